This is an optimization exercise on Yosys and OpenROAD, whose aim is small area, a short achievable clock period and few clock cycles per item, not a production implementation. RTL that was checked went through simulation tests only; none was proved equivalent to the original. Runs are listed by start time; runs that overlapped did not see each other's results, and the first one shown may already differ from the original design. The series may have gaps, and a smaller design here may also do less where the tests do not look. For run 3, only the layout was checked, not whether the RTL still works. Power and IR drop assume default switching activity.

### flow/constraint.sdc
create_clock -name core_clock -period 5.0 [get_ports {clk}]
set_input_delay 1.0000 -clock core_clock [delete_from_list [all_inputs] [get_ports {clk}]]
set_output_delay 1.0000 -clock core_clock [all_outputs]
set_load 0.01 [all_outputs]
### flow/run.sh
#!/bin/bash
# synth_recipe.tcl (not shown) runs the flow's synth.tcl, then flattens the netlist and writes it again
# the make line also repeats each setting of config.mk as NAME=value (left out here)
make -C /OpenROAD-flow-scripts/flow DESIGN_CONFIG=/design/flow/config.mk WORK_HOME=/design/flow/orfs CLKGATE_MAP_FILE= SYNTH_SCRIPT=/design/flow/synth_recipe.tcl finish
### flow/config.mk
export PLATFORM = sky130hd
export DESIGN_NAME = dmem_responder
export DESIGN_NICKNAME = dmem_responder
export VERILOG_FILES = /design/flow/design.v
export SDC_FILE = /design/flow/constraint.sdc
export NUM_CORES = 4
export LEC_CHECK = 0
export CAP_MARGIN = 20
export CORE_MARGIN = 2
export CORE_UTILIZATION = 40
export SLEW_MARGIN = 20
### flow/design.v
package dmem_pkg;
  typedef enum logic [1:0] {IDLE, WAIT, RESP} state_t;
  localparam int WORD_BYTES = 4;
  localparam int WCOUNT_W = 16;
  function automatic logic [29:0] word_index(input logic [31:0] adr);
    word_index = adr[31:2];
  endfunction
endpackage
module dmem_array #(
  parameter int DEPTH = 64,
  parameter int AW = $clog2(DEPTH)
) (
  input  logic          clk,
  input  logic          we,
  input  logic [AW-1:0] widx,
  input  logic [31:0]   wdata,
  input  logic [AW-1:0] ridx,
  output logic [31:0]   rdata
);
  logic [31:0] mem [DEPTH];
  always_ff @(posedge clk)
    if (we) mem[widx] <= wdata;
  assign rdata = mem[ridx];
endmodule
module dmem_responder #(
  parameter int DEPTH = 64,
  parameter int LATENCY = 2
) (
  input  logic                clk,
  input  logic                reset,
  input  logic                memread,
  input  logic                memwrite,
  input  logic [31:0]         dataadr,
  input  logic [31:0]         writedata,
  output logic [31:0]         readdata,
  output logic                ready,
  output logic                err,
  output logic [dmem_pkg::WCOUNT_W-1:0] wr_count,
  output logic [31:0]         last_wr_adr,
  output logic [31:0]         last_wr_data
);
  localparam int AW = $clog2(DEPTH);
  localparam logic [2:0] CNT_INIT = 3'(LATENCY > 0 ? LATENCY - 1 : 0);
  dmem_pkg::state_t st;
  logic [2:0] cnt;
  logic wr_q, cf_q, idle, rq_wr, rq_cf, rq_bad, go_resp, we;
  logic [31:0] adr_q, wd_q, rq_adr, rdata;
  logic [AW-1:0] ridx, widx;
  always_comb begin
    idle = st == dmem_pkg::IDLE;
    rq_adr = idle ? dataadr : adr_q;
    rq_wr = idle ? memwrite : wr_q;
    rq_cf = idle ? memread & memwrite : cf_q;
    rq_bad = rq_cf | (|rq_adr[1:0]) | (rq_adr >= 32'(dmem_pkg::WORD_BYTES * DEPTH));
    ridx = AW'(dmem_pkg::word_index(rq_adr));
    widx = AW'(dmem_pkg::word_index(adr_q));
    go_resp = idle ? (memread | memwrite) && LATENCY == 0 : st == dmem_pkg::WAIT && cnt == 3'd0;
    we = st == dmem_pkg::RESP && wr_q && !err;
  end
  dmem_array #(.DEPTH(DEPTH)) u_array (
    .clk(clk), .we(we), .widx(widx), .wdata(wd_q), .ridx(ridx), .rdata(rdata)
  );
  always_ff @(posedge clk or negedge reset) begin
    if (!reset) begin
      st <= dmem_pkg::IDLE;
      cnt <= '0;
      ready <= 1'b0;
      err <= 1'b0;
      readdata <= '0;
      wr_count <= '0;
      last_wr_adr <= '0;
      last_wr_data <= '0;
      adr_q <= '0;
      wd_q <= '0;
      wr_q <= 1'b0;
      cf_q <= 1'b0;
    end else begin
      ready <= go_resp;
      err <= go_resp && rq_bad;
      readdata <= (go_resp && !rq_bad && !rq_wr) ? rdata : '0;
      if (we) begin
        last_wr_adr <= adr_q;
        last_wr_data <= wd_q;
        wr_count <= (wr_count == '1) ? wr_count : wr_count + 1'b1;
      end
      if (idle && (memread | memwrite)) begin
        adr_q <= dataadr;
        wd_q <= writedata;
        wr_q <= memwrite;
        cf_q <= memread & memwrite;
        cnt <= CNT_INIT;
        st <= (LATENCY == 0) ? dmem_pkg::RESP : dmem_pkg::WAIT;
      end else if (st == dmem_pkg::WAIT) begin
        cnt <= (cnt == 3'd0) ? cnt : cnt - 3'd1;
        st <= (cnt == 3'd0) ? dmem_pkg::RESP : dmem_pkg::WAIT;
      end else if (st == dmem_pkg::RESP) begin
        st <= dmem_pkg::IDLE;
      end
    end
  end
endmodule
==> results.txt, run 1 <==
Outcome: complete, no violations
Mapped Cells: 4859
Post-CTS Setup Inserts: 0
Worst Skew: 0.05524 ns
Reg clk slew, reported paths: 0.07 ns
Avg Cell Area, Syn: 17.73 µm²
Top FF cell, synth: edfxtp_1
Fin crit period: 4.316 ns
Headroom to the max-slew limit: 27.02%
Max Clk Rate: 231.7 MHz
Initial Util: 40.19%
First-pass GRT wire length: 353800 µm
Sequential area share after synthesis: 76.74%
Max clock buf depth: 3
Vias in the first global route: 47800
Setup TNS: 0 ns
Wire per inst: 30.10 µm
Clock latency on the worst-skew pair: 0.87 ns
Routed Antenna Nets: 0
Critical path capture point type: flop
Final worst-path cycle share: 86.32%
Core area: 214400 µm²
Post-DR vias/cell: 5.820
H-tree depth: 4
FP Rows: 170
PortBufs: 181
Slew at the pin closest to its max-slew limit: 1.092 ns
Hpwl dp: 140800 µm
Critical Path Start Type: flop
Crit path arrival time: 5.12 ns
EDFF count, synth: 2048
Die span in y: 468.1 µm
Max-slew violation count: 0
DR iter-0 viols: 5685
Kind of critical path: reg -> reg
Total GRT Usage: 22.53%
Ratio of cells with drive above 1 in the final layout: 19.81%
Final WL: 249200 µm
MaxCap Viol Count: 0
Die area: 219200 µm²
Pre-Repair DR Iteration Count: 8
Setup-failing EPs final: 0
Synth warn: 2
CP required: 5.80 ns
Via count: 48180
Gr ovfl total: 0
Post-CTS resize count: 0
RSZ-0062 raised after global routing: no
Clock sinks: 2233
Clk root buf: clkbuf_16
Chip Width: 468.1 µm
# IOs: 182
DRC viols: 0
Ys async rst share: 8.285%
Initial antenna violation count: 8
CTS Hold Bufs: 0
Largest net degree at the start of global routing: 126
Final nets: 5321
CTS tree: done
Post-Syn Area: 86170 µm²
Final Hold Vio Count: 0
Count of cell types in the netlist: 59
CP max FO: 16
CTS Buf Count: 221
RePlAce Congestion: 0.8136
Area grow syn2layout: 16.92%
#FFs+latches synth: 2233
HP Class: in -> async
stage by stage:
stage | area [µm²] | instances | hold WS (ns) | util, % | worst slack [ns]
2_1_floorplan | 86170 | 4859 | 0.4463 | - | 1.030
3_3_place_gp | 93420 | 7860 | 0.4586 | 43.57 | 0.2054
3_5_place_dp | 93460 | 7862 | 0.4622 | 43.59 | 0.2002
4_1_cts | 100700 | 8275 | 0.1290 | 46.98 | 0.7183
5_1_grt | 100700 | 8276 | 0.1770 | 46.99 | 0.6665
6_report | 100800 | 8278 | 0.1721 | 46.99 | 0.6839
routing by layer:
metal | vias up | global-route usage (%) | wire, µm
li1 | 20010 | - | -
met1 | 25540 | 31.04 | 102100
met2 | 2225 | 36.56 | 119700
met3 | 397 | 3.685 | 19550
met4 | 2 | 7.439 | 7834
met5 | - | 0 | 13
state kept, by name, indices dropped and copies added (netlist names):
name          flops
adr_q            32
cf_q              1
cnt               3
err               1
last_wr_adr      32
last_wr_data     32
readdata         32
ready             1
st                2
u_array.mem    2048
wd_q             32
wr_count         16
wr_q              1
kinds of logic after synthesis:
kind of cell             Yosys count  share of synthesized area, %
adder cells (fa/ha/maj)            6                       0.08712
XOR/XNOR                          16                        0.1626
buffers and inverters            282                         1.620
flip-flops                      2233                         76.74
multiplexers                     596                         11.29
AND/OR/NAND/NOR                 1107                         5.266
AO/OA/AOI/OAI                    619                         4.829
synthesized netlist by cell type, types with 62 or more instances:
| cell type | instances | area share [%] |
|---|---|---|
| nand3_1 | 87 | 0.51 |
| nor2_1 | 84 | 0.37 |
| buf_2 | 78 | 0.45 |
| a31oi_1 | 112 | 0.81 |
| mux2i_1 | 224 | 2.6 |
| mux2_2 | 78 | 1.0 |
| clkbuf_1 | 120 | 0.52 |
| o21ai_0 | 161 | 0.94 |
| nand2_1 | 833 | 3.6 |
| a21oi_1 | 62 | 0.36 |
| dfrtp_1 | 185 | 5.4 |
| mux4_2 | 293 | 7.7 |
| a221oi_1 | 98 | 1.0 |
| a22oi_1 | 75 | 0.65 |
| edfxtp_1 | 2048 | 71 |
final timing paths:
path	from	depth (start not counted)	slack, ns	to
setup / recovery	st[0]	11	0.68	readdata[18]
hold / removal	reset	1	0.17	wr_count[5]
setup reg to reg	st[0]	11	0.68	readdata[18]
hold reg to reg	last_wr_adr[22]	2	0.48	last_wr_adr[22]
max in group asynchronous	reset	2	3.83	wd_q[27]
min in group core_clock	last_wr_adr[22]	2	0.48	last_wr_adr[22]
worst max-delay path, stage by stage, from the launching register on:
cell and delay, ns:
dfrtp_1 0.40, inv_1 0.09, ha_2 0.40, buf_4 0.42
nor4b_1 0.31, nand4_1 0.21, o22ai_1 0.32, nand4b_1 0.13
buf_4 0.22, or2_2 0.57, a21oi_1 0.91, or4_1 0.21
cell type report:
class | count | area (µm²)
Fill cell | 18030 | 113700
Sequential cell | 2233 | 66180
Multi-Input combinational cell | 2344 | 19270
Clock buffer | 288 | 5943
Timing Repair Buffer | 441 | 4444
Tap cell | 2838 | 3551
Clock inverter | 125 | 1329
Inverter | 6 | 22.52
Antenna cell | 3 | 7.507
cells in the final DEF (no fill, tap or decap), types with 39 or more instances in the layout:
| cell type | count |
|---|---|
| nor2_4 | 63 |
| mux2_2 | 74 |
| a221oi_1 | 98 |
| buf_4 | 206 |
| mux2i_1 | 221 |
| nand2_1 | 833 |
| a22oi_1 | 75 |
| a21oi_1 | 62 |
| clkdlybuf4s50_1 | 180 |
| edfxtp_1 | 2048 |
| nand3_1 | 87 |
| clkinv_1 | 41 |
| mux4_2 | 293 |
| clkinv_2 | 39 |
| o21ai_0 | 159 |
| a31oi_1 | 112 |
| clkbuf_1 | 52 |
| buf_12 | 54 |
| clkbuf_16 | 222 |
| dfrtp_1 | 153 |
Testbench counts, summed over its fixed seeds: cycles 64,000, accesses 16,000.
Power of run 1 is not shown: the default activity estimate is doubtful for this run.
==> run 2: changes to the inputs <==
==> flow/design.v (replaced) <==
package dmem_pkg;
  typedef enum logic [1:0] {IDLE, WAIT, RESP} state_t;
  localparam int WORD_BYTES = 4;
  localparam int WCOUNT_W = 16;
  function automatic logic [29:0] word_index(input logic [31:0] adr);
    word_index = adr[31:2];
  endfunction
endpackage
module dmem_array #(
  parameter int DEPTH = 64
) (
  input  logic             clk,
  input  logic [DEPTH-1:0] wsel,
  input  logic [31:0]      wdata,
  input  logic [DEPTH-1:0] rsel,
  output logic [31:0]      rdata
);
  logic [31:0] mem [DEPTH];
  always_ff @(posedge clk)
    for (int i = 0; i < DEPTH; i++)
      if (wsel[i]) mem[i] <= wdata;
  always_comb begin
    rdata = '0;
    for (int i = 0; i < DEPTH; i++)
      rdata = rdata | (mem[i] & {32{rsel[i]}});
  end
endmodule
module dmem_responder #(
  parameter int DEPTH = 64
) (
  input  logic                clk,
  input  logic                reset,
  input  logic                memread,
  input  logic                memwrite,
  input  logic [31:0]         dataadr,
  input  logic [31:0]         writedata,
  output logic [31:0]         readdata,
  output logic                ready,
  output logic                err,
  output logic [dmem_pkg::WCOUNT_W-1:0] wr_count,
  output logic [31:0]         last_wr_adr,
  output logic [31:0]         last_wr_data
);
  localparam int AW = $clog2(DEPTH);
  logic act, req, bad, ld_ok, st_ok;
  logic [AW-1:0] idx, last_idx;
  logic [DEPTH-1:0] dec, wsel, rsel;
  logic [31:0] rdata;
  always_comb begin
    req = memread | memwrite;
    bad = (memread & memwrite) | (|dataadr[1:0]) |
          (dataadr >= 32'(dmem_pkg::WORD_BYTES * DEPTH));
    ld_ok = act & memread & ~memwrite & ~bad;
    st_ok = act & memwrite & ~memread & ~bad;
    idx = dataadr[AW+1:2];
    for (int i = 0; i < DEPTH; i++) dec[i] = 32'(idx) == i;
    wsel = dec & {DEPTH{st_ok}};
    rsel = dec & {DEPTH{ld_ok}};
    ready = act & req;
    err = act & req & bad;
    readdata = rdata;
    last_wr_adr = 32'(last_idx) << 2;
  end
  dmem_array #(.DEPTH(DEPTH)) u_array (
    .clk(clk), .wsel(wsel), .wdata(writedata), .rsel(rsel), .rdata(rdata)
  );
  always_ff @(posedge clk or negedge reset) begin
    if (!reset) begin
      act <= 1'b0;
      wr_count <= '0;
      last_idx <= '0;
      last_wr_data <= '0;
    end else begin
      act <= 1'b1;
      if (st_ok) begin
        last_idx <= idx;
        last_wr_data <= writedata;
        wr_count <= (wr_count == '1) ? wr_count : wr_count + 1'b1;
      end
    end
  end
endmodule
==> run 2 against run 1 <==
Net effect: the layout now fails its checks (negative setup slack); hold slack gained 0.11 ns; critical path type is now in -> out; via count fell by 2.7%; die area shrank 8.8%; synthesized cell count fell by 8.6%; wire length shrank 4.2%; critical path depth grew 1; setup slack got worse by 0.69 ns.
==> results.txt, run 2 <==
Post-DR vias/cell: 5.989 (was 5.820)
CP required: 4.00 ns (was 5.80 ns)
Top FF cell, synth: edfxtp_1 (unchanged)
Pre-Repair DR Iteration Count: 6 (was 8)
Ratio of cells with drive above 1 in the final layout: 21.16% (was 19.81%)
CTS Buf Count: 203 (was 221)
Die area: 199900 µm² (was 219200 µm²)
Mapped Cells: 4439 (was 4859)
#FFs+latches synth: 2103 (was 2233)
Final nets: 5104 (was 5321)
PortBufs: 155 (was 181)
Final Hold Vio Count: 0 (unchanged)
Vias in the first global route: 44800 (was 47800)
Max Clk Rate: 199.6 MHz (was 231.7 MHz)
Area grow syn2layout: 21.46% (was 16.92%)
Max-slew violation count: 0 (unchanged)
Max FFs per register: 2048 (unchanged)
Clock sinks: 2103 (was 2233)
CTS Hold Bufs: 0 (unchanged)
Most frequent cells in the layout: edfxtp_1 (2048), a22oi_1 (505), buf_4 (412) (was edfxtp_1 (2048), nand2_1 (833), mux4_2 (293))
Pwr Density: 371.1 nW/µm²
CP max FO: 30 (was 16)
Via count: 46880 (was 48180)
Wire per inst: 30.49 µm (was 30.10 µm)
Worst Skew: 0.03453 ns (was 0.05524 ns)
Fin crit period: 5.010 ns (was 4.316 ns)
Final WL: 238600 µm (was 249200 µm)
DR iter-0 viols: 6486 (was 5685)
Post-route cell area: 95380 µm² (was 100800 µm²)
Top-area cell type share of the netlist area: 78.31% (was 71.37%)
Clock latency on the worst-skew pair: 0.85 ns (was 0.87 ns)
Reg clk slew, reported paths: 0.06 ns (was 0.07 ns)
Outcome: finished with violations (was complete, no violations)
Initial Util: 40.27% (was 40.19%)
Post-Syn Area: 78530 µm² (was 86170 µm²)
FP Rows: 162 (was 170)
VDD IR max: 0.0003195 V
Core area: 195000 µm² (was 214400 µm²)
Largest reg by FF count: u_array.mem (unchanged)
Placed cell areas: 88010 µm² (was 93460 µm²)
Kind of critical path: in -> out (was reg -> reg)
Max clock buf depth: 3 (unchanged)
Critical path capture point type: output port (was flop)
Count of cell types in the netlist: 63 (was 59)
H-tree depth: 4 (unchanged)
Initial antenna violation count: 8 (unchanged)
CP max stage cell: clkdlybuf4s50_1 (was a21oi_1)
EDFF count, synth: 2048 (unchanged)
Avg Cell Area, Syn: 17.69 µm² (was 17.73 µm²)
First-pass GRT wire length: 336000 µm (was 353800 µm)
Count leader, synth: edfxtp_1 (unchanged)
MaxCap Viol Count: 0 (unchanged)
RePlAce Congestion: 0.8851 (was 0.8136)
Sequential area share after synthesis: 80.07% (was 76.74%)
Hold slack: 0.2869 ns (was 0.1721 ns)
Final worst-path cycle share: 100.2% (was 86.32%)
Biggest regs: u_array.mem (2048), last_wr_data (32), wr_count (16)
RSZ-0062 raised after global routing: no (unchanged)
Synth cell count leaders: edfxtp_1 (2048), a22oi_1 (507), nand3_1 (277), clkbuf_1 (197), a22o_1 (160) (was edfxtp_1 (2048), nand2_1 (833), mux4_2 (293), mux2i_1 (224), dfrtp_1 (185))
CTS tree: done (unchanged)
Synth top area cells: edfxtp_1 (78%), a22oi_1 (4.8%), a22o_1 (1.8%) (was edfxtp_1 (71%), mux4_2 (7.7%), dfrtp_1 (5.4%))
Most common cell after layout, fill and taps aside: edfxtp_1 (unchanged)
Slew at the pin closest to its max-slew limit: 1.067 ns (was 1.092 ns)
Headroom to the max-slew limit: 28.86% (was 27.02%)
Routed Antenna Nets: 0 (unchanged)
Largest net degree at the start of global routing: 66 (was 126)
Gr ovfl total: 0 (unchanged)
# IOs: 182 (unchanged)
Final WS setup: -0.009823 ns (was 0.6839 ns)
HP Class: in -> async (unchanged)
Ys async rst share: 2.615% (was 8.285%)
Critical Path Start Type: input pin (was flop)
Area leader, netlist: edfxtp_1 (unchanged)
Pleak: 30.49 nW
Hpwl dp: 148100 µm (was 140800 µm)
Setup-failing EPs final: 1 (was 0)
Synth warn: 3 (was 2)
Total GRT Usage: 23.37% (was 22.53%)
Crit path arrival time: 4.01 ns (was 5.12 ns)
Die span in y: 447.1 µm (was 468.1 µm)
DRC viols: 0 (unchanged)
SO Viols: negative setup slack
Clk root buf: clkbuf_16 (unchanged)
Chip Width: 447.1 µm (was 468.1 µm)
Worst-path cell chain: dlygate4sd2_1 > and4b_4 > buf_4 > nand2_4 > buf_12 > buf_12 > a21oi_1 > nor3_2 > a41o_1 > nand4_1 > buf_4 > clkdlybuf4s50_1 (was inv_1 > ha_2 > buf_4 > nor4b_1 > nand4_1 > o22ai_1 > nand4b_1 > buf_4 > or2_2 > a21oi_1 > or4_1)
Slowest stage delay, CP: 0.55 ns (was 0.91 ns)
[run 2: cell types whose count changed after synthesis, moves of 77 or more]
| cell | change |
|---|---|
| o21ai_0 | -129 |
| a22oi_1 | +432 |
| a31oi_1 | -105 |
| clkbuf_1 | +77 |
| a22o_1 | +159 |
| mux4_2 | -293 |
| nand3_1 | +190 |
| mux2i_1 | -127 |
| nand2_1 | -737 |
| dfrtp_1 | -130 |
[run 2: path summary, 6_finish.rpt]
kind | from | to | slack (ns) | cells after the start
setup / recovery | memread | readdata[29] | -0.01 | 12
hold / removal | reset | wr_count[8] | 0.29 | 2
setup reg to reg | act | wr_count[1] | 2.34 | 5
hold reg to reg | wr_count[9] | wr_count[9] | 0.50 | 1
max in group asynchronous | reset | wr_count[1] | 4.22 | 2
min in group core_clock | wr_count[9] | wr_count[9] | 0.50 | 1
[run 2: logic make-up after synthesis]
family	synth area share, %
flip-flops	80.07
AO/OA/AOI/OAI	11.65
AND/OR/NAND/NOR	4.238
buffers and inverters	2.057
multiplexers	1.810
XOR/XNOR	0.1561
other	0.009563
adder cells (fa/ha/maj)	0.01593
[run 2: final cells by class]
class | count | area, µm²
flip-flops and latches | 2103 | 62880
repair buffers | 714 | 7353
clock buffers | 270 | 5495
clock inverters | 102 | 953.4
diodes | 2 | 5.005
well taps | 2624 | 3283
multi-input cells | 2011 | 15410
fillers | 16050 | 99610
inverters | 2 | 10.01
[run 2: worst max-delay path, delay by kind of cell]
kind,cells,cell delay (ns)
buffers and inverters,6,1.61
and+or+nand+nor,4,0.68
AOI/OAI and AO/OA,2,0.69
[run 2: per-layer routing]
layer / track usage (%) / wire length, µm / up-vias
met4: 8.430 / 8808 / 4
met5: 0 / 14 / -
li1: - / - / 19720
met3: 3.838 / 20200 / 376
met2: 37.59 / 114500 / 2405
met1: 32.14 / 95170 / 24370
[run 2: what timing repair did]
action                     in CTS  in global routing
pin swaps                      19                  1
gates cloned                    6                  2
setup buffers                  11                  4
gates resized for setup       139                 15
setup endpoints to repair      32                  8
[run 2: metrics by stage]
step / TNS [ns] / instances / setup WS [ns] / total power [mW] / utilization [%]
3_3_place_gp: -13.64 / 7431 / -0.5580 / 20.82 / 45.14
6_report: -0.009823 / 7828 / -0.009823 / 35.40 / 48.92
2_1_floorplan: 0 / 4464 / 0.5380 / 20.08 / -
4_1_cts: 0 / 7820 / 0.02977 / 35.55 / 48.84
5_1_grt: 0 / 7826 / 0.002602 / 36.30 / 48.91
3_5_place_dp: -14.65 / 7431 / -0.6085 / 20.84 / 45.14
[run 2: power by group]
part / internal (mW) / total (mW) / switching, mW / leakage [nW]
combinational: 0.341 / 1.16 / 0.821 / 8.21
clock: 8.31 / 14.9 / 6.60 / 3.12
sequential: 19.3 / 19.3 / 0.000486 / 19.2
Testbench counts for the RTL of run 2, summed over its fixed seeds: cycles 16,000, accesses 16,000.
==> run 3: changes to the inputs <==
--- a/flow/design.v
+++ b/flow/design.v
@@ -42,41 +42,36 @@
   output logic [31:0]         last_wr_data
 );
   localparam int AW = $clog2(DEPTH);
-  logic act, req, bad, ld_ok, st_ok;
+  logic req, bad, ld_ok, st_ok;
   logic [AW-1:0] idx, last_idx;
-  logic [DEPTH-1:0] dec, wsel, rsel;
+  logic [DEPTH-1:0] dec, wsel;
   logic [31:0] rdata;
   always_comb begin
     req = memread | memwrite;
     bad = (memread & memwrite) | (|dataadr[1:0]) |
           (dataadr >= 32'(dmem_pkg::WORD_BYTES * DEPTH));
-    ld_ok = act & memread & ~memwrite & ~bad;
-    st_ok = act & memwrite & ~memread & ~bad;
+    ld_ok = reset & memread & ~memwrite & ~bad;
+    st_ok = reset & memwrite & ~memread & ~bad;
     idx = dataadr[AW+1:2];
     for (int i = 0; i < DEPTH; i++) dec[i] = 32'(idx) == i;
     wsel = dec & {DEPTH{st_ok}};
-    rsel = dec & {DEPTH{ld_ok}};
-    ready = act & req;
-    err = act & req & bad;
-    readdata = rdata;
+    ready = reset & req;
+    err = reset & req & bad;
+    readdata = rdata & {32{ld_ok}};
     last_wr_adr = 32'(last_idx) << 2;
   end
   dmem_array #(.DEPTH(DEPTH)) u_array (
-    .clk(clk), .wsel(wsel), .wdata(writedata), .rsel(rsel), .rdata(rdata)
+    .clk(clk), .wsel(wsel), .wdata(writedata), .rsel(dec), .rdata(rdata)
   );
   always_ff @(posedge clk or negedge reset) begin
     if (!reset) begin
-      act <= 1'b0;
       wr_count <= '0;
       last_idx <= '0;
       last_wr_data <= '0;
-    end else begin
-      act <= 1'b1;
-      if (st_ok) begin
-        last_idx <= idx;
-        last_wr_data <= writedata;
-        wr_count <= (wr_count == '1) ? wr_count : wr_count + 1'b1;
-      end
+    end else if (st_ok) begin
+      last_idx <= idx;
+      last_wr_data <= writedata;
+      wr_count <= (wr_count == '1) ? wr_count : wr_count + 1'b1;
     end
   end
 endmodule
--- a/flow/config.mk
+++ b/flow/config.mk
@@ -7,5 +7,6 @@
 export LEC_CHECK = 0
 export CAP_MARGIN = 20
 export CORE_MARGIN = 2
-export CORE_UTILIZATION = 40
+export CORE_UTILIZATION = 70
+export SETUP_SLACK_MARGIN = 2
 export SLEW_MARGIN = 20
==> run 3 against run 2 <==
Net effect: the run now fails in global routing; area after synthesis shrank 1.3%; synthesized cell count shrank 3.8%.
==> results.txt, run 3 <==
Synth cell count leaders: edfxtp_1 (2048), a22oi_1 (787), clkbuf_1 (151), nand4_1 (141), nand2_1 (132) (was edfxtp_1 (2048), a22oi_1 (507), nand3_1 (277), clkbuf_1 (197), a22o_1 (160))
#FFs+latches synth: 2102 (was 2103)
RePlAce Congestion: 1.054 (was 0.8851)
EDFF count, synth: 2048 (unchanged)
Count leader, synth: edfxtp_1 (unchanged)
Synth warn: 3 (unchanged)
Synth top area cells: edfxtp_1 (79%), a22oi_1 (7.6%), dfrtp_1 (1.7%) (was edfxtp_1 (78%), a22oi_1 (4.8%), a22o_1 (1.8%))
H-tree depth: 4 (unchanged)
Top-area cell type share of the netlist area: 79.33% (was 78.31%)
Initial Util: 70.34% (was 40.27%)
Clock sinks: 2102 (was 2103)
Outcome: stopped before the end (was finished with violations)
Count of cell types in the netlist: 72 (was 63)
Clk root buf: clkbuf_16 (unchanged)
CTS Hold Bufs: 0 (unchanged)
Sequential area share after synthesis: 81.08% (was 80.07%)
Hpwl dp: 209500 µm (was 148100 µm)
Ys async rst share: 2.569% (was 2.615%)
# IOs: 182 (unchanged)
Post-Syn Area: 77520 µm² (was 78530 µm²)
Gr ovfl total: 250
Largest net degree at the start of global routing: 66
Die span in y: 336.8 µm (was 447.1 µm)
Avg Cell Area, Syn: 18.15 µm² (was 17.69 µm²)
FP Rows: 122 (was 162)
Top FF cell, synth: edfxtp_1 (unchanged)
Max clock buf depth: 3 (unchanged)
CTS Buf Count: 196 (was 203)
Area leader, netlist: edfxtp_1 (unchanged)
Placed Instances: 6356 (was 7431)
Total GRT Usage: 85.22%
Chip Width: 336.8 µm (was 447.1 µm)
PortBufs: 155 (unchanged)
Halt Stage: global routing
Mapped Cells: 4270 (was 4439)
Err: [ERROR GRT-0232] Routing congestion too high. Check the congestion heatmap in the GUI.
run 3: cell types whose count changed after synthesis, sizes merged, moves of 39 or more:
cell / before / now
a22oi: 507 / 787
nand3: 277 / 54
a221oi: 126 / 7
nor3: 7 / 123
a22o: 160 / 61
nand4: 70 / 142
nor4: 11 / 80
a21oi: 94 / 29
o22a: 61 / 1
clkbuf: 197 / 152
o21ai: 55 / 10
and3: 4 / 45
mux2i: 97 / 58
run 3: cells by family after synthesis:
logic type,share of synthesized area [%]
AOI/OAI and AO/OA,10.07
xor gates and xnor gates,0.1243
adders and majority gates,0.01614
buffers and inverters,1.691
DFF,81.08
muxes,1.896
other,0.004837
and+or+nand+nor,5.120
run 3: per-layer routing:
metal	overflow	global-route usage [%]
met3	4	78.38
met2	126	94.53
met1	8	85.18
met4	111	82.39
met5	1	58.43
run 3: worst min path at each step:
stage | startpoint | end | slack, ns
after floorplan | last_idx[2] | last_idx[2] | 0.51
after global placement | last_idx[2] | last_idx[2] | 0.48
after detailed placement | wr_count[4] | wr_count[4] | 0.48
after CTS | reset | last_wr_data[19] | 0.23
run 3: power groups by stage:
stage          logic [mW]  registers, mW  clock network, mW
4_1_cts              1.43           19.3               15.1
3_5_place_dp         1.25           19.7                  0
3_3_place_gp         1.22           19.7                  0
2_1_floorplan       0.378           19.7                  0
run 3: timing repair:
item / 4_1_cts
gates cloned: 19
setup buffers: 95
pin swaps: 70
resized for setup: 497
setup endpoints to repair: 2090
run 3: through the flow:
step                      area [µm²]  setup WS [ns]  total power, mW  setup TNS [ns]
after floorplan                78470         0.7927            20.07               0
after detailed placement       88440        -0.4202            20.94          -5.122
after CTS                      98000         0.5569            35.86               0
after global placement         88420        -0.6910            20.92          -6.094
==> run 4: changes to the inputs <==
--- a/flow/design.v
+++ b/flow/design.v
@@ -42,36 +42,41 @@
   output logic [31:0]         last_wr_data
 );
   localparam int AW = $clog2(DEPTH);
-  logic req, bad, ld_ok, st_ok;
+  logic act, req, bad, ld_ok, st_ok;
   logic [AW-1:0] idx, last_idx;
-  logic [DEPTH-1:0] dec, wsel;
+  logic [DEPTH-1:0] dec, wsel, rsel;
   logic [31:0] rdata;
   always_comb begin
     req = memread | memwrite;
     bad = (memread & memwrite) | (|dataadr[1:0]) |
           (dataadr >= 32'(dmem_pkg::WORD_BYTES * DEPTH));
-    ld_ok = reset & memread & ~memwrite & ~bad;
-    st_ok = reset & memwrite & ~memread & ~bad;
+    ld_ok = act & memread & ~memwrite & ~bad;
+    st_ok = act & memwrite & ~memread & ~bad;
     idx = dataadr[AW+1:2];
     for (int i = 0; i < DEPTH; i++) dec[i] = 32'(idx) == i;
     wsel = dec & {DEPTH{st_ok}};
-    ready = reset & req;
-    err = reset & req & bad;
-    readdata = rdata & {32{ld_ok}};
+    rsel = dec & {DEPTH{ld_ok}};
+    ready = act & req;
+    err = act & req & bad;
+    readdata = rdata;
     last_wr_adr = 32'(last_idx) << 2;
   end
   dmem_array #(.DEPTH(DEPTH)) u_array (
-    .clk(clk), .wsel(wsel), .wdata(writedata), .rsel(dec), .rdata(rdata)
+    .clk(clk), .wsel(wsel), .wdata(writedata), .rsel(rsel), .rdata(rdata)
   );
   always_ff @(posedge clk or negedge reset) begin
     if (!reset) begin
+      act <= 1'b0;
       wr_count <= '0;
       last_idx <= '0;
       last_wr_data <= '0;
-    end else if (st_ok) begin
-      last_idx <= idx;
-      last_wr_data <= writedata;
-      wr_count <= (wr_count == '1) ? wr_count : wr_count + 1'b1;
+    end else begin
+      act <= 1'b1;
+      if (st_ok) begin
+        last_idx <= idx;
+        last_wr_data <= writedata;
+        wr_count <= (wr_count == '1) ? wr_count : wr_count + 1'b1;
+      end
     end
   end
 endmodule
--- a/flow/config.mk
+++ b/flow/config.mk
@@ -7,6 +7,6 @@
 export LEC_CHECK = 0
 export CAP_MARGIN = 20
 export CORE_MARGIN = 2
-export CORE_UTILIZATION = 70
-export SETUP_SLACK_MARGIN = 2
+export CORE_UTILIZATION = 40
+export SETUP_SLACK_MARGIN = 0.3
 export SLEW_MARGIN = 20
==> run 4 against run 3 <==
Net effect: now clean on timing, DRC and antenna; synthesized cell count rose by 4.0%; area after synthesis rose by 1.3%.
==> results.txt, run 4 <==
Critical path capture point type: output port
Synth cell count leaders: edfxtp_1 (2048), a22oi_1 (507), nand3_1 (277), clkbuf_1 (197), a22o_1 (160) (was edfxtp_1 (2048), a22oi_1 (787), clkbuf_1 (151), nand4_1 (141), nand2_1 (132))
Initial Util: 40.27% (was 70.34%)
First-pass GRT wire length: 339300 µm
Critical Path Source: dataadr[5]
Count of cell types in the netlist: 63 (was 72)
Final worst-path cycle share: 94.57%
Worst Skew: 0.03722 ns
Crit path arrival time: 3.73 ns
Placed Instances: 7431 (was 6356)
Kind of critical path: in -> out
Top sig layer: met5
Largest reg by FF count: u_array.mem
Routed Antenna Nets: 0
Max Clk Rate: 211.5 MHz
Core area: 195000 µm²
CP max stage cell: or4_4
Largest net degree at the start of global routing: 66
VDD IR max: 0.0003196 V
Top delay family on crit path: buffers and inverters
CTS Buf Count: 203 (was 196)
Mapped Cells: 4439 (was 4270)
DRC viols: 0
Area leader, netlist: edfxtp_1 (unchanged)
CP max FO: 16
Simple-gate share of the synthesized area: 4.238% (was 5.120%)
Hpwl dp: 148100 µm (was 209500 µm)
CP required: 4.00 ns
Placed cell areas: 88010 µm² (was 88440 µm²)
Mux share of post-synthesis cell area: 1.810% (was 1.896%)
Setup-failing EPs final: 0
MaxCap Viol Count: 0
Pwr Density: 366.1 nW/µm²
H-tree depth: 4 (unchanged)
EDFF count, synth: 2048 (unchanged)
Avg Cell Area, Syn: 17.69 µm² (was 18.15 µm²)
Slowest stage delay, CP: 0.59 ns
Max-slew violation count: 0
Synth top area cells: edfxtp_1 (78%), a22oi_1 (4.8%), a22o_1 (1.8%) (was edfxtp_1 (79%), a22oi_1 (7.6%), dfrtp_1 (1.7%))
Post-Syn Area: 78530 µm² (was 77520 µm²)
End of the critical path: readdata[20]
Via count: 47410
Routed wl met2: 116200 µm
Complex-gate fraction of the synthesized area: 11.65% (was 10.07%)
Final nets: 5155
HP Class: in -> async
Die area: 199900 µm²
RSZ-0062 raised after global routing: yes
Clock latency on the worst-skew pair: 0.85 ns
Outcome: complete, no violations (was stopped before the end)
Final Hold Vio Count: 0
Sequential area share after synthesis: 80.07% (was 81.08%)
Worst-path cell chain: buf_2 > buf_12 > buf_4 > nor4_4 > buf_4 > buf_4 > a22oi_2 > a21oi_2 > nor4_2 > a31oi_2 > buf_4 > or4_4 > clkbuf_2
Top-area cell type share of the netlist area: 78.31% (was 79.33%)
# IOs: 182 (unchanged)
Die span in y: 447.1 µm (was 336.8 µm)
Worst R2R Setup Slack: 2.33 ns
Area grow syn2layout: 23.33%
Critical path buffer and inverter count: 7
Post-route cell area: 96850 µm²
Gr ovfl total: 0
Largest family of logic cells by synthesized area: compound AO/OA/AOI/OAI gates (unchanged)
Count leader, synth: edfxtp_1 (unchanged)
Post-DR vias/cell: 6.016
Synth warn: 3 (unchanged)
#FFs+latches synth: 2103 (was 2102)
Vias in the first global route: 45030
CTS tree: done
Total GRT Usage: 23.69%
DR iter-0 viols: 7139
Setup TNS: 0 ns
Wire length on met1: 95100 µm
Slew at the pin closest to its max-slew limit: 1.073 ns
Fin crit period: 4.728 ns
Reg2reg path depth: 5
Final WL: 242100 µm
Layout Cells excl Fill: 7881
Top FF cell, synth: edfxtp_1 (unchanged)
Pre-Repair DR Iteration Count: 6
CTS Hold Bufs: 0 (unchanged)
Post-synthesis xor/xnor area fraction: 0.1561% (was 0.1243%)
RePlAce Congestion: 0.8851 (was 1.054)
Reg clk slew, reported paths: 0.06 ns
Pleak: 30.91 nW
Initial antenna violation count: 9
PortBufs: 155 (unchanged)
Most Frequent Cell on Critical Path: buf_4
Max FFs per register: 2048
Ratio of cells with drive above 1 in the final layout: 24.73%
Max clock buf depth: 3 (unchanged)
Clock sinks: 2103 (was 2102)
Adder-Cell Fraction of Synth Area: 0.01593% (was 0.01614%)
FP Rows: 162 (was 122)
Ys async rst share: 2.615% (was 2.569%)
Critical Path Start Type: input pin
Pre-CTS WS: -0.6085 ns (was -0.4202 ns)
Chip Width: 447.1 µm (was 336.8 µm)
WP depth: 13
Biggest regs: u_array.mem (2048), last_wr_data (32), wr_count (16)
Reg-to-Reg Start: act
Clk root buf: clkbuf_16 (unchanged)
Wire per inst: 30.72 µm
FF-to-FF End: wr_count[1]
Most common cell after layout, fill and taps aside: edfxtp_1
Total Power: 35.46 mW
Final WS setup: 0.2717 ns
Headroom to the max-slew limit: 28.45%
Most frequent cells in the layout: edfxtp_1 (2048), a22oi_1 (482), buf_4 (422)
Met3 WL: 21360 µm
==> run 4: power by group <==
part | total [mW] | switching [mW] | leakage (nW) | internal (mW)
registers | 19.3 | 0.000485 | 19.2 | 19.3
logic | 1.21 | 0.844 | 8.63 | 0.368
clock network | 14.9 | 6.61 | 3.12 | 8.31
total | 35.5 | 7.45 | 30.9 | 28.0
==> run 4: metrics by stage <==
step           hold slack [ns]  util, %
6_report                0.2836    49.67
5_1_grt                 0.3383    49.66
4_1_cts                 0.2632    49.40
3_5_place_dp            0.4895    45.14
3_3_place_gp            0.4762    45.14
2_1_floorplan           0.5154        -
==> run 4: how the worst min path moves through the flow <==
stage                    to  slack [ns]
2_1_floorplan   wr_count[5]        0.52
3_3_place_gp    wr_count[5]        0.48
3_5_place_dp   wr_count[15]        0.49
4_1_cts        wr_count[10]        0.26
5_1_grt        wr_count[10]        0.34
6_report        wr_count[8]        0.28
==> run 4: per-layer routing <==
layer  GRT usage, %  vias up
li1               -    19830
met1          32.27    24530
met2          38.23     2649
met3          3.974      392
met4          8.837        6
met5              0        -
==> run 4: final cells by class <==
class	count	area, µm²
fillers	15890	98150
flip-flops and latches	2103	62880
multi-input cells	2013	16190
repair buffers	763	8025
clock buffers	270	5495
well taps	2624	3283
clock inverters	102	953.4
inverters	2	10.01
diodes	4	10.01
==> run 4: cell families (layout without fill, tap and decap cells) <==
group,count (synthesis),count (layout)
other,2,31
xor gates and xnor gates,14,14
muxes,137,137
DFF,2103,2103
buffers and inverters,352,1137
AOI/OAI and AO/OA,1189,1189
adders and majority gates,1,1
and+or+nand+nor,641,645
==> run 4: what timing repair did <==
| action | in CTS | in global routing |
|---|---|---|
| setup buffers | 33 | 24 |
| hold endpoints to repair | 0 | 0 |
| endpoints found under the setup margin | 32 | 32 |
| cloned | 14 | 3 |
| pin swaps | 87 | 51 |
| resized for setup | 333 | 93 |
==> run 4: worst register-to-register path: cells and delay by family (launching register included) <==
| kind | cells | cell delay [ns] |
|---|---|---|
| buffers and inverters | 1 | 0.51 |
| multiplexers | 1 | 0.39 |
| flip-flops | 1 | 0.40 |
| AND/OR/NAND/NOR | 3 | 1.23 |
Testbench counts for the RTL of run 4, summed over its fixed seeds: cycles 16,000, accesses 16,000.
==> run 5: changes to the inputs <==
==> flow/flow/run.sh (new file) <==
#!/bin/bash
# Standard synthesis unchanged, then the standard ORFS layout with sizing
# allowed to change a cell's footprint.
set -euo pipefail
cd "$(dirname "$0")/.."
bash standard.sh synth > synth.log 2>&1
bash standard.sh MATCH_CELL_FOOTPRINT=0 finish > layout.log 2>&1
==> flow/standard.sh (new file) <==
#!/bin/bash
# synth_recipe.tcl (not shown) runs the flow's synth.tcl, then flattens the netlist and writes it again
# the make line also repeats each setting of config.mk as NAME=value (left out here)
make -C /OpenROAD-flow-scripts/flow DESIGN_CONFIG=/design/flow/config.mk WORK_HOME=/design/flow/orfs CLKGATE_MAP_FILE= SYNTH_SCRIPT=/design/flow/synth_recipe.tcl "${@:-finish}"
--- a/flow/config.mk
+++ b/flow/config.mk
@@ -8,5 +8,5 @@
 export CAP_MARGIN = 20
 export CORE_MARGIN = 2
 export CORE_UTILIZATION = 40
-export SETUP_SLACK_MARGIN = 0.3
+export SETUP_SLACK_MARGIN = 1.5
 export SLEW_MARGIN = 20
removed: flow/run.sh
==> run 5 against run 4 <==
Net effect: still clean on timing, DRC and antenna; cell count increased by 2.9%; count of clock-buffer cells in the layout fell by 6; non-clock buffer count increased by 233; critical path type unchanged.
==> results.txt, run 5 <==
Vias in the first global route: 46790 (was 45030)
Most frequent cells in the layout: edfxtp_1 (2048), buf_4 (562), a22oi_1 (405) (was edfxtp_1 (2048), a22oi_1 (482), buf_4 (422))
Worst R2R Setup Slack: 2.19 ns (was 2.33 ns)
Layout Cells excl Fill: 8110 (was 7881)
Chip Width: 447.1 µm (unchanged)
Via count: 49250 (was 47410)
PortBufs: 155 (unchanged)
DR iter-0 viols: 7298 (was 7139)
Slew at the pin closest to its max-slew limit: 1.052 ns (was 1.073 ns)
Reg clk slew, reported paths: 0.06 ns (about the same)
Synth top area cells: edfxtp_1 (78%), a22oi_1 (4.8%), a22o_1 (1.8%) (unchanged)
#FFs+latches synth: 2103 (unchanged)
Met2 Use GR: 38.69% (was 38.23%)
Synth warn: 3 (unchanged)
Total GRT Usage: 24.95% (was 23.69%)
Synth cell count leaders: edfxtp_1 (2048), a22oi_1 (507), nand3_1 (277), clkbuf_1 (197), a22o_1 (160) (unchanged)
Post-Syn Area: 78530 µm² (unchanged)
H-tree depth: 4 (unchanged)
Final WL: 258900 µm (was 242100 µm)
Critical path capture point type: output port (unchanged)
Largest reg by FF count: u_array.mem (unchanged)
Count leader, synth: edfxtp_1 (unchanged)
Critical Path Start Type: input pin (unchanged)
Pre-Repair DR Iteration Count: 8 (was 6)
Final Hold Vio Count: 0 (unchanged)
Pwr Density: 351.3 nW/µm² (was 366.1 nW/µm²)
HP Class: in -> async (unchanged)
Wire per inst: 31.93 µm (was 30.72 µm)
CP required: 4.00 ns (about the same)
FP Rows: 162 (unchanged)
Final nets: 5385 (was 5155)
Post-route cell area: 100700 µm² (was 96850 µm²)
Fin crit period: 4.883 ns (was 4.728 ns)
Max Clk Rate: 204.8 MHz (was 211.5 MHz)
CTS Buf Count: 202 (was 203)
Core area: 195000 µm² (unchanged)
Initial antenna violation count: 11 (was 9)
Outcome: complete, no violations (unchanged)
Clock latency on the worst-skew pair: 0.89 ns (was 0.85 ns)
Die span in y: 447.1 µm (unchanged)
Worst Skew: 0.07125 ns (was 0.03722 ns)
Reg2reg path depth: 8 (was 5)
Max FFs per register: 2048 (unchanged)
DRC viols: 0 (unchanged)
Ys async rst share: 2.615% (unchanged)
Largest net degree at the start of global routing: 66 (unchanged)
CTS tree: done (unchanged)
Sequential area share after synthesis: 80.07% (unchanged)
Pleak: 32.72 nW (was 30.91 nW)
Final worst-path cycle share: 97.66% (was 94.57%)
Die area: 199900 µm² (unchanged)
EDFF count, synth: 2048 (unchanged)
RSZ-0062 raised after global routing: yes (unchanged)
Gr ovfl total: 0 (unchanged)
Setup-failing EPs final: 0 (unchanged)
First-pass GRT wire length: 355800 µm (was 339300 µm)
Count of cell types in the netlist: 63 (unchanged)
Routed Antenna Nets: 0 (unchanged)
Max clock buf depth: 3 (unchanged)
MaxCap Viol Count: 0 (unchanged)
Mapped Cells: 4439 (unchanged)
Clk root buf: clkbuf_16 (unchanged)
# IOs: 182 (unchanged)
Post-DR vias/cell: 6.073 (was 6.016)
Placed cell areas: 88990 µm² (was 88010 µm²)
Ratio of cells with drive above 1 in the final layout: 31.00% (was 24.73%)
Placed Instances: 7517 (was 7431)
Headroom to the max-slew limit: 29.84% (was 28.45%)
VDD IR max: 0.0003626 V (was 0.0003196 V)
Clock sinks: 2103 (unchanged)
Hpwl dp: 150100 µm (was 148100 µm)
Avg Cell Area, Syn: 17.69 µm² (unchanged)
Met1 GRT Util: 35.33% (was 32.27%)
Area leader, netlist: edfxtp_1 (unchanged)
Post-layout util: 51.66% (was 49.67%)
Initial Util: 40.27% (unchanged)
RePlAce Congestion: 0.8601 (was 0.8851)
Total Power: 35.38 mW (was 35.46 mW)
Top-area cell type share of the netlist area: 78.31% (unchanged)
Met3 Track Usage GR: 4.672% (was 3.974%)
CP max FO: 5 (was 16)
Most common cell after layout, fill and taps aside: edfxtp_1 (unchanged)
Biggest regs: u_array.mem (2048), last_wr_data (32), wr_count (16) (unchanged)
Crit path arrival time: 3.88 ns (was 3.73 ns)
Area grow syn2layout: 28.27% (was 23.33%)
Kind of critical path: in -> out (unchanged)
GRT busiest layer: met2 (unchanged)
CTS Hold Bufs: 0 (unchanged)
Max-slew violation count: 0 (unchanged)
Top FF cell, synth: edfxtp_1 (unchanged)
==> run 5: cell count changes in the layout (fill, tap and decap cells not counted), sizes merged, moves of 2 or more <==
cell,previous run,this run
buf,654,874
clkdlybuf4s50,82,55
dlymetal6s2s,0,24
clkbuf,289,307
bufbuf,4,0
bufinv,11,7
diode,4,8
and2,8,5
clkinvlp,6,9
clkdlybuf4s15,2,0
dlygate4sd2,2,0
==> run 5: worst max-delay path: stages <==
cell and delay, ns:
buf_12 0.10, buf_12 0.13, buf_8 0.12, and4b_4 0.23, buf_4 0.14, buf_6 0.10, buf_6 0.12, clkbuf_16 0.16
a222oi_1 0.33, a21oi_1 0.15, a21oi_1 0.16, buf_4 0.15, a31oi_4 0.08, buf_6 0.16, or4_4 0.58, buf_6 0.15
==> run 5: path summary, 6_finish.rpt <==
path                                       endpoint           from
min in group core_clock         u_array.mem[38][29]  writedata[29]
max in group asynchronous               last_idx[3]          reset
worst min-delay path                last_wr_data[8]          reset
worst min register to register          wr_count[5]    wr_count[5]
worst max-delay path                   readdata[20]     dataadr[5]
worst max register to register   u_array.mem[3][20]            act
==> run 5: power breakdown <==
group          switching [mW]  total, mW  internal [mW]
Clock                    6.73       14.7           7.93
Combinational           0.916       1.39          0.474
Sequential           0.000302       19.3           19.3
==> run 5: per-layer routing <==
layer	part of all wire, %	vias to the layer above
li1	-	20330
met1	40	25540
met2	47	2961
met3	9.8	420
met4	3.6	0
met5	0	-
==> run 5: through the flow <==
stage	TNS [ns]	worst slack [ns]	hold slack (ns)
floorplan	0	1.130	0.5154
global placement	-16.64	-0.8492	0.4792
detailed placement	-16.48	-0.8019	0.4865
CTS	0	0.2119	0.2531
global route	0	0.06291	0.3190
finish	0	0.1168	0.2805
==> run 5: final cells by class <==
type | count | area, µm²
multi-input cells | 2011 | 17410
diodes | 8 | 20.02
well taps | 2624 | 3283
fillers | 15490 | 94260
inverters | 2 | 10.01
clock inverters | 102 | 1007
repair buffers | 996 | 10810
flip-flops and latches | 2103 | 62880
clock buffers | 264 | 5318
==> run 5: what timing repair did <==
action | in CTS | in global routing
pin swaps | 166 | 160
setup buffers | 99 | 84
gates cloned | 25 | 11
resized for setup | 462 | 238
setup endpoints to repair | 969 | 312
==> run 5: kinds of logic (layout without fill, tap and decap cells) <==
logic type               count (synthesis)  in the layout  synth area share, %
other                                    2             35             0.009563
adder cells (fa/ha/maj)                  1              1              0.01593
buffers and inverters                  352           1364                2.057
AO/OA/AOI/OAI                         1189           1189                11.65
XOR/XNOR                                14             14               0.1561
multiplexers                           137            137                1.810
flip-flops                            2103           2103                80.07
AND/OR/NAND/NOR                        641            643                4.238
==> run 6: changes to the inputs <==
--- a/flow/design.v
+++ b/flow/design.v
@@ -25,6 +25,22 @@
       rdata = rdata | (mem[i] & {32{rsel[i]}});
   end
 endmodule
+module dmem_decode #(
+  parameter int DEPTH = 64,
+  parameter int AW = $clog2(DEPTH)
+) (
+  input  logic [AW-1:0]    idx,
+  input  logic             ld_ok,
+  input  logic             st_ok,
+  output logic [DEPTH-1:0] rsel,
+  output logic [DEPTH-1:0] wsel
+);
+  always_comb
+    for (int i = 0; i < DEPTH; i++) begin
+      rsel[i] = ld_ok & (32'(idx) == i);
+      wsel[i] = st_ok & (32'(idx) == i);
+    end
+endmodule
 module dmem_responder #(
   parameter int DEPTH = 64
 ) (
@@ -42,41 +58,35 @@
   output logic [31:0]         last_wr_data
 );
   localparam int AW = $clog2(DEPTH);
-  logic act, req, bad, ld_ok, st_ok;
+  logic req, bad, ld_ok, st_ok;
   logic [AW-1:0] idx, last_idx;
-  logic [DEPTH-1:0] dec, wsel, rsel;
-  logic [31:0] rdata;
+  logic [DEPTH-1:0] rsel, wsel;
   always_comb begin
     req = memread | memwrite;
     bad = (memread & memwrite) | (|dataadr[1:0]) |
           (dataadr >= 32'(dmem_pkg::WORD_BYTES * DEPTH));
-    ld_ok = act & memread & ~memwrite & ~bad;
-    st_ok = act & memwrite & ~memread & ~bad;
+    ld_ok = reset & memread & ~memwrite & ~bad;
+    st_ok = reset & memwrite & ~memread & ~bad;
     idx = dataadr[AW+1:2];
-    for (int i = 0; i < DEPTH; i++) dec[i] = 32'(idx) == i;
-    wsel = dec & {DEPTH{st_ok}};
-    rsel = dec & {DEPTH{ld_ok}};
-    ready = act & req;
-    err = act & req & bad;
-    readdata = rdata;
+    ready = reset & req;
+    err = reset & req & bad;
     last_wr_adr = 32'(last_idx) << 2;
   end
+  dmem_decode #(.DEPTH(DEPTH)) u_decode (
+    .idx(idx), .ld_ok(ld_ok), .st_ok(st_ok), .rsel(rsel), .wsel(wsel)
+  );
   dmem_array #(.DEPTH(DEPTH)) u_array (
-    .clk(clk), .wsel(wsel), .wdata(writedata), .rsel(rsel), .rdata(rdata)
+    .clk(clk), .wsel(wsel), .wdata(writedata), .rsel(rsel), .rdata(readdata)
   );
   always_ff @(posedge clk or negedge reset) begin
     if (!reset) begin
-      act <= 1'b0;
       wr_count <= '0;
       last_idx <= '0;
       last_wr_data <= '0;
-    end else begin
-      act <= 1'b1;
-      if (st_ok) begin
-        last_idx <= idx;
-        last_wr_data <= writedata;
-        wr_count <= (wr_count == '1) ? wr_count : wr_count + 1'b1;
-      end
+    end else if (st_ok) begin
+      last_idx <= idx;
+      last_wr_data <= writedata;
+      wr_count <= (wr_count == '1) ? wr_count : wr_count + 1'b1;
     end
   end
 endmodule
==> flow/run.sh (new file) <==
#!/bin/bash
# synth_recipe.tcl (not shown) runs the flow's synth.tcl, then flattens the netlist and writes it again
# the make line also repeats each setting of config.mk as NAME=value (left out here)
make -C /OpenROAD-flow-scripts/flow DESIGN_CONFIG=/design/flow/config.mk WORK_HOME=/design/flow/orfs CLKGATE_MAP_FILE= SYNTH_SCRIPT=/design/flow/synth_recipe.tcl finish
--- a/flow/config.mk
+++ b/flow/config.mk
@@ -8,5 +8,6 @@
 export CAP_MARGIN = 20
 export CORE_MARGIN = 2
 export CORE_UTILIZATION = 40
-export SETUP_SLACK_MARGIN = 1.5
+export SETUP_SLACK_MARGIN = 1.0
 export SLEW_MARGIN = 20
+export SYNTH_HIERARCHICAL = 1
removed: flow/flow/run.sh
removed: flow/standard.sh
==> run 6 against run 5 <==
Net effect: the layout now fails its checks (negative setup slack); flip-flop and latch count down 1; hold slack improved by 0.12 ns; register-to-register slack improved by 0.83 ns; clock power up 4%; non-clock buffer count rose by 2; highest routed layer is now met5; combinational power is 62% lower.
==> results.txt, run 6 <==
Outcome: finished with violations (was complete, no violations)
SO Viols: negative setup slack
Total Power: 35.14 mW (was 35.38 mW)
Area leader, netlist: edfxtp_1 (unchanged)
Die span in y: 440.5 µm (was 447.1 µm)
Mapped Cells: 3794 (was 4439)
Synth cell count leaders: edfxtp_1 (2048), a221oi_1 (511), a22o_1 (510), nand4_1 (133), clkbuf_1 (117) (was edfxtp_1 (2048), a22oi_1 (507), nand3_1 (277), clkbuf_1 (197), a22o_1 (160))
Final Hold Vio Count: 0 (unchanged)
VDD IR max: 0.0003974 V (was 0.0003626 V)
CP required: 4.00 ns (about the same)
First-pass GRT wire length: 327400 µm (was 355800 µm)
Synth top area cells: edfxtp_1 (81%), a221oi_1 (5.9%), a22o_1 (5.9%) (was edfxtp_1 (78%), a22oi_1 (4.8%), a22o_1 (1.8%))
RePlAce Congestion: 0.8388 (was 0.8601)
Final nets: 4845 (was 5385)
Chip Width: 440.5 µm (was 447.1 µm)
Setup-failing EPs final: 32 (was 0)
DRC viols: 0 (unchanged)
Reg2reg path depth: 5 (was 8)
Max FFs per register: 2048 (unchanged)
Post-DR vias/cell: 5.986 (was 6.073)
CTS Buf Count: 204 (was 202)
Register area: 62850 µm² (was 62880 µm²)
Worst Skew: 0.006780 ns (was 0.07125 ns)
Wire per inst: 31.59 µm (was 31.93 µm)
Max clock buf depth: 3 (unchanged)
#FFs+latches synth: 2102 (was 2103)
PortBufs: 155 (unchanged)
FP Rows: 160 (was 162)
CTS tree: done (unchanged)
# IOs: 182 (unchanged)
MaxCap Viol Count: 0 (unchanged)
Largest reg by FF count: u_array.mem (unchanged)
Count of cell types in the netlist: 55 (was 63)
Vias in the first global route: 43210 (was 46790)
Biggest regs: u_array.mem (2048), last_wr_data (32), wr_count (16) (unchanged)
HP Class: in -> async (unchanged)
Top FF cell, synth: edfxtp_1 (unchanged)
Final WS setup: -0.5130 ns (was 0.1168 ns)
Top-area cell type share of the netlist area: 80.70% (was 78.31%)
FF-to-FF End: wr_count[1] (was u_array.mem[3][20])
Kind of critical path: in -> out (unchanged)
Headroom to the max-slew limit: 30.19% (was 29.84%)
Initial Util: 40.16% (was 40.27%)
Count leader, synth: edfxtp_1 (unchanged)
CP max FO: 4 (was 5)
DR iter-0 viols: 5981 (was 7298)
Slew at the pin closest to its max-slew limit: 1.047 ns (was 1.052 ns)
Hpwl dp: 141700 µm (was 150100 µm)
Core area: 189800 µm² (was 195000 µm²)
Reg clk slew, reported paths: 0.06 ns (about the same)
Ys async rst share: 2.569% (was 2.615%)
Final WL: 235600 µm (was 258900 µm)
Max Clk Rate: 181.4 MHz (was 204.8 MHz)
H-tree depth: 4 (unchanged)
Most common cell after layout, fill and taps aside: edfxtp_1 (unchanged)
Fin crit period: 5.513 ns (was 4.883 ns)
Largest net degree at the start of global routing: 66 (unchanged)
Critical path capture point type: output port (unchanged)
Pwr Density: 362.1 nW/µm² (was 351.3 nW/µm²)
Total GRT Usage: 23.91% (was 24.95%)
Reg-to-Reg Start: wr_count[4] (was act)
Pre-Repair DR Iteration Count: 6 (was 8)
Most frequent cells in the layout: edfxtp_1 (2048), buf_4 (543), a22o_1 (507) (was edfxtp_1 (2048), buf_4 (562), a22oi_1 (405))
Gr ovfl total: 0 (unchanged)
Crit path arrival time: 4.51 ns (was 3.88 ns)
Setup TNS: -9.925 ns (was 0 ns)
Post-Syn Area: 76210 µm² (was 78530 µm²)
Final worst-path cycle share: 110.3% (was 97.66%)
Pleak: 32.22 nW (was 32.72 nW)
# fillers: 15010 (was 15490)
Multi-input logic area: 13770 µm² (was 17410 µm²)
Die area: 194000 µm² (was 199900 µm²)
Clk root buf: clkbuf_16 (unchanged)
Via count: 44640 (was 49250)
RSZ-0062 raised after global routing: yes (unchanged)
Worst R2R Setup Slack: 3.02 ns (was 2.19 ns)
Critical Path Start Type: input pin (unchanged)
Clock sinks: 2102 (was 2103)
Synth warn: 10 (was 3)
Routed Antenna Nets: 0 (unchanged)
Max-slew violation count: 0 (unchanged)
Initial antenna violation count: 20 (was 11)
EDFF count, synth: 2048 (unchanged)
Sequential area share after synthesis: 82.47% (was 80.07%)
Clock latency on the worst-skew pair: 0.86 ns (was 0.89 ns)
Area grow syn2layout: 27.32% (was 28.27%)
Ratio of cells with drive above 1 in the final layout: 32.09% (was 31.00%)
Avg Cell Area, Syn: 20.09 µm² (was 17.69 µm²)
-- run 6: repair_timing --
action                                  in CTS  in global routing
gates resized for setup                    486                 64
setup buffers                              192                 15
endpoints found under the setup margin      32                 32
hold buffers                                 0                  0
pin swaps                                  141                 58
cloned                                       7                  1
-- run 6: cell families after synthesis --
group | count (synthesis) | share of synthesized area [%]
AND/OR/NAND/NOR | 354 | 2.832
XOR/XNOR | 12 | 0.1576
multiplexers | 40 | 0.5911
flip-flops | 2102 | 82.47
adder cells (fa/ha/maj) | 1 | 0.01642
buffers and inverters | 253 | 2.075
AO/OA/AOI/OAI | 1031 | 11.85
other | 1 | 0.004921
-- run 6: layout make-up --
type                            instances  share of cell area (%)
Inverter                                2                0.007737
Tap cell                             2511                   3.238
Multi-Input combinational cell       1468                   14.19
Sequential cell                      2102                   64.78
Timing Repair Buffer                  998                   10.97
Clock buffer                          240                   5.488
Clock inverter                        133                   1.322
Antenna cell                            4                 0.01032
-- run 6: power by group --
part | leakage [nW] | internal, mW | switching, mW | total [mW]
clock network | 3.26 | 8.69 | 6.60 | 15.3
registers | 19.2 | 19.3 | 0.0000000155 | 19.3
logic | 9.80 | 0.0934 | 0.430 | 0.524
-- run 6: worst max-delay path, stage by stage --
cell and delay [ns]:
buf_2 0.10, nor4_4 0.05, nand2_2 0.08, nor3_4 0.05, and4b_2 0.31, buf_6 0.15
nand3b_1 0.16, buf_6 0.15, buf_16 0.13, nor2_4 0.05, buf_12 0.14, buf_6 0.11
a22o_1 0.21, a221oi_2 0.19, nand4_1 0.50, buf_4 0.34, or4_4 0.61, buf_6 0.17
-- run 6: how the worst max path moves through the flow --
| stage | slack (ns) | cells past startpoint | from | end |
|---|---|---|---|---|
| global route | -0.53 | 16 | dataadr[12] | readdata[11] |
| finish | -0.51 | 18 | dataadr[13] | readdata[11] |
| detailed placement | -1.62 | 16 | memwrite | readdata[12] |
| CTS | -0.49 | 18 | memread | readdata[11] |
| floorplan | 0.60 | 7 | dataadr[12] | u_array.mem[7][0] |
| global placement | -1.71 | 16 | memwrite | readdata[12] |
-- run 6: metal layers --
layer	GRT usage, %	vias to the layer above	wire length [µm]
met5	0.6203	-	250
met4	8.643	14	8534
met3	4.835	353	22160
met2	38.42	2335	112400
met1	32.32	23450	92280
li1	-	18500	-
-- run 6: through the flow --
step	utilization [%]	instance area [µm²]	std cells	hold WS [ns]	setup slack, ns
finish	51.13	97030	7458	0.4032	-0.5130
global route	51.12	97020	7454	0.4484	-0.5265
floorplan	-	76820	3819	0.5244	0.5969
global placement	45.75	86820	6866	0.4899	-1.707
detailed placement	45.75	86820	6866	0.4955	-1.621
CTS	50.88	96560	7438	0.3799	-0.4932
Testbench counts for the RTL of run 6, summed over its fixed seeds: cycles 16,000, accesses 16,000.
==> run 7: changes to the inputs <==
==> flow/design.v (replaced) <==
package dmem_pkg;
  typedef enum logic [1:0] {IDLE, WAIT, RESP} state_t;
  localparam int WORD_BYTES = 4;
  localparam int WCOUNT_W = 16;
  function automatic logic [29:0] word_index(input logic [31:0] adr);
    word_index = adr[31:2];
  endfunction
endpackage
module dmem_array #(
  parameter int DEPTH = 64
) (
  input  logic        clk,
  input  logic [5:0]  idx,
  input  logic        ld,
  input  logic        st,
  input  logic [31:0] wdata,
  output logic [31:0] rdata
);
  logic [5:0] idx_n;
  logic st_n;
  logic [7:0] lo_n, hi_n;    
  logic [63:0] rsel, wsel;
  for (genvar i = 0; i < 6; i++) begin : g_inv
    dmem_inv u (.a(idx[i]), .y(idx_n[i]));
  end
  dmem_inv u_st (.a(st), .y(st_n));
  for (genvar j = 0; j < 8; j++) begin : g_pre
    dmem_nand3 u_lo (.a(j[0] ? idx[0] : idx_n[0]), .b(j[1] ? idx[1] : idx_n[1]),
                     .c(j[2] ? idx[2] : idx_n[2]), .y(lo_n[j]));
    dmem_nand3 u_hi (.a(j[0] ? idx[3] : idx_n[3]), .b(j[1] ? idx[4] : idx_n[4]),
                     .c(j[2] ? idx[5] : idx_n[5]), .y(hi_n[j]));
  end
  for (genvar i = 0; i < 64; i++) begin : g_sel
    dmem_nor2 u_r (.a(lo_n[i%8]), .b(hi_n[i/8]), .y(rsel[i]));
    dmem_nor3 u_w (.a(lo_n[i%8]), .b(hi_n[i/8]), .c(st_n), .y(wsel[i]));
  end
  logic [31:0] mem [64];
  always_ff @(posedge clk)
    for (int i = 0; i < 64; i++)
      if (wsel[i]) mem[i] <= wdata;
  for (genvar b = 0; b < 32; b++) begin : g_bit
    logic [21:0] p;   
    logic [5:0] n;    
    logic [2:0] m;    
    for (genvar j = 0; j < 21; j++) begin : g_p
      dmem_aoi222 u (.a1(rsel[3*j]), .a2(mem[3*j][b]), .b1(rsel[3*j+1]), .b2(mem[3*j+1][b]),
                     .c1(rsel[3*j+2]), .c2(mem[3*j+2][b]), .y(p[j]));
    end
    dmem_nand2 u_p63 (.a(rsel[63]), .b(mem[63][b]), .y(p[21]));
    for (genvar k = 0; k < 4; k++) begin : g_n4
      dmem_nand4 u (.a(p[4*k]), .b(p[4*k+1]), .c(p[4*k+2]), .d(p[4*k+3]), .y(n[k]));
    end
    for (genvar k = 0; k < 2; k++) begin : g_n3
      dmem_nand3 u (.a(p[16+3*k]), .b(p[17+3*k]), .c(p[18+3*k]), .y(n[4+k]));
    end
    for (genvar l = 0; l < 3; l++) begin : g_m
      dmem_oai21 u (.a1(n[2*l]), .a2(n[2*l+1]), .b1(ld), .y(m[l]));
    end
    dmem_nand3 u_out (.a(m[0]), .b(m[1]), .c(m[2]), .y(rdata[b]));
  end
endmodule
module dmem_inv (input logic a, output logic y);
  assign y = ~a;
endmodule
module dmem_nor2 (input logic a, b, output logic y);
  assign y = ~(a | b);
endmodule
module dmem_nor3 (input logic a, b, c, output logic y);
  assign y = ~(a | b | c);
endmodule
module dmem_nand3 (input logic a, b, c, output logic y);
  assign y = ~(a & b & c);
endmodule
module dmem_aoi222 (input logic a1, a2, b1, b2, c1, c2, output logic y);
  assign y = ~((a1 & a2) | (b1 & b2) | (c1 & c2));
endmodule
module dmem_nand2 (input logic a, b, output logic y);
  assign y = ~(a & b);
endmodule
module dmem_nand4 (input logic a, b, c, d, output logic y);
  assign y = ~(a & b & c & d);
endmodule
module dmem_oai21 (input logic a1, a2, b1, output logic y);
  assign y = ~((a1 | a2) & b1);
endmodule
module dmem_responder #(
  parameter int DEPTH = 64
) (
  input  logic                clk,
  input  logic                reset,
  input  logic                memread,
  input  logic                memwrite,
  input  logic [31:0]         dataadr,
  input  logic [31:0]         writedata,
  output logic [31:0]         readdata,
  output logic                ready,
  output logic                err,
  output logic [dmem_pkg::WCOUNT_W-1:0] wr_count,
  output logic [31:0]         last_wr_adr,
  output logic [31:0]         last_wr_data
);
  localparam int AW = $clog2(DEPTH);
  logic req, bad, ld_ok, st_ok;
  logic [AW-1:0] idx, last_idx;
  always_comb begin
    req = memread | memwrite;
    bad = (memread & memwrite) | (|dataadr[1:0]) |
          (dataadr >= 32'(dmem_pkg::WORD_BYTES * DEPTH));
    ld_ok = reset & memread & ~memwrite & ~bad;
    st_ok = reset & memwrite & ~memread & ~bad;
    idx = dataadr[AW+1:2];
    ready = reset & req;
    err = reset & req & bad;
    last_wr_adr = 32'(last_idx) << 2;
  end
  dmem_array #(.DEPTH(DEPTH)) u_array (
    .clk(clk), .idx(idx), .ld(ld_ok), .st(st_ok), .wdata(writedata), .rdata(readdata)
  );
  always_ff @(posedge clk or negedge reset) begin
    if (!reset) begin
      wr_count <= '0;
      last_idx <= '0;
      last_wr_data <= '0;
    end else if (st_ok) begin
      last_idx <= idx;
      last_wr_data <= writedata;
      wr_count <= (wr_count == '1) ? wr_count : wr_count + 1'b1;
    end
  end
endmodule
--- a/flow/config.mk
+++ b/flow/config.mk
@@ -8,6 +8,6 @@
 export CAP_MARGIN = 20
 export CORE_MARGIN = 2
 export CORE_UTILIZATION = 40
-export SETUP_SLACK_MARGIN = 1.0
+export SETUP_SLACK_MARGIN = 0.5
 export SLEW_MARGIN = 20
 export SYNTH_HIERARCHICAL = 1
==> run 7 against run 6 <==
Net effect: now clean on timing, DRC and antenna; first-iteration DRC count grew 41%; maximum frequency rose by 22%; synthesized cell count decreased by 10%; count of clock-buffer cells in the layout up 20; sequential power hardly changed; critical endpoint is now readdata[14].
==> results.txt, run 7 <==
Outcome: complete, no violations (was finished with violations)
Final Hold Vio Count: 0 (unchanged)
Hold slack: 0.4132 ns (was 0.4032 ns)
Synth cell count leaders: edfxtp_1 (2048), a222oi_1 (672), nand4_1 (137), nand3_1 (120), o21ai_1 (96) (was edfxtp_1 (2048), a221oi_1 (511), a22o_1 (510), nand4_1 (133), clkbuf_1 (117))
Reg2reg path depth: 5 (unchanged)
Setup-failing EPs final: 0 (was 32)
CP max FO: 9 (was 4)
Top sig layer: met4 (was met5)
Most Frequent Cell on Critical Path: buf_4 (was buf_6)
Chip Width: 433.0 µm (was 440.5 µm)
MaxCap Viol Count: 0 (unchanged)
Worst Skew: 0.01603 ns (was 0.006780 ns)
Post-layout util: 51.66% (was 51.13%)
RSZ-0062 raised after global routing: yes (unchanged)
Post-synthesis xor/xnor area fraction: 0.1665% (was 0.1576%)
Routed Antenna Nets: 0 (unchanged)
Clock sinks: 2102 (unchanged)
RePlAce Congestion: 0.8484 (was 0.8388)
CP required: 4.00 ns (about the same)
Max-slew violation count: 0 (unchanged)
H-tree depth: 4 (unchanged)
CTS tree: done (unchanged)
Final worst-path cycle share: 90.25% (was 110.3%)
Switching power: 7.290 mW (was 7.030 mW)
Pint: 27.67 mW (was 28.11 mW)
Count of cell types in the netlist: 31 (was 55)
Biggest regs: u_array.mem (2048), last_wr_data (32), wr_count (16) (unchanged)
PortBufs: 155 (unchanged)
Pre-Repair DR Iteration Count: 9 (was 6)
Core area: 183100 µm² (was 189800 µm²)
Mux share of post-synthesis cell area: 0.6118% (was 0.5911%)
Vias in the first global route: 43130 (was 43210)
Switching share of power: 20.85% (was 20.01%)
Total Power: 34.96 mW (was 35.14 mW)
VDD IR max: 0.0003547 V (was 0.0003974 V)
Synth warn: 10 (unchanged)
Sequential area share after synthesis: 85.36% (was 82.47%)
Pwr Density: 369.7 nW/µm² (was 362.1 nW/µm²)
FF-to-FF End: wr_count[1] (unchanged)
Initial Util: 40.22% (was 40.16%)
Reg-to-Reg Start: wr_count[0] (was wr_count[4])
Area leader, netlist: edfxtp_1 (unchanged)
Most frequent cells in the layout: edfxtp_1 (2048), a222oi_1 (672), buf_4 (642) (was edfxtp_1 (2048), buf_4 (543), a22o_1 (507))
Pleak: 31.79 nW (was 32.22 nW)
Largest net degree at the start of global routing: 66 (unchanged)
CTS Buf Count: 204 (unchanged)
Most common cell after layout, fill and taps aside: edfxtp_1 (unchanged)
Worst-path cell chain: buf_4 > inv_4 > buf_4 > nand3_4 > buf_12 > nor2_4 > buf_4 > a222oi_1 > nand4_1 > o21ai_1 > buf_4 > nand3_1 > clkdlybuf4s15_1 (was buf_2 > nor4_4 > nand2_2 > nor3_4 > and4b_2 > buf_6 > nand3b_1 > buf_6 > buf_16 > nor2_4 > buf_12 > buf_6 > a22o_1 > a221oi_2 > nand4_1 > buf_4 > or4_4 > buf_6)
Max FFs per register: 2048 (unchanged)
Top-area cell type share of the netlist area: 83.53% (was 80.70%)
Ys async rst share: 2.569% (unchanged)
Max clock buf depth: 3 (unchanged)
FP Rows: 157 (was 160)
Routed wl met2: 107700 µm (was 112400 µm)
#FFs+latches synth: 2102 (unchanged)
Reg clk slew, reported paths: 0.06 ns (about the same)
Mapped Cells: 3413 (was 3794)
Die span in y: 433.0 µm (was 440.5 µm)
HP Class: in -> async (unchanged)
Multi-input logic area: 12320 µm² (was 13770 µm²)
Post-Syn Area: 73630 µm² (was 76210 µm²)
Wire length on met1: 87790 µm (was 92280 µm)
Clk root buf: clkbuf_16 (unchanged)
# IOs: 182 (unchanged)
Die area: 187500 µm² (was 194000 µm²)
DRC viols: 0 (unchanged)
Logic gate share of total power: 3.0% (was 1.5%)
EDFF count, synth: 2048 (unchanged)
CP max stage cell: a222oi_1 (was or4_4)
Part of the power in registers: 55.3% (was 55.0%)
Count leader, synth: edfxtp_1 (unchanged)
Synth top area cells: edfxtp_1 (84%), a222oi_1 (9.1%), dfrtp_1 (1.8%) (was edfxtp_1 (81%), a221oi_1 (5.9%), a22o_1 (5.9%))
Gr ovfl total: 0 (unchanged)
Max Clk Rate: 221.6 MHz (was 181.4 MHz)
Simple-gate share of the synthesized area: 3.650% (was 2.832%)
Worst R2R Setup Slack: 3.06 ns (was 3.02 ns)
Clock latency on the worst-skew pair: 0.85 ns (was 0.86 ns)
Avg Cell Area, Syn: 21.57 µm² (was 20.09 µm²)
Largest family of logic cells by synthesized area: compound AO/OA/AOI/OAI gates (unchanged)
Final nets: 4707 (was 4845)
Slew at the pin closest to its max-slew limit: 1.072 ns (was 1.047 ns)
Register area: 62850 µm² (unchanged)
Wire per inst: 31.25 µm (was 31.59 µm)
# fillers: 14470 (was 15010)
Fin crit period: 4.512 ns (was 5.513 ns)
Top FF cell, synth: edfxtp_1 (unchanged)
Via count: 44660 (was 44640)
Headroom to the max-slew limit: 28.54% (was 30.19%)
Kind of critical path: in -> out (unchanged)
Adder-Cell Fraction of Synth Area: 0.01699% (was 0.01642%)
First-pass GRT wire length: 316200 µm (was 327400 µm)
CTS Hold Bufs: 0 (unchanged)
Final WL: 227300 µm (was 235600 µm)
Initial antenna violation count: 6 (was 20)
Clk pwr share: 41.7% (was 43.5%)
Total GRT Usage: 23.64% (was 23.91%)
Complex-gate fraction of the synthesized area: 9.809% (was 11.85%)
Largest reg by FF count: u_array.mem (unchanged)
Hpwl dp: 133100 µm (was 141700 µm)
Critical path capture point type: output port (unchanged)
Crit path arrival time: 3.51 ns (was 4.51 ns)
Slowest stage delay, CP: 0.42 ns (was 0.61 ns)
Area grow syn2layout: 28.45% (was 27.32%)
Ratio of cells with drive above 1 in the final layout: 29.76% (was 32.09%)
DR iter-0 viols: 8447 (was 5981)
Critical Path Start Type: input pin (unchanged)
Met3 WL: 22700 µm (was 22160 µm)
Post-DR vias/cell: 6.139 (was 5.986)
[run 7: layout make-up]
class | count | share of cell area [%]
sequential | 2102 | 66.46
clock buffer | 260 | 5.685
timing repair buffer | 1006 | 10.55
clock inverter | 116 | 0.9790
multi-input combinational | 1316 | 13.02
inverter | 8 | 0.04366
antenna | 2 | 0.005292
tap | 2464 | 3.260
[run 7: critical path, delay by kind of cell]
| family | cells | cell delay [ns] |
|---|---|---|
| AO/OA/AOI/OAI | 2 | 0.64 |
| buffers and inverters | 7 | 1.15 |
| AND/OR/NAND/NOR | 4 | 0.68 |
[run 7: logic make-up (layout without fill, tap and decap cells)]
family | count (synthesis) | in the layout
AOI/OAI and AO/OA | 770 | 770
xor gates and xnor gates | 14 | 14
adders and majority gates | 1 | 1
buffers and inverters | 39 | 1390
DFF | 2102 | 2102
muxes | 40 | 40
other | 1 | 28
and+or+nand+nor | 446 | 465
[run 7: per-stage QoR]
stage / instances / worst slack [ns] / instance area (µm²) / TNS [ns]
2_1_floorplan: 3438 / 0.1574 / 73720 / 0
3_3_place_gp: 6695 / -1.042 / 85360 / -17.98
3_5_place_dp: 6695 / -1.051 / 85360 / -18.26
4_1_cts: 7212 / 0.4815 / 93670 / 0
5_1_grt: 7272 / 0.4397 / 94570 / 0
6_report: 7274 / 0.4876 / 94570 / 0
[run 7: power groups by stage]
stage	clock network (mW)	logic (mW)	registers [mW]
floorplan	0	0.188	19.7
global placement	0	0.918	19.7
detailed placement	0	0.940	19.7
CTS	14.7	1.01	19.3
global route	15.4	1.11	19.3
finish	14.6	1.06	19.3
[run 7: what timing repair did]
action | CTS | global route
setup buffers | 121 | 53
pin swaps | 87 | 138
endpoints found under the setup margin | 32 | 32
cloned | 20 | 7
gates resized for setup | 328 | 86
[run 7: worst max path at each step]
stage | endpoint | depth (start not counted) | from | slack, ns
after global routing | readdata[8] | 14 | dataadr[4] | 0.44
after CTS | readdata[27] | 14 | dataadr[3] | 0.48
final | readdata[14] | 13 | dataadr[3] | 0.49
after global placement | readdata[23] | 13 | dataadr[7] | -1.04
after detailed placement | readdata[15] | 14 | dataadr[2] | -1.05
after floorplan | u_array.mem[10][0] | 5 | dataadr[13] | 0.16
[run 7: per-module statistics from Yosys, one instance, submodules excluded, a selection]
module	flops+latches	cell area, µm²	cells inside
dmem_responder	54	2532	190
dmem_aoi222	0	10.01	1
dmem_nor3	0	10.01	1
dmem_oai21	0	5.005	1
dmem_nand3	0	5.005	1
dmem_nand2	0	3.754	1
dmem_inv	0	3.754	1
dmem_nor2	0	3.754	1
[run 7: per-layer routing]
metal / vias to the layer above / GRT usage [%]
met5: - / 0
met4: 0 / 9.493
met3: 311 / 4.002
met2: 2681 / 37.74
met1: 23310 / 32.38
li1: 18350 / -
Testbench counts for the RTL of run 7, summed over its fixed seeds: cycles 16,000, accesses 16,000.
==> run 8: changes to the inputs <==
--- a/flow/config.mk
+++ b/flow/config.mk
@@ -7,7 +7,10 @@
 export LEC_CHECK = 0
 export CAP_MARGIN = 20
 export CORE_MARGIN = 2
-export CORE_UTILIZATION = 40
+export CORE_UTILIZATION = 50
+export CTS_BUF_LIST = sky130_fd_sc_hd__clkbuf_4 sky130_fd_sc_hd__clkbuf_8
+export CTS_CLUSTER_DIAMETER = 60
+export CTS_CLUSTER_SIZE = 16
 export SETUP_SLACK_MARGIN = 0.5
 export SLEW_MARGIN = 20
 export SYNTH_HIERARCHICAL = 1
==> run 8 against run 7 <==
Net effect: wire length is 5.2% higher; clock skew is 0.010 ns higher; maximum frequency is 3.2% lower; register-to-register slack worse by 0.02 ns; power is 16% lower; critical endpoint is now readdata[8]; largest cell class unchanged.
==> results.txt, run 8 <==
Outcome: complete, no violations (unchanged)
Final WL: 239100 µm (was 227300 µm)
Critical Path Start Type: input pin (unchanged)
Ratio of cells with drive above 1 in the final layout: 31.63% (was 29.76%)
Max clock buf depth: 3 (unchanged)
Initial Util: 50.46% (was 40.22%)
Wire per inst: 35.54 µm (was 31.25 µm)
CTS Buf Count: 160 (was 204)
CP required: 4.00 ns (about the same)
Post-layout util: 62.87% (was 51.66%)
Clk pwr share: 30.6% (was 41.7%)
Initial antenna violation count: 13 (was 6)
Hpwl dp: 132600 µm (was 133100 µm)
PortBufs: 155 (unchanged)
Area leader, netlist: edfxtp_1 (unchanged)
Critical path capture point type: output port (unchanged)
Pre-Repair DR Iteration Count: 10 (was 9)
Avg Cell Area, Syn: 21.57 µm² (unchanged)
Logic gate share of total power: 4.0% (was 3.0%)
Kind of critical path: in -> out (unchanged)
Max FFs per register: 2048 (unchanged)
RePlAce Congestion: 0.8342 (was 0.8484)
Ys async rst share: 2.569% (unchanged)
Core area: 145900 µm² (was 183100 µm²)
First-pass GRT wire length: 328900 µm (was 316200 µm)
H-tree depth: 4 (unchanged)
Max Clk Rate: 214.5 MHz (was 221.6 MHz)
Pleak: 30.92 nW (was 31.79 nW)
Placed Instances: 6143 (was 6695)
MaxCap Viol Count: 0 (unchanged)
RSZ-0062 raised after global routing: yes (unchanged)
Clock latency on the worst-skew pair: 0.95 ns (was 0.85 ns)
Post-route cell area: 91730 µm² (was 94570 µm²)
Via count: 45980 (was 44660)
Part of the power in registers: 65.4% (was 55.3%)
Count leader, synth: edfxtp_1 (unchanged)
FP Rows: 140 (was 157)
Reg clk slew, reported paths: 0.10 ns (was 0.06 ns)
EDFF count, synth: 2048 (unchanged)
Die area: 150300 µm² (was 187500 µm²)
Total GRT Usage: 31.13% (was 23.64%)
Headroom to the max-slew limit: 29.10% (was 28.54%)
Setup TNS: 0 ns (unchanged)
Setup-failing EPs final: 0 (unchanged)
Layout Cells excl Fill: 6726 (was 7274)
Sequential area share after synthesis: 85.36% (unchanged)
Gr ovfl total: 0 (unchanged)
Fin crit period: 4.662 ns (was 4.512 ns)
Top FF cell, synth: edfxtp_1 (unchanged)
Post-DR vias/cell: 6.836 (was 6.139)
Pwr Density: 321.4 nW/µm² (was 369.7 nW/µm²)
Worst Skew: 0.02645 ns (was 0.01603 ns)
Routed Antenna Nets: 0 (unchanged)
VDD IR max: 0.0002689 V (was 0.0003547 V)
Synth cell count leaders: edfxtp_1 (2048), a222oi_1 (672), nand4_1 (137), nand3_1 (120), o21ai_1 (96) (unchanged)
Synth warn: 10 (unchanged)
Max-slew violation count: 0 (unchanged)
Crit path arrival time: 3.66 ns (was 3.51 ns)
HP Class: in -> async (unchanged)
Final nets: 4792 (was 4707)
Most frequent cells in the layout: edfxtp_1 (2048), buf_4 (717), a222oi_1 (672) (was edfxtp_1 (2048), a222oi_1 (672), buf_4 (642))
Vias in the first global route: 43370 (was 43130)
Most common cell after layout, fill and taps aside: edfxtp_1 (unchanged)
Largest reg by FF count: u_array.mem (unchanged)
Mapped Cells: 3413 (unchanged)
Placed cell areas: 84290 µm² (was 85360 µm²)
Slew at the pin closest to its max-slew limit: 1.064 ns (was 1.072 ns)
Die span in y: 387.7 µm (was 433.0 µm)
Switching power: 6.261 mW (was 7.290 mW)
Clk root buf: clkbuf_8 (was clkbuf_16)
#FFs+latches synth: 2102 (unchanged)
Post-Syn Area: 73630 µm² (unchanged)
DR iter-0 viols: 9913 (was 8447)
Synth top area cells: edfxtp_1 (84%), a222oi_1 (9.1%), dfrtp_1 (1.8%) (unchanged)
Top-area cell type share of the netlist area: 83.53% (unchanged)
# IOs: 182 (unchanged)
CTS tree: done (unchanged)
Largest net degree at the start of global routing: 66 (unchanged)
Clock sinks: 2102 (unchanged)
Final worst-path cycle share: 93.24% (was 90.25%)
CP max FO: 7 (was 9)
Switching share of power: 21.24% (was 20.85%)
DRC viols: 0 (unchanged)
Pint: 23.22 mW (was 27.67 mW)
Chip Width: 387.7 µm (was 433.0 µm)
Area grow syn2layout: 24.59% (was 28.45%)
Final Hold Vio Count: 0 (unchanged)
Count of cell types in the netlist: 31 (unchanged)
Total Power: 29.48 mW (was 34.96 mW)
Biggest regs: u_array.mem (2048), last_wr_data (32), wr_count (16) (unchanged)
==> run 8: routing by layer <==
| layer | GRT usage [%] | share of wire, % | up-vias |
|---|---|---|---|
| li1 | - | - | 18410 |
| met3 | 6.171 | 12 | 402 |
| met2 | 47.81 | 46 | 3358 |
| met4 | 11.70 | 4.2 | 0 |
| met1 | 44.49 | 38 | 23810 |
| met5 | 0 | 0 | - |
==> run 8: cells by family after synthesis <==
logic type | Yosys count | share of synthesized area (%)
simple gates | 446 | 3.650
other cells | 1 | 0.005093
flops | 2102 | 85.36
compound gates | 770 | 9.809
fa+ha+maj | 1 | 0.01699
buf+inv | 39 | 0.3773
mux | 40 | 0.6118
xor+xnor | 14 | 0.1665
==> run 8: worst max-delay path, stage by stage <==
cell and delay, ns:
buf_8 0.11, buf_4 0.17, nand3_4 0.12, buf_12 0.15, buf_16 0.15, nor2_4 0.11
buf_4 0.19, a222oi_1 0.45, nand3_1 0.30, o21ai_4 0.39, nand3_2 0.13, buf_4 0.15
clkdlybuf4s15_2 0.22
==> run 8: area by class of cell <==
class	count	area, µm²
fillers	10030	54180
diodes	16	40.04
repair buffers	1114	10960
multi-input cells	1337	12530
well taps	1917	2399
clock buffers	198	2525
inverters	8	52.55
clock inverters	34	371.6
flip-flops and latches	2102	62850
==> run 8: power by group through the flow <==
stage	registers (mW)	logic, mW	clock network [mW]
finish	19.3	1.16	9.02
global route	19.3	1.20	9.68
CTS	19.3	1.12	9.12
detailed placement	19.7	0.935	0
global placement	19.7	0.918	0
floorplan	19.7	0.188	0
==> run 8: Yosys stat by module, one instance, submodules excluded, excerpt <==
module          cells inside  flip-flops and latches  cell area, µm²
dmem_responder           190                      54            2532
dmem_aoi222                1                       0           10.01
dmem_nor3                  1                       0           10.01
dmem_nand4                 1                       0           6.256
dmem_nand3                 1                       0           5.005
dmem_nor2                  1                       0           3.754
dmem_inv                   1                       0           3.754
==> run 8: final timing paths <==
path | startpoint | end | slack (ns) | depth (start not counted)
max | dataadr[7] | readdata[8] | 0.34 | 13
min | reset | last_wr_data[3] | 0.24 | 2
max reg2reg | wr_count[0] | wr_count[1] | 3.04 | 5
min reg2reg | last_wr_data[20] | last_wr_data[20] | 0.50 | 1
max in group asynchronous | reset | wr_count[7] | 4.25 | 2
min in group core_clock | dataadr[3] | last_idx[1] | 0.29 | 2
==> run 8: what timing repair did <==
item | 4_1_cts | 5_1_grt
hold endpoints to repair | 0 | 0
hold buffers | 0 | 0
cloned | 49 | 2
setup buffers | 252 | 32
endpoints found under the setup margin | 32 | 25
gates resized for setup | 386 | 87
pin swaps | 222 | 132
==> run 8: through the flow <==
step	hold slack, ns	worst slack (ns)
after CTS	0.1784	0.4454
after floorplan	0.5257	0.1574
after global routing	0.2628	0.3343
after detailed placement	0.4737	-1.081
final	0.2355	0.3380
after global placement	0.4671	-1.079
==> run 9: changes to the inputs <==
==> flow/flow/run.sh (new file) <==
#!/bin/bash
# The standard synthesis unchanged, then the standard ORFS layout with:
# - port buffers of buf_2 rather than the library's pick (a delay cell),
# - no timing repair before placement (only the buffers ABC inserted are removed),
# - a clock tree of clkbuf_4/clkbuf_8 in clusters of at most 16 sinks, without dummy loads.
# Each tool's output goes to a log here; ORFS's own logs are under orfs/logs.
set -euo pipefail
cd "$(dirname "$0")/.."
bash standard.sh synth > synth.log 2>&1
bash standard.sh \
  REMOVE_ABC_BUFFERS=1 \
  "BUFFER_PORTS_ARGS=-buffer_cell sky130_fd_sc_hd__buf_2" \
  "CTS_ARGS=-sink_clustering_enable -repair_clock_nets -buf_list {sky130_fd_sc_hd__clkbuf_4 sky130_fd_sc_hd__clkbuf_8} -sink_clustering_size 16 -sink_clustering_max_diameter 60 -dont_use_dummy_load" \
  finish > layout.log 2>&1
==> flow/standard.sh (new file) <==
#!/bin/bash
# synth_recipe.tcl (not shown) runs the flow's synth.tcl, then flattens the netlist and writes it again
# the make line also repeats each setting of config.mk as NAME=value (left out here)
make -C /OpenROAD-flow-scripts/flow DESIGN_CONFIG=/design/flow/config.mk WORK_HOME=/design/flow/orfs CLKGATE_MAP_FILE= SYNTH_SCRIPT=/design/flow/synth_recipe.tcl "${@:-finish}"
--- a/flow/config.mk
+++ b/flow/config.mk
@@ -8,9 +8,6 @@
 export CAP_MARGIN = 20
 export CORE_MARGIN = 2
 export CORE_UTILIZATION = 50
-export CTS_BUF_LIST = sky130_fd_sc_hd__clkbuf_4 sky130_fd_sc_hd__clkbuf_8
-export CTS_CLUSTER_DIAMETER = 60
-export CTS_CLUSTER_SIZE = 16
 export SETUP_SLACK_MARGIN = 0.5
 export SLEW_MARGIN = 20
 export SYNTH_HIERARCHICAL = 1
removed: flow/run.sh
==> run 9 against run 8 <==
Net effect: first-iteration DRC count decreased by 0.51%; wire length increased by 0.42%; critical path type unchanged; still clean; count of clock-buffer cells in the layout decreased by 40; synthesized cell count unchanged; clock power decreased by 12%; power decreased by 3.9%; setup slack improved by 0.035 ns; global-route usage decreased by 0.53 points; register-to-register slack got worse by 0.05 ns.
==> results.txt, run 9 <==
Biggest regs: u_array.mem (2048), last_wr_data (32), wr_count (16) (unchanged)
Most frequent cells in the layout: edfxtp_1 (2048), a222oi_1 (672), buf_4 (396) (was edfxtp_1 (2048), buf_4 (717), a222oi_1 (672))
Worst R2R Setup Slack: 2.99 ns (was 3.04 ns)
Pwr Density: 326.5 nW/µm² (was 321.4 nW/µm²)
Post-Syn Area: 73630 µm² (unchanged)
Top sig layer: met4 (unchanged)
Max Clk Rate: 216.1 MHz (was 214.5 MHz)
Mapped Cells: 3413 (unchanged)
Initial antenna violation count: 6 (was 13)
DRC viols: 0 (unchanged)
Final nets: 4386 (was 4792)
Wire per inst: 38.50 µm (was 35.54 µm)
RSZ-0062 raised after global routing: yes (unchanged)
First-pass GRT wire length: 320000 µm (was 328900 µm)
Pleak: 28.28 nW (was 30.92 nW)
Synth warn: 10 (unchanged)
Max clock buf depth: 3 (unchanged)
Area grow syn2layout: 17.87% (was 24.59%)
Critical Path Source: dataadr[4] (was dataadr[7])
CTS Hold Bufs: 0 (unchanged)
Wire length on met1: 88800 µm (was 90260 µm)
Final worst-path cycle share: 92.55% (was 93.24%)
Max-slew violation count: 0 (unchanged)
Register area: 62850 µm² (unchanged)
Kind of critical path: in -> out (unchanged)
Final WS setup: 0.3726 ns (was 0.3380 ns)
Sequential area share after synthesis: 85.36% (unchanged)
Multi-input logic area: 12870 µm² (was 12530 µm²)
Avg Cell Area, Syn: 21.57 µm² (unchanged)
Ys async rst share: 2.569% (unchanged)
MaxCap Viol Count: 0 (unchanged)
Critical path capture point type: output port (unchanged)
Die span in y: 387.7 µm (unchanged)
Headroom to the max-slew limit: 31.41% (was 29.10%)
Top-area cell type share of the netlist area: 83.53% (unchanged)
Routed Antenna Nets: 0 (unchanged)
Largest net degree at the start of global routing: 66 (unchanged)
Count of cell types in the netlist: 31 (unchanged)
Synth top area cells: edfxtp_1 (84%), a222oi_1 (9.1%), dfrtp_1 (1.8%) (unchanged)
Pre-CTS WS: -0.1535 ns (was -1.081 ns)
CP required: 4.00 ns (about the same)
Top FF cell, synth: edfxtp_1 (unchanged)
Routed wl met2: 109100 µm (was 109200 µm)
Vias in the first global route: 40730 (was 43370)
Crit path arrival time: 3.63 ns (was 3.66 ns)
Outcome: complete, no violations (unchanged)
Count leader, synth: edfxtp_1 (unchanged)
Worst Skew: 0.01864 ns (was 0.02645 ns)
CTS tree: done (unchanged)
Core area: 145900 µm² (unchanged)
Ratio of cells with drive above 1 in the final layout: 26.54% (was 31.63%)
Post-DR vias/cell: 7.095 (was 6.836)
Clock sinks: 2102 (unchanged)
Met3 WL: 31880 µm (was 29520 µm)
EDFF count, synth: 2048 (unchanged)
Reg clk slew, reported paths: 0.09 ns (was 0.10 ns)
Reg-to-Reg Start: wr_count[0] (unchanged)
Chip Width: 387.7 µm (unchanged)
Slew at the pin closest to its max-slew limit: 1.029 ns (was 1.064 ns)
Die area: 150300 µm² (unchanged)
Final Hold Vio Count: 0 (unchanged)
RePlAce Congestion: 0.8009 (was 0.8342)
Most common cell after layout, fill and taps aside: edfxtp_1 (unchanged)
Synth cell count leaders: edfxtp_1 (2048), a222oi_1 (672), nand4_1 (137), nand3_1 (120), o21ai_1 (96) (unchanged)
CTS Buf Count: 158 (was 160)
#FFs+latches synth: 2102 (unchanged)
Clk root buf: clkbuf_8 (unchanged)
VDD IR max: 0.0002213 V (was 0.0002689 V)
HP Class: in -> async (unchanged)
Fin crit period: 4.627 ns (was 4.662 ns)
Clock latency on the worst-skew pair: 0.92 ns (was 0.95 ns)
Final WL: 240100 µm (was 239100 µm)
Gr ovfl total: 0 (unchanged)
Critical Path Start Type: input pin (unchanged)
DR iter-0 viols: 9862 (was 9913)
Max FFs per register: 2048 (unchanged)
Setup-failing EPs final: 0 (unchanged)
Hpwl dp: 120000 µm (was 132600 µm)
# IOs: 182 (unchanged)
FP Rows: 140 (unchanged)
Total GRT Usage: 30.60% (was 31.13%)
CP max FO: 8 (was 7)
PortBufs: 155 (unchanged)
Pre-Repair DR Iteration Count: 9 (was 10)
Total Power: 28.33 mW (was 29.48 mW)
Initial Util: 50.46% (unchanged)
Via count: 44240 (was 45980)
# fillers: 10600 (was 10030)
Largest reg by FF count: u_array.mem (unchanged)
H-tree depth: 4 (unchanged)
Area leader, netlist: edfxtp_1 (unchanged)
## run 9: worst paths after layout
check                                      endpoint  cells past startpoint
min in group core_clock         u_array.mem[60][20]                      1
max in group asynchronous          last_wr_data[24]                      2
worst max register to register          wr_count[1]                      5
worst min-delay path               last_wr_data[10]                      2
worst max-delay path                   readdata[14]                     13
worst min register to register     last_wr_data[20]                      1
## run 9: layout make-up
class                           instances  share of cell area [%]
Inverter                                8                 0.05334
Sequential cell                      2102                   72.42
Multi-Input combinational cell       1360                   14.83
Clock buffer                          158                   2.506
Timing Repair Buffer                  687                   7.422
Antenna cell                            3                0.008650
Tap cell                             1917                   2.764
## run 9: cell families after synthesis
family | share of synthesized area (%)
other cells | 0.005093
fa+ha+maj | 0.01699
compound gates | 9.809
flops | 85.36
simple gates | 3.650
mux | 0.6118
xor+xnor | 0.1665
buf+inv | 0.3773
## run 9: report_power, final
| part | total [mW] | leakage [nW] | internal, mW | switching (mW) |
|---|---|---|---|---|
| clock | 7.97 | 1.14 | 2.83 | 5.14 |
| combinational | 1.07 | 7.99 | 0.278 | 0.790 |
| sequential | 19.3 | 19.2 | 19.3 | 0.0000000168 |
| total | 28.3 | 28.3 | 22.4 | 5.93 |
## run 9: critical path, cell delays in order
cell and delay [ns]:
buf_12 0.12, clkinvlp_4 0.21, nand3_4 0.18, buf_12 0.12
clkbuf_16 0.16, nor2_4 0.09, buf_12 0.16, a222oi_1 0.42
nand4_1 0.33, o21ai_2 0.38, nand3_4 0.16, buf_6 0.14
buf_2 0.12
## run 9: per-layer routing
layer,vias up,GRT usage [%]
li1,17500,-
met1,22950,43.69
met3,438,6.838
met4,0,11.38
met2,3358,46.50
met5,-,0
## run 9: modules after synthesis (local to each module, per instance), a selection
module,flops+latches,copies in the design
dmem_oai21,0,96
dmem_nor3,0,64
dmem_nand2,0,32
dmem_nand4,0,128
dmem_aoi222,0,672
dmem_nand3,0,112
dmem_nor2,0,64
dmem_responder,54,1
dmem_inv,0,7
## run 9: through the flow
| stage | util (%) | cells | cell area, µm² | setup TNS (ns) | hold slack (ns) |
|---|---|---|---|---|---|
| floorplan | - | 3407 | 73470 | 0 | 0.5257 |
| global placement | 54.75 | 5747 | 79900 | -0.2492 | 0.4637 |
| detailed placement | 54.75 | 5747 | 79900 | -0.4700 | 0.4694 |
| CTS | 58.24 | 6124 | 84970 | 0 | 0.2014 |
| global route | 59.47 | 6233 | 86780 | 0 | 0.2638 |
| finish | 59.48 | 6235 | 86790 | 0 | 0.2490 |
## run 9: what timing repair did
action	CTS	global route
gates resized for setup	155	111
setup buffers	157	87
setup endpoints to repair	32	31
pin swaps	154	201
cloned	62	21
==> run 10: changes to the inputs <==
==> flow/flow/run.sh (replaced) <==
#!/bin/bash
# The standard synthesis unchanged, then the standard ORFS layout with:
# - the 64 flip-flops of each data bit pre-placed in one block of a 16 x 2 grid
#   before global placement (flow/preplace.tcl), so that each bit's read tree
#   stays compact; detailed placement then legalizes them (flow/unfix.tcl),
# - port buffers of buf_2 rather than the library's pick (a delay cell),
# - no timing repair before placement (only the buffers ABC inserted are removed),
# - a clock tree of clkbuf_4/clkbuf_8 in clusters of at most 16 sinks, without dummy loads.
# Each tool's output goes to a log here; ORFS's own logs are under orfs/logs.
set -euo pipefail
cd "$(dirname "$0")/.."
F=$(pwd)/flow
bash standard.sh synth > synth.log 2>&1
bash standard.sh \
  REMOVE_ABC_BUFFERS=1 \
  "BUFFER_PORTS_ARGS=-buffer_cell sky130_fd_sc_hd__buf_2" \
  "CTS_ARGS=-sink_clustering_enable -repair_clock_nets -buf_list {sky130_fd_sc_hd__clkbuf_4 sky130_fd_sc_hd__clkbuf_8} -sink_clustering_size 16 -sink_clustering_max_diameter 60 -dont_use_dummy_load" \
  PRE_GLOBAL_PLACE_SKIP_IO_TCL=$F/preplace.tcl \
  PRE_DETAIL_PLACE_TCL=$F/unfix.tcl \
  finish > layout.log 2>&1
==> flow/flow/preplace.tcl (new file) <==
# Pre-place the word array: the 64 flip-flops of each data bit go in one block, blocks on an NX x NY grid
# (two rows of blocks, so that every block touches the top or bottom edge).
set blk [ord::get_db_block]
set core [$blk getCoreArea]
set cx0 [$core xMin]; set cy0 [$core yMin]; set cx1 [$core xMax]; set cy1 [$core yMax]
set NX 16; set NY 2; set FC 2
set site 460; set rowh 2720
set bw [expr {($cx1 - $cx0) / $NX}]
set bh [expr {($cy1 - $cy0) / $NY}]
# row orientation by row index
set rows [$blk getRows]
set rowori [dict create]
foreach r $rows { dict set rowori [lindex [$r getOrigin] 1] [$r getOrient] }
set n 0
foreach inst [$blk getInsts] {
  if {![regexp {mem\\?\[(\d+)\\?\]\\?\[(\d+)\\?\]} [$inst getName] -> w b]} continue
  set fw [[$inst getMaster] getWidth]
  set bx [expr {$b % $NX}]; set by [expr {$b / $NX}]
  set c [expr {$w % $FC}]; set r [expr {$w / $FC}]
  set x [expr {$cx0 + $bx * $bw + 2*$site + $c * ($fw + 2*$site)}]
  set x [expr {$cx0 + (($x - $cx0) / $site) * $site}]
  set ry [expr {(($by * $bh) / $rowh) + 1 + 2 * $r}]
  set y [expr {$cy0 + $ry * $rowh}]
  $inst setOrient [dict get $rowori $y]
  $inst setLocation $x $y
  $inst setPlacementStatus FIRM
  incr n
}
puts "preplaced $n flops, block $bw x $bh"
==> flow/flow/unfix.tcl (new file) <==
# Let detailed placement legalize the pre-placed flip-flops.
set n 0
foreach inst [[ord::get_db_block] getInsts] {
  if {[$inst getPlacementStatus] == "FIRM"} { $inst setPlacementStatus PLACED; incr n }
}
puts "unfixed $n instances"
--- a/flow/config.mk
+++ b/flow/config.mk
@@ -7,7 +7,7 @@
 export LEC_CHECK = 0
 export CAP_MARGIN = 20
 export CORE_MARGIN = 2
-export CORE_UTILIZATION = 50
-export SETUP_SLACK_MARGIN = 0.5
+export CORE_UTILIZATION = 55
+export SETUP_SLACK_MARGIN = 1.2
 export SLEW_MARGIN = 20
 export SYNTH_HIERARCHICAL = 1
==> run 10 against run 9 <==
Net effect: still clean on timing, DRC and antenna; sequential share of layout area grew 1.6 points; critical path depth is the same; register-to-register slack lost 0.09 ns; clock power is essentially flat; setup slack gained 0.57 ns; count of clock-buffer cells in the layout is the same; area after synthesis is the same; via count shrank 1.9%; largest power group unchanged.
==> results.txt, run 10 <==
Critical path capture point type: output port (unchanged)
Placed Instances: 5573 (was 5747)
Worst-path cell chain: buf_12 > clkinvlp_4 > nand3_4 > buf_12 > buf_8 > buf_12 > nor2_4 > buf_6 > a222oi_1 > nand3_1 > o21ai_2 > nand3_1 > buf_2 (was buf_12 > clkinvlp_4 > nand3_4 > buf_12 > clkbuf_16 > nor2_4 > buf_12 > a222oi_1 > nand4_1 > o21ai_2 > nand3_4 > buf_6 > buf_2)
Vias in the first global route: 37710 (was 40730)
Layout Cells excl Fill: 5885 (was 6235)
Core area: 133100 µm² (was 145900 µm²)
Area leader, netlist: edfxtp_1 (unchanged)
Wire per inst: 38.33 µm (was 38.50 µm)
Setup TNS: 0 ns (unchanged)
Total GRT Usage: 32.48% (was 30.60%)
Clock sinks: 2102 (unchanged)
Area grow syn2layout: 15.27% (was 17.87%)
Synth cell count leaders: edfxtp_1 (2048), a222oi_1 (672), nand4_1 (137), nand3_1 (120), o21ai_1 (96) (unchanged)
Setup-failing EPs final: 0 (unchanged)
RePlAce Congestion: 0.8871 (was 0.8009)
Top FF cell, synth: edfxtp_1 (unchanged)
Slowest stage delay, CP: 0.36 ns (was 0.42 ns)
DR iter-0 viols: 12880 (was 9862)
DRC viols: 0 (unchanged)
Kind of critical path: in -> out (unchanged)
Max-slew violation count: 0 (unchanged)
Clk root buf: clkbuf_8 (unchanged)
Most common cell after layout, fill and taps aside: edfxtp_1 (unchanged)
CP max FO: 16 (was 8)
CP max stage cell: a222oi_1 (unchanged)
Post-route cell area: 84870 µm² (was 86790 µm²)
Mapped Cells: 3413 (unchanged)
Die span in y: 369.9 µm (was 387.7 µm)
Fin crit period: 4.055 ns (was 4.627 ns)
# IOs: 182 (unchanged)
Ys async rst share: 2.569% (unchanged)
CP required: 4.00 ns (about the same)
Reg clk slew, reported paths: 0.09 ns (about the same)
CTS Hold Bufs: 0 (unchanged)
Synth warn: 10 (unchanged)
HP Class: in -> async (unchanged)
Largest reg by FF count: u_array.mem (unchanged)
Total Power: 28.06 mW (was 28.33 mW)
Chip Width: 369.9 µm (was 387.7 µm)
Final nets: 4179 (was 4386)
Die area: 136800 µm² (was 150300 µm²)
Top delay family on crit path: buffers and inverters (unchanged)
Max Clk Rate: 246.6 MHz (was 216.1 MHz)
Post-Syn Area: 73630 µm² (unchanged)
FP Rows: 134 (was 140)
Count leader, synth: edfxtp_1 (unchanged)
Final worst-path cycle share: 81.09% (was 92.55%)
Placed cell areas: 79430 µm² (was 79900 µm²)
H-tree depth: 4 (unchanged)
#FFs+latches synth: 2102 (unchanged)
Most Frequent Cell on Critical Path: buf_12 (unchanged)
Pwr Density: 330.6 nW/µm² (was 326.5 nW/µm²)
Hpwl dp: 146500 µm (was 120000 µm)
Clock latency on the worst-skew pair: 0.93 ns (was 0.92 ns)
Final WL: 225600 µm (was 240100 µm)
Post-DR vias/cell: 7.377 (was 7.095)
Outcome: complete, no violations (unchanged)
Critical path buffer and inverter count: 7 (unchanged)
Worst Skew: 0.04417 ns (was 0.01864 ns)
First-pass GRT wire length: 304700 µm (was 320000 µm)
Initial Util: 55.31% (was 50.46%)
Hold slack: 0.2892 ns (was 0.2490 ns)
VDD IR max: 0.0002552 V (was 0.0002213 V)
CTS Buf Count: 158 (unchanged)
EDFF count, synth: 2048 (unchanged)
Biggest regs: u_array.mem (2048), last_wr_data (32), wr_count (16) (unchanged)
Critical Path Start Type: input pin (unchanged)
Avg Cell Area, Syn: 21.57 µm² (unchanged)
CTS tree: done (unchanged)
Initial antenna violation count: 4 (was 6)
Headroom to the max-slew limit: 28.47% (was 31.41%)
Slew at the pin closest to its max-slew limit: 1.073 ns (was 1.029 ns)
MaxCap Viol Count: 0 (unchanged)
Pre-Repair DR Iteration Count: 10 (was 9)
PortBufs: 155 (unchanged)
Gr ovfl total: 0 (unchanged)
RSZ-0062 raised after global routing: yes (unchanged)
Ratio of cells with drive above 1 in the final layout: 22.98% (was 26.54%)
Routed Antenna Nets: 0 (unchanged)
Count of cell types in the netlist: 31 (unchanged)
Pleak: 27.45 nW (was 28.28 nW)
Synth top area cells: edfxtp_1 (84%), a222oi_1 (9.1%), dfrtp_1 (1.8%) (unchanged)
Final Hold Vio Count: 0 (unchanged)
Max FFs per register: 2048 (unchanged)
Most frequent cells in the layout: edfxtp_1 (2048), a222oi_1 (672), buf_4 (227) (was edfxtp_1 (2048), a222oi_1 (672), buf_4 (396))
Crit path arrival time: 3.05 ns (was 3.63 ns)
Top-area cell type share of the netlist area: 83.53% (unchanged)
Sequential area share after synthesis: 85.36% (unchanged)
Max clock buf depth: 3 (unchanged)
Largest net degree at the start of global routing: 66 (unchanged)
Via count: 43420 (was 44240)
-- run 10: worst register-to-register path, stage by stage, from the launching register on --
cell     delay (ns)
dfrtp_1        0.46
ha_1           0.28
nand4_1        0.11
nor4_1         0.09
nor3_4         0.60
nand3_1        0.23
xnor2_1        0.18
-- run 10: final timing paths --
kind	from	to	slack, ns	depth (start not counted)
setup / recovery	dataadr[2]	readdata[30]	0.95	13
hold / removal	reset	last_wr_data[14]	0.29	2
setup reg to reg	wr_count[0]	wr_count[9]	2.90	6
hold reg to reg	last_wr_data[16]	last_wr_data[16]	0.49	1
max in group asynchronous	reset	last_wr_data[3]	3.99	2
min in group core_clock	dataadr[2]	last_idx[0]	0.34	2
-- run 10: layout make-up --
cell class,instances,area [µm²]
inverters,8,48.80
flip-flops and latches,2102,62850
well taps,1768,2212
multi-input cells,1299,12060
fillers,9065,48260
repair buffers,541,5499
clock buffers,158,2175
diodes,9,22.52
-- run 10: report_power, final --
| part | switching [mW] | internal [mW] | total, mW |
|---|---|---|---|
| Sequential | 0.0000000332 | 19.3 | 19.3 |
| Clock | 5.17 | 2.83 | 8.00 |
| Combinational | 0.551 | 0.213 | 0.764 |
-- run 10: what timing repair did --
| item | CTS | global route |
|---|---|---|
| setup buffers | 120 | 8 |
| pin swaps | 364 | 172 |
| gates cloned | 14 | 2 |
| resized for setup | 317 | 28 |
| endpoints found under the setup margin | 32 | 32 |
| hold endpoints to repair | 0 | 0 |
-- run 10: Yosys stat by module, one instance, submodules excluded, a selection --
module | cell area, µm² | cells inside
dmem_aoi222 | 10.01 | 1
dmem_nand3 | 5.005 | 1
dmem_nand2 | 3.754 | 1
dmem_nand4 | 6.256 | 1
dmem_nor3 | 10.01 | 1
dmem_responder | 2532 | 190
dmem_inv | 3.754 | 1
-- run 10: logic make-up after synthesis --
family / Yosys count / share of synthesized area (%)
other: 1 / 0.005093
XOR/XNOR: 14 / 0.1665
adder cells (fa/ha/maj): 1 / 0.01699
flip-flops: 2102 / 85.36
multiplexers: 40 / 0.6118
buffers and inverters: 39 / 0.3773
AO/OA/AOI/OAI: 770 / 9.809
AND/OR/NAND/NOR: 446 / 3.650
-- run 10: metal layers --
metal	routed length, µm	vias up	GRT usage (%)
li1	-	17040	-
met2	80620	4264	36.99
met4	7308	0	9.991
met3	39970	343	8.829
met1	97670	21770	58.13
met5	0	-	0
-- run 10: metrics by stage --
| step | setup WS (ns) | utilization (%) |
|---|---|---|
| after global routing | 0.8953 | 63.75 |
| after floorplan | 0.1574 | - |
| after detailed placement | 0.3647 | 59.67 |
| after CTS | 0.9874 | 63.54 |
| final | 0.9455 | 63.75 |
| after global placement | 0.3258 | 59.65 |
==> run 11: changes to the inputs <==
--- a/flow/config.mk
+++ b/flow/config.mk
@@ -8,6 +8,7 @@
 export CAP_MARGIN = 20
 export CORE_MARGIN = 2
 export CORE_UTILIZATION = 55
+export GPL_ROUTABILITY_DRIVEN = 0
 export SETUP_SLACK_MARGIN = 1.2
 export SLEW_MARGIN = 20
 export SYNTH_HIERARCHICAL = 1
==> run 11 against run 10 <==
Net effect: critical path depth is 1 lower; first-iteration DRC count is 7.9% higher; setup slack worse by 0.16 ns; count of clock-buffer cells in the layout is 1 lower; area after synthesis stayed put; cell area is 0.16% lower; sequential power hardly changed; non-clock buffer count is 4 higher; die area stayed put.
==> results.txt, run 11 <==
Setup-failing EPs final: 0 (unchanged)
Slew at the pin closest to its max-slew limit: 1.113 ns (was 1.073 ns)
Post-DR vias/cell: 7.454 (was 7.377)
Synth warn: 10 (unchanged)
Max Clk Rate: 237.4 MHz (was 246.6 MHz)
Count of cell types in the netlist: 31 (unchanged)
Max FFs per register: 2048 (unchanged)
Placed cell areas: 79220 µm² (was 79430 µm²)
Most common cell after layout, fill and taps aside: edfxtp_1 (unchanged)
Vias in the first global route: 38230 (was 37710)
Final WL: 227200 µm (was 225600 µm)
Hold slack: 0.3744 ns (was 0.2892 ns)
Placed Instances: 5547 (was 5573)
Gr ovfl total: 0 (unchanged)
Biggest regs: u_array.mem (2048), last_wr_data (32), wr_count (16) (unchanged)
Top FF cell, synth: edfxtp_1 (unchanged)
Critical Path Source: dataadr[2] (unchanged)
DR iter-0 viols: 13900 (was 12880)
End of the critical path: readdata[2] (was readdata[30])
Post-route cell area: 84730 µm² (was 84870 µm²)
Mapped Cells: 3413 (unchanged)
Core area: 133100 µm² (unchanged)
Largest reg by FF count: u_array.mem (unchanged)
VDD IR max: 0.0002125 V (was 0.0002552 V)
Kind of critical path: in -> out (unchanged)
CP required: 4.00 ns (about the same)
Total GRT Usage: 32.74% (was 32.48%)
Synth cell count leaders: edfxtp_1 (2048), a222oi_1 (672), nand4_1 (137), nand3_1 (120), o21ai_1 (96) (unchanged)
Die area: 136800 µm² (unchanged)
Initial Util: 55.31% (unchanged)
Max clock buf depth: 3 (unchanged)
Area leader, netlist: edfxtp_1 (unchanged)
Initial antenna violation count: 2 (was 4)
Worst R2R Setup Slack: 3.00 ns (was 2.90 ns)
Die span in y: 369.9 µm (unchanged)
Critical path capture point type: output port (unchanged)
PortBufs: 155 (unchanged)
Hpwl dp: 145600 µm (was 146500 µm)
Routed Antenna Nets: 0 (unchanged)
Avg Cell Area, Syn: 21.57 µm² (unchanged)
Largest net degree at the start of global routing: 66 (unchanged)
Final worst-path cycle share: 84.26% (was 81.09%)
Pre-Repair DR Iteration Count: 13 (was 10)
CTS Buf Count: 157 (was 158)
Most frequent cells in the layout: edfxtp_1 (2048), a222oi_1 (672), buf_4 (256) (was edfxtp_1 (2048), a222oi_1 (672), buf_4 (227))
Via count: 43850 (was 43420)
CTS tree: done (unchanged)
Crit path arrival time: 3.21 ns (was 3.05 ns)
# IOs: 182 (unchanged)
Count leader, synth: edfxtp_1 (unchanged)
Reg2reg path depth: 6 (unchanged)
Area grow syn2layout: 15.08% (was 15.27%)
EDFF count, synth: 2048 (unchanged)
Top-area cell type share of the netlist area: 83.53% (unchanged)
Clk root buf: clkbuf_8 (unchanged)
Slowest stage delay, CP: 0.43 ns (was 0.36 ns)
Fin crit period: 4.213 ns (was 4.055 ns)
First-pass GRT wire length: 307800 µm (was 304700 µm)
CP max stage cell: a222oi_1 (unchanged)
Reg-to-Reg Start: wr_count[0] (unchanged)
Headroom to the max-slew limit: 25.80% (was 28.47%)
Layout Cells excl Fill: 5883 (was 5885)
Ratio of cells with drive above 1 in the final layout: 22.99% (was 22.98%)
Max-slew violation count: 0 (unchanged)
Setup TNS: 0 ns (unchanged)
HP Class: in -> async (unchanged)
Outcome: complete, no violations (unchanged)
Clock latency on the worst-skew pair: 0.89 ns (was 0.93 ns)
Worst-path cell chain: buf_12 > clkinvlp_4 > buf_4 > nand3_4 > buf_12 > nor2_4 > buf_4 > a222oi_1 > nand3_1 > o21ai_2 > nand3_2 > buf_6 (was buf_12 > clkinvlp_4 > nand3_4 > buf_12 > buf_8 > buf_12 > nor2_4 > buf_6 > a222oi_1 > nand3_1 > o21ai_2 > nand3_1 > buf_2)
Worst Skew: 0.01109 ns (was 0.04417 ns)
DRC viols: 0 (unchanged)
Pwr Density: 330.7 nW/µm² (was 330.6 nW/µm²)
CTS Hold Bufs: 0 (unchanged)
Synth top area cells: edfxtp_1 (84%), a222oi_1 (9.1%), dfrtp_1 (1.8%) (unchanged)
Post-Syn Area: 73630 µm² (unchanged)
Sequential area share after synthesis: 85.36% (unchanged)
FP Rows: 134 (unchanged)
RSZ-0062 raised after global routing: yes (unchanged)
Reg clk slew, reported paths: 0.10 ns (was 0.09 ns)
Chip Width: 369.9 µm (unchanged)
Final Hold Vio Count: 0 (unchanged)
Pleak: 27.37 nW (was 27.45 nW)
Final nets: 4182 (was 4179)
Clock sinks: 2102 (unchanged)
Wire per inst: 38.61 µm (was 38.33 µm)
CP max FO: 16 (unchanged)
#FFs+latches synth: 2102 (unchanged)
Critical Path Start Type: input pin (unchanged)
MaxCap Viol Count: 0 (unchanged)
Ys async rst share: 2.569% (unchanged)
FF-to-FF End: wr_count[3] (was wr_count[9])
H-tree depth: 4 (unchanged)
==> run 11: changes by cell type in the layout (fill, tap and decap cells not counted), sizes merged <==
cell and delta:
nand3 +1, clkbuf +1, bufbuf -2, inv +1, buf +4, diode -5
nor2 -1, clkinvlp -1
==> run 11: logic make-up (layout without fill, tap and decap cells) <==
kind of cell	Yosys count	in the layout	synth area share (%)
flip-flops	2102	2102	85.36
multiplexers	40	40	0.6118
AND/OR/NAND/NOR	446	448	3.650
other	1	30	0.005093
buffers and inverters	39	710	0.3773
XOR/XNOR	14	14	0.1665
adder cells (fa/ha/maj)	1	1	0.01699
AO/OA/AOI/OAI	770	770	9.809
==> run 11: final cells by class <==
cell class | count | area, µm²
Timing Repair Buffer | 545 | 5338
Sequential cell | 2102 | 62850
Fill cell | 8889 | 48390
Multi-Input combinational cell | 1299 | 12110
Antenna cell | 4 | 10.01
Inverter | 8 | 45.04
Clock buffer | 157 | 2161
Tap cell | 1768 | 2212
==> run 11: modules after synthesis, one instance, submodules excluded, excerpt <==
| module | cells | times used | cell area, µm² |
|---|---|---|---|
| dmem_responder | 190 | 1 | 2532 |
| dmem_aoi222 | 1 | 672 | 10.01 |
| dmem_nor3 | 1 | 64 | 10.01 |
| dmem_nand3 | 1 | 112 | 5.005 |
| dmem_nor2 | 1 | 64 | 3.754 |
| dmem_nand2 | 1 | 32 | 3.754 |
| dmem_inv | 1 | 7 | 3.754 |
==> run 11: worst min path at each step <==
stage                startpoint                to  slack (ns)  depth (start not counted)
2_1_floorplan      wr_count[15]      wr_count[15]        0.53                          1
3_3_place_gp   last_wr_data[15]  last_wr_data[15]        0.46                          1
3_5_place_dp    last_wr_data[5]   last_wr_data[5]        0.47                          1
4_1_cts                   reset       wr_count[8]        0.29                          2
5_1_grt              dataadr[6]       last_idx[4]        0.35                          2
6_report                  reset       wr_count[2]        0.37                          2
==> run 11: through the flow <==
| stage | total power, mW | util (%) | setup WS [ns] |
|---|---|---|---|
| 2_1_floorplan | 19.87 | - | 0.1574 |
| 3_3_place_gp | 20.27 | 59.45 | 0.4038 |
| 3_5_place_dp | 20.30 | 59.51 | 0.3479 |
| 4_1_cts | 28.06 | 63.27 | 1.017 |
| 5_1_grt | 28.76 | 63.64 | 0.8666 |
| 6_report | 28.02 | 63.65 | 0.7871 |
==> run 11: what timing repair did <==
item | in CTS | in global routing
setup endpoints to repair | 32 | 32
setup buffers | 150 | 9
pin swaps | 236 | 190
gates resized for setup | 242 | 71
gates cloned | 12 | 4
==> run 11: critical path: cells and delay by family <==
kind,cells,cell delay (ns)
buf+inv,6,0.95
simple gates,4,0.54
compound gates,2,0.70
==> run 11: per-layer routing <==
layer / wire length [µm] / track usage [%] / share of wire [%] / up-vias
met2: 77580 / 35.75 / 34 / 4540
met4: 11750 / 14.51 / 5.2 / 2
met5: 11 / 0 / 0.0048 / -
met3: 40310 / 8.100 / 18 / 496
met1: 97520 / 58.69 / 43 / 21790
li1: - / - / - / 17030
==> run 11: power breakdown <==
| group | total [mW] | internal [mW] | switching [mW] |
|---|---|---|---|
| registers | 19.3 | 19.3 | 0.0000000241 |
| clock network | 7.97 | 2.82 | 5.15 |
| logic | 0.755 | 0.207 | 0.547 |

## what the ideal ports hide
How much do the figures lean on ideal ports? The routed layouts below were timed once more, with nothing changed but the port constraints.
Step 1: set_driving_cell puts a clkbuf_16 on clk and a buf_2 on each other input, an assumption about the parent block.
Step 2 times the ports against the registers' clock, not the clock port: input delays grow and output delays shrink by t, the midpoint of the rising clock arrivals with the driver on.
Three values: no drivers, after step 1, after step 2; two values: the first two.
run | t (ns) | setup slack, ns | worst setup path after step 2 | worst register clock-pin slew, ns | worst data-port slew with drivers (ns)
run 1 | 0.929 | 0.684 / 0.684 / 0.236 | input to register | 0.07 / 0.07 | 0.08
run 2 | 0.931 | -0.010 / -0.032 / -0.032 | input to output | 0.07 / 0.07 | 0.06
run 4 | 0.921 | 0.272 / 0.233 / 0.233 | input to output | 0.07 / 0.07 | 0.07
run 5 | 0.941 | 0.117 / 0.060 / 0.060 | input to output | 0.07 / 0.07 | 0.15
run 6 | 0.915 | -0.513 / -0.568 / -0.568 | input to output | 0.07 / 0.07 | 0.15
run 7 | 0.921 | 0.488 / 0.427 / 0.260 | input to register | 0.07 / 0.07 | 0.12
run 8 | 1.014 | 0.338 / 0.284 / 0.284 | input to output | 0.11 / 0.11 | 0.12
run 9 | 0.988 | 0.373 / 0.312 / 0.312 | input to output | 0.11 / 0.11 | 0.06
run 10 | 0.985 | 0.945 / 0.879 / 0.824 | input to register | 0.11 / 0.11 | 0.07
run 11 | 0.952 | 0.787 / 0.680 / 0.354 | input to register | 0.12 / 0.12 | 0.10
For run 1, which loses most, drivers alone change the setup slack by 0.000 ns; drivers and shift together by -0.448 ns.
